This design comes from an exercise in tuning for small area, a short achievable clock period and few clock cycles on the open sky130 flow, not from production work. Where RTL was checked, it was by simulation tests only, not by an equivalence proof against the original. Order is by start time. A run may have started before the one above it ended, and the first run may already hold edits. The series may have gaps, and a smaller design here may also do less where the tests do not look. Function not checked in run 2: the RTL went through the layout flow alone. Power and IR drop assume default switching activity.

## flow/design.v

```verilog
package mips_cpu_muldiv_pkg;
  typedef enum logic [2:0] {
    MULT  = 3'd0,
    MULTU = 3'd1,
    DIV   = 3'd2,
    DIVU  = 3'd3,
    MTHI  = 3'd4,
    MTLO  = 3'd5
  } muldiv_op_t;
  typedef enum logic [1:0] {
    ST_IDLE,
    ST_MUL,
    ST_DIV,
    ST_DFIX
  } muldiv_state_t;
endpackage
module mips_cpu_div_step #(
  parameter int WIDTH = 32
) (
  input  logic [WIDTH-1:0] rem_i,
  input  logic [WIDTH-1:0] quo_i,
  input  logic [WIDTH-1:0] dvs_i,
  output logic [WIDTH-1:0] rem_o,
  output logic [WIDTH-1:0] quo_o
);
  logic [WIDTH:0] shifted;
  logic [WIDTH:0] diff;
  assign shifted = {rem_i, quo_i[WIDTH-1]};
  assign diff    = shifted - {1'b0, dvs_i};
  assign rem_o   = diff[WIDTH] ? shifted[WIDTH-1:0] : diff[WIDTH-1:0];
  assign quo_o   = {quo_i[WIDTH-2:0], ~diff[WIDTH]};
endmodule
import mips_cpu_muldiv_pkg::*;
module mips_cpu_muldiv #(
  parameter int WIDTH      = 32,
  parameter int MUL_CYCLES = 2
) (
  input  logic             clk,
  input  logic             rst,
  input  logic             start,
  input  logic [2:0]       op,
  input  logic [WIDTH-1:0] a,
  input  logic [WIDTH-1:0] b,
  input  logic             flush,
  output logic             busy,
  output logic             done,
  output logic             div_by_zero,
  output logic [WIDTH-1:0] hi,
  output logic [WIDTH-1:0] lo
);
  mips_cpu_muldiv_pkg::muldiv_op_t bus_op;
  assign bus_op = mips_cpu_muldiv_pkg::muldiv_op_t'(op);
  localparam int CW = $clog2(WIDTH);
  mips_cpu_muldiv_pkg::muldiv_state_t state_q, state_d;
  logic [WIDTH-1:0] hi_q, hi_d, lo_q, lo_d;
  logic [WIDTH-1:0] rem_q, rem_d, quo_q, quo_d, dvs_q, dvs_d;
  logic             qneg_q, qneg_d, rneg_q, rneg_d;
  logic [CW-1:0]    cnt_q, cnt_d;
  logic             done_q, done_d, dbz_q, dbz_d;
  logic [2*WIDTH-1:0]    prod_q [MUL_CYCLES];
  logic [2*WIDTH-1:0]    prod_d [MUL_CYCLES];
  logic [MUL_CYCLES-1:0] vld_q, vld_d;
  logic               mul_sgn, a_neg, b_neg;
  logic [2*WIDTH-1:0] mul_a, mul_b, mul_p;
  logic [WIDTH-1:0]   a_mag, b_mag, step_rem, step_quo;
  assign mul_sgn = (bus_op == MULT);
  assign mul_a   = {{WIDTH{mul_sgn & a[WIDTH-1]}}, a};
  assign mul_b   = {{WIDTH{mul_sgn & b[WIDTH-1]}}, b};
  assign mul_p   = mul_a * mul_b;
  assign a_neg   = (bus_op == DIV) & a[WIDTH-1];
  assign b_neg   = (bus_op == DIV) & b[WIDTH-1];
  assign a_mag   = a_neg ? -a : a;
  assign b_mag   = b_neg ? -b : b;
  mips_cpu_div_step #(.WIDTH(WIDTH)) u_step (
    .rem_i (rem_q),
    .quo_i (quo_q),
    .dvs_i (dvs_q),
    .rem_o (step_rem),
    .quo_o (step_quo)
  );
  always_comb begin
    state_d = state_q;
    hi_d    = hi_q;
    lo_d    = lo_q;
    rem_d   = rem_q;
    quo_d   = quo_q;
    dvs_d   = dvs_q;
    qneg_d  = qneg_q;
    rneg_d  = rneg_q;
    cnt_d   = cnt_q;
    done_d  = 1'b0;
    dbz_d   = 1'b0;
    vld_d   = '0;
    prod_d[0] = mul_p;
    for (int i = 1; i < MUL_CYCLES; i++) begin
      prod_d[i] = prod_q[i-1];
      vld_d[i]  = vld_q[i-1];
    end
    case (state_q)
      ST_IDLE: begin
        if (start && !flush) begin
          case (bus_op)
            MTHI: begin hi_d = a; done_d = 1'b1; end
            MTLO: begin lo_d = a; done_d = 1'b1; end
            MULT, MULTU: begin
              state_d  = ST_MUL;
              vld_d[0] = 1'b1;
            end
            DIV, DIVU: begin
              if (b == '0) begin
                done_d = 1'b1;
                dbz_d  = 1'b1;
              end else begin
                state_d = ST_DIV;
                rem_d   = '0;
                quo_d   = a_mag;
                dvs_d   = b_mag;
                qneg_d  = a_neg ^ b_neg;
                rneg_d  = a_neg;
                cnt_d   = '0;
              end
            end
            default: ;
          endcase
        end
      end
      ST_MUL: begin
        if (vld_q[MUL_CYCLES-1]) begin
          {hi_d, lo_d} = prod_q[MUL_CYCLES-1];
          state_d      = ST_IDLE;
          done_d       = 1'b1;
        end
      end
      ST_DIV: begin
        rem_d = step_rem;
        quo_d = step_quo;
        cnt_d = cnt_q + CW'(1);
        if (cnt_q == CW'(WIDTH-1)) state_d = ST_DFIX;
      end
      ST_DFIX: begin
        lo_d    = qneg_q ? -quo_q : quo_q;
        hi_d    = rneg_q ? -rem_q : rem_q;
        state_d = ST_IDLE;
        done_d  = 1'b1;
      end
      default: state_d = ST_IDLE;
    endcase
    if (flush && state_q != ST_IDLE) begin
      state_d = ST_IDLE;
      vld_d   = '0;
      hi_d    = hi_q;
      lo_d    = lo_q;
      done_d  = 1'b0;
    end
  end
  always_ff @(posedge clk) begin
    if (rst) begin
      state_q <= ST_IDLE;
      hi_q    <= '0;
      lo_q    <= '0;
      rem_q   <= '0;
      quo_q   <= '0;
      dvs_q   <= '0;
      qneg_q  <= 1'b0;
      rneg_q  <= 1'b0;
      cnt_q   <= '0;
      done_q  <= 1'b0;
      dbz_q   <= 1'b0;
      vld_q   <= '0;
      for (int i = 0; i < MUL_CYCLES; i++) prod_q[i] <= '0;
    end else begin
      state_q <= state_d;
      hi_q    <= hi_d;
      lo_q    <= lo_d;
      rem_q   <= rem_d;
      quo_q   <= quo_d;
      dvs_q   <= dvs_d;
      qneg_q  <= qneg_d;
      rneg_q  <= rneg_d;
      cnt_q   <= cnt_d;
      done_q  <= done_d;
      dbz_q   <= dbz_d;
      vld_q   <= vld_d;
      for (int i = 0; i < MUL_CYCLES; i++) prod_q[i] <= prod_d[i];
    end
  end
  assign busy        = (state_q != ST_IDLE);
  assign done        = done_q;
  assign div_by_zero = dbz_q;
  assign hi          = hi_q;
  assign lo          = lo_q;
endmodule
```

## flow/run.sh

```bash
#!/bin/bash
# synth_recipe.tcl (not shown) runs the flow's synth.tcl, then flattens the netlist and writes it again
# the make line also repeats each setting of config.mk as NAME=value (left out here)
make -C /OpenROAD-flow-scripts/flow DESIGN_CONFIG=/design/flow/config.mk WORK_HOME=/design/flow/orfs CLKGATE_MAP_FILE= SYNTH_SCRIPT=/design/flow/synth_recipe.tcl finish
```

## flow/config.mk

```make
export PLATFORM = sky130hd
export DESIGN_NAME = mips_cpu_muldiv
export DESIGN_NICKNAME = mips_cpu_muldiv
export VERILOG_FILES = /design/flow/design.v
export SDC_FILE = /design/flow/constraint.sdc
export NUM_CORES = 4
export LEC_CHECK = 0
export CAP_MARGIN = 20
export CORE_MARGIN = 2
export CORE_UTILIZATION = 40
export SLEW_MARGIN = 20
```

## flow/constraint.sdc

```tcl
create_clock -name core_clock -period 11.0 [get_ports {clk}]
set_input_delay 2.2000 -clock core_clock [delete_from_list [all_inputs] [get_ports {clk}]]
set_output_delay 2.2000 -clock core_clock [all_outputs]
set_load 0.01 [all_outputs]
```

==> results of run 1 <==
-- Yosys cell counts (9+ instances only) --
master       n  area, µm²
inv_1     1194       4480
fa_1      1126      22500
nand2_1   1035       3880
and2_1     305       1910
clkbuf_1   301       1130
dfxtp_1    301       6030
ha_1       258       3230
nor2_1     193        724
o21ai_0    175        876
a21oi_1    154        771
xnor2_1    147       1290
buf_1       87        327
nor2b_1     85        532
xor2_1      66        578
a211oi_1    50        375
a21o_1      50        375
a31oi_1     49        307
a22oi_1     47        353
o31ai_1     40        300
nand3_1     39        195
nor3_1      37        185
and3_1      31        194
mux2i_1     30        300
a221oi_1    25        219
o21bai_1    22        165
o211ai_1    19        143
nand2b_1    16        100
o21a_1      16        120
o41ai_1     16        140
or4_1       14        105
nand4_1     13       81.3
nor4_1      13       81.3
or2_2       13       81.3
or3_1       11       68.8
buf_2       10       50.1
a311oi_1     9       78.8
-- worst max-delay path, delay by kind of cell --
kind / cells / cell delay [ns]
buffers and inverters: 10 / 2.19
AND/OR/NAND/NOR: 4 / 0.55
adder cells (fa/ha/maj): 9 / 4.07
AO/OA/AOI/OAI: 7 / 1.96
-- stage by stage --
step / cell area, µm² / worst slack [ns] / util / hold slack [ns] / cells
floorplan: 53100 / 0.790 / - / 0.394 / 6082
global route: 57400 / 0.179 / 0.436 / 0.438 / 7803
CTS: 57400 / 0.516 / 0.436 / 0.414 / 7801
detailed placement: 56400 / -0.126 / 0.429 / 0.411 / 7749
global placement: 56400 / -0.145 / 0.429 / 0.400 / 7749
finish: 57400 / 0.572 / 0.436 / 0.420 / 7807
-- cells by family after synthesis --
family / after synthesis / share of synthesized area
multiplexers: 30 / 0.00566
XOR/XNOR: 214 / 0.0355
AO/OA/AOI/OAI: 729 / 0.0890
adder cells (fa/ha/maj): 1384 / 0.486
buffers and inverters: 1594 / 0.113
flip-flops: 301 / 0.114
AND/OR/NAND/NOR: 1830 / 0.158
-- cell type report --
class | count | area (µm²)
diodes | 6 | 15.0
clock buffers | 32 | 757
clock inverters | 20 | 174
fillers | 13000 | 74300
inverters | 1196 | 4490
multi-input cells | 4187 | 41100
flip-flops and latches | 301 | 6030
well taps | 1755 | 2200
repair buffers | 310 | 2610
-- worst paths after layout --
kind                            cells past startpoint       endpoint  slack [ns]         start
worst min register to register                      1   prod_q[1][0]        0.42  prod_q[0][0]
worst min-delay path                                1   prod_q[1][0]        0.42  prod_q[0][0]
worst max-delay path                               30  prod_q[0][62]        0.57         b[17]
worst max register to register                     15       rem_q[0]        6.76     quo_q[31]
-- state kept, by name, summed over array words and instances, names as in the netlist --
name     cells
dbz_q        1
hi_q        32
quo_q       32
dvs_q       32
rem_q       32
lo_q        32
prod_q     128
state_q      2
done_q       1
vld_q        2
cnt_q        5
qneg_q       1
rneg_q       1
-- metal layers --
| metal | vias to the layer above | GRT usage | part of all wire |
|---|---|---|---|
| met1 | 21100 | 0.351 | 0.42 |
| met5 | - | 0 | 0.00072 |
| met3 | 300 | 0.0418 | 0.084 |
| li1 | 18300 | - | - |
| met4 | 18 | 0.0970 | 0.043 |
| met2 | 1607 | 0.407 | 0.45 |
==> flow_summary.ini, run 1 <==
[status]
outcome = finished clean

[run]
drv_cap = 0

[route]
wl_per_cell_um = 22.0
vias = 41300
drt_wl_total_um = 172000
drc_errors = 0
drtPass1Iterations = 5
drtIter0Drc = 3237
post_drt_via_cell_ratio = 5.29
antenna_left = 0

[timing]
fmax_ghz = 0.0959
report.final.slew_viol_count = 0
finalCritPeriodShare = 0.948
period_minus_slack_ns = 10.43
clock_skew_ns = 0.0163
rsz0062_at_grt = false
finalSetupViolCount = 0
finalSetupTns_ns = 0
slew_headroom = 0.277
hold_violations = 0
tightest_slew_ns = 1.08

[global_route]
antenna_found_initial = 18
track_usage = 0.256
grt_max_degree = 100
grt_pass1_vias = 43100
grt_pass1_wl_um = 264000
grt_overflow = 0

[yosys]
synth_warnings = 3
ys_types = 75
ys_seq_area_frac = 0.114
avgSynthCellArea_um2 = 8.72
syn-cell-area_mm2 = 0.0531
synth_edf_count = 0
netlist_instances = 6082
synth_fp_nets = 7537
ys_async_sr_fraction = 0
ys.flop_type = dfxtp_1
ys_seq_elements = 301

[floorplanning]
fp.dieH_um = 368
core.rowCount = 133
start_util = 0.403
coreArea_mm2 = 0.132
die_x_um = 368
ios = 138
fp.dieArea_mm2 = 0.136

[clocking]
cts_buffers = 29
cts_resized = 0
htreeDepth = 1
cts_setup_buffers = 0
path_clk_slew_ns = 0.07
clkLatencyLatePin_ns = 0.61
cts_buffer_depth = 3
cts-root-buf = clkbuf_16
ctsHoldBuffers = 0
clock_sinks = 301
cts_tree = built

[setup_path]
crit_top_cell = fa_1
cp-end-kind = flop
crit_fanout = 8
cp.arrival_ns = 10.97
slowest_stage = clkdlybuf4s50_1
cpPeakStageDelay_ns = 1.05
crit_path_start_kind = input port
cp_data_required_time_ns = 11.54
critPathKind = in2reg

[placement]
hpwl_um = 134000
gp_congestion = 0.946
portBuffers = 137

[final_layout]
nets = 7480
synthToLayoutAreaGrowth_pct = 8.13
layout_common_cells = inv_1 (1193), fa_1 (1126), nand2_1 (1034)
final_common_cell = inv_1
drive_gt1_frac = 0.0506

[hold_path]
hold_class = reg2reg
Testbench counts, summed over its fixed seeds: cycles 186,339.
Power of run 1 is left out: the tool's default activity adds up to more than one toggle a clock period on the data nets, which glitch-free logic cannot reach.
==> run 2: changes to the inputs <==
==> flow/design.v (replaced) <==
package mips_cpu_muldiv_pkg;
  typedef enum logic [2:0] {
    MULT  = 3'd0,
    MULTU = 3'd1,
    DIV   = 3'd2,
    DIVU  = 3'd3,
    MTHI  = 3'd4,
    MTLO  = 3'd5
  } muldiv_op_t;
endpackage
module mips_cpu_muldiv_cls (
  input  logic [35:0] v,
  output logic [5:0]  n
);
  logic [35:0] m;
  assign m = v ^ {36{v[35]}};
  always_comb begin
    n = 6'd36;
    for (int i = 0; i < 36; i++)
      if (m[i]) n = 35 - i;
  end
endmodule
import mips_cpu_muldiv_pkg::*;
module mips_cpu_muldiv (
  input  logic        clk,
  input  logic        rst,
  input  logic        start,
  input  logic [2:0]  op,
  input  logic [31:0] a,
  input  logic [31:0] b,
  input  logic        flush,
  output logic        busy,
  output logic        done,
  output logic        div_by_zero,
  output logic [31:0] hi,
  output logic [31:0] lo
);
  localparam logic [1:0] PH_SETUP = 2'd0, PH_MITER = 2'd1, PH_DITER = 2'd2, PH_DFIN = 2'd3;
  mips_cpu_muldiv_pkg::muldiv_op_t bus_op;
  assign bus_op = mips_cpu_muldiv_pkg::muldiv_op_t'(op);
  logic        busy_q, done_q, dbz_q;
  logic [1:0]  ph_q;
  logic        mul_q, sa_q, sb_q;
  logic [4:0]  cnt_q;
  logic [35:0] x_q, y_q;
  logic [63:0] p_q;
  logic [31:0] hi_q, lo_q;
  logic accept, sgn_in;
  assign accept = start & ~flush & ~busy_q;
  assign sgn_in = (bus_op == MULT) | (bus_op == DIV);
  logic [5:0] ca, cb;
  mips_cpu_muldiv_cls u_cls_a (.v(x_q), .n(ca));
  mips_cpu_muldiv_cls u_cls_b (.v(y_q), .n(cb));
  logic [3:0]  ja, jb;
  logic        swap;
  logic [6:0]  s_full;
  logic [4:0]  s_div;
  logic        div_early;
  logic [35:0] sh_in, sh_out;
  logic [5:0]  sh_amt;
  assign ja   = ca[5:2] - {3'b0, ~|ca[1:0]};
  assign jb   = cb[5:2] - {3'b0, ~|cb[1:0]};
  assign swap = ja > jb;                        
  assign s_full    = {1'b0, cb} - {1'b0, ca} + {6'b0, x_q[35]};
  assign div_early = s_full[6];
  assign s_div     = (s_full[5:0] > 6'd31) ? 5'd31 : s_full[4:0];
  assign sh_in  = (mul_q & swap) ? x_q : y_q;
  assign sh_amt = mul_q ? {(swap ? ja : jb), 2'b00} : {1'b0, s_div};
  assign sh_out = sh_in << sh_amt;
  logic [2:0]  bd1, bd0;
  logic [63:0] xs, t1, t2, t3, cs_s, cs_c, sum;
  logic        dsub;
  assign bd1  = {y_q[35], (y_q[35] & ~y_q[34] & ~y_q[33]) | (~y_q[35] & y_q[34] & y_q[33]), y_q[34] ^ y_q[33]};
  assign bd0  = {y_q[33], (y_q[33] & ~y_q[32] & ~y_q[31]) | (~y_q[33] & y_q[32] & y_q[31]), y_q[32] ^ y_q[31]};
  assign xs   = {{28{x_q[35]}}, x_q};
  assign dsub = (sa_q == sb_q);
  logic        miter;
  logic [63:0] m1, m0;
  assign miter = (ph_q == PH_MITER);
  assign m1 = bd1[0] ? xs : (bd1[1] ? {xs[62:0], 1'b0} : 64'd0);
  assign m0 = bd0[0] ? xs : (bd0[1] ? {xs[62:0], 1'b0} : 64'd0);
  assign t1 = miter ? {p_q[59:0], 1'b0, bd1[2], 2'b00} : p_q;
  assign t2 = miter ? {(bd1[2] ? ~m1[61:0] : m1[61:0]), 2'b00} : 64'd0;
  assign t3 = miter ? (bd0[2] ? ~m0 : m0) : (dsub ? ~xs : xs);
  assign cs_s = t1 ^ t2 ^ t3;
  assign cs_c = {((t1[62:0] & t2[62:0]) | (t1[62:0] & t3[62:0]) | (t2[62:0] & t3[62:0])),
                 miter ? bd0[2] : dsub};
  assign sum  = cs_s + cs_c;
  logic [35:0] rr, tt;
  logic        tzero, dacc;
  assign rr    = p_q[35:0];
  assign tt    = sum[35:0];
  assign tzero = dsub ? (rr == x_q) : ((rr ^ x_q) == {(rr[34:0] | x_q[34:0]), 1'b0});
  assign dacc  = sa_q ? (tt[35] | tzero) : ~tt[35];
  logic [31:0] qneg;
  assign qneg = -y_q[31:0];
  always_ff @(posedge clk) begin
    if (rst) begin
      busy_q <= 1'b0;
      done_q <= 1'b0;
      dbz_q  <= 1'b0;
      hi_q   <= '0;
      lo_q   <= '0;
    end else begin
      done_q <= 1'b0;
      dbz_q  <= 1'b0;
      if (!busy_q) begin
        if (accept) begin
          case (bus_op)
            MTHI: begin hi_q <= a; done_q <= 1'b1; end
            MTLO: begin lo_q <= a; done_q <= 1'b1; end
            MULT, MULTU: busy_q <= 1'b1;
            DIV, DIVU: begin
              if (b == 32'd0) begin done_q <= 1'b1; dbz_q <= 1'b1; end
              else busy_q <= 1'b1;
            end
            default: ;
          endcase
        end
      end else if (flush) begin
        busy_q <= 1'b0;
      end else begin
        case (ph_q)
          PH_SETUP: if (!mul_q && div_early) begin
            hi_q   <= x_q[31:0];
            lo_q   <= 32'd0;
            done_q <= 1'b1;
            busy_q <= 1'b0;
          end
          PH_MITER: if (cnt_q == 5'd0) begin
            {hi_q, lo_q} <= sum;
            done_q <= 1'b1;
            busy_q <= 1'b0;
          end
          PH_DFIN: begin
            hi_q   <= p_q[31:0];
            lo_q   <= (sa_q ^ sb_q) ? qneg : y_q[31:0];
            done_q <= 1'b1;
            busy_q <= 1'b0;
          end
          default: ;
        endcase
      end
    end
  end
  always_ff @(posedge clk) begin
    if (!busy_q) begin
      ph_q  <= PH_SETUP;
      mul_q <= (bus_op == MULT) | (bus_op == MULTU);
      x_q   <= {{4{sgn_in & a[31]}}, a};
      y_q   <= {{4{sgn_in & b[31]}}, b};
    end else begin
      case (ph_q)
        PH_SETUP: begin
          sa_q <= x_q[35];
          sb_q <= y_q[35];
          if (mul_q) begin
            ph_q  <= PH_MITER;
            x_q   <= swap ? y_q : x_q;
            y_q   <= sh_out;
            p_q   <= 64'd0;
            cnt_q <= {1'b0, 4'd8 - (swap ? ja : jb)};
          end else begin
            ph_q  <= PH_DITER;
            x_q   <= sh_out;
            y_q   <= 36'd0;
            p_q   <= {{28{x_q[35]}}, x_q};
            cnt_q <= s_div;
          end
        end
        PH_MITER: begin
          p_q   <= sum;
          y_q   <= {y_q[31:0], 4'd0};
          cnt_q <= cnt_q - 5'd1;
        end
        PH_DITER: begin
          if (dacc) p_q[35:0] <= tt;
          y_q   <= {y_q[34:0], dacc};
          x_q   <= {x_q[35], x_q[35:1]};
          cnt_q <= cnt_q - 5'd1;
          if (cnt_q == 5'd0) ph_q <= PH_DFIN;
        end
        default: ;
      endcase
    end
  end
  assign busy        = busy_q;
  assign done        = done_q;
  assign div_by_zero = dbz_q;
  assign hi          = hi_q;
  assign lo          = lo_q;
endmodule
==> run 2 against run 1 <==
Effect of this change: core utilization is 1.2 points higher; flip-flop and latch count fell by 89; sequential share of layout area rose by 9.3 points; fmax grew 28%; clock skew is 0.0041 ns higher; die area decreased by 51%; register-to-register slack got worse by 3.9 ns; synthesized cell count down 45%; final area fell by 50%; worst hold slack improved by 0.032 ns; routed wire length decreased by 27%; area after synthesis shrank 51%; critical endpoint is now p_q[35].
==> flow_summary.ini, run 2 <==
[status]
outcome = finished clean

[yosys]
synth_warnings = 2
synth_edf_count = 143
ys.flop_type = edfxtp_1
ys_seq_elements = 212
ys_types = 97
synth_most_common_cell = nand2_1
synth_area_leader_cell = edfxtp_1
synth.area.top_cells = edfxtp_1 (17%), ha_1 (6.4%), a21oi_1 (5.6%)
synth_common_cells = nand2_1 (338), nor2_1 (298), a21oi_1 (292), clkbuf_1 (239), o21ai_0 (213)
avgSynthCellArea_um2 = 7.69
netlist.area_leader.share = 0.166
ys_seq_area_frac = 0.219
synth_fp_nets = 3635
netlist_instances = 3369
ys_async_sr_fraction = 0
syn-cell-area_mm2 = 0.0259

[global_route]
track_usage = 0.359
grt_overflow = 0
grt_max_degree = 118
grt_pass1_wl_um = 179000
antenna_found_initial = 3
grt_pass1_vias = 25900

[hold_path]
hold_class = reg2reg

[setup_path]
cp_data_required_time_ns = 11.29
cp.arrival_ns = 8.43
cp-end-kind = flop
crit_path_start_kind = flop
cp_cell_sequence = inv_2, buf_4, ha_1, nand3_1, nand2_1, buf_4, a22oi_1, xnor2_1, nor2_1, fa_1, ha_1, nand4_1, or3_1, a2111oi_0, nor3_2, o21ai_1, a21oi_1, xnor2_1, mux2i_1, a21oi_1, nor2_4, buf_16
path_buf_inv = 4
critPathKind = reg2reg
critical-path-top-delay-family = simple AND/OR/NAND/NOR gates
cpPeakStageDelay_ns = 0.67
crit_fanout = 40
slowest_stage = mux2i_1

[power_and_ir_drop]
combPwrFrac = 0.704
p_sw_frac = 0.550
clockPowerShare = 0.142
total_power_uw = 6850
intPower_uw = 3080
p_per_area_mw_per_mm2 = 238
seq_power_share = 0.155
switchingPower_uw = 3770
power.leakage_uw = 0.0108
irDropWorstVdd_v = 0.000273

[timing]
fmax_ghz = 0.123
rsz0062_at_grt = false
finalSetupViolCount = 0
hold_violations = 0
period_minus_slack_ns = 8.15
slew_headroom = 0.200
report.final.slew_viol_count = 0
finalSetupTns_ns = 0
tightest_slew_ns = 1.19
clock_skew_ns = 0.0204
finalCritPeriodShare = 0.741

[floorplanning]
coreArea_mm2 = 0.0642
die_x_um = 258
fp.dieArea_mm2 = 0.0668
core.rowCount = 93
fp.dieH_um = 258
start_util = 0.403
ios = 138

[final_layout]
top_register = p_q
fill_cells = 6470
design_area_mm2 = 0.0287
final_common_cell = nand2_1
fin_cells = 4171
drive_gt1_frac = 0.0730
nets = 3560
final_util = 0.447
top_regs = p_q x63, x_q x36, y_q x36
largest_reg_flops = 63
layout_common_cells = nand2_1 (338), nor2_1 (293), a21oi_1 (291)
synthToLayoutAreaGrowth_pct = 11.0

[route]
wl_per_cell_um = 29.9
antenna_left = 0
drc_errors = 0
vias = 27800
post_drt_via_cell_ratio = 6.66
drtPass1Iterations = 8
drtIter0Drc = 4256
drt_wl_total_um = 125000

[clocking]
ctsHoldBuffers = 0
cts_tree = built
clkLatencyLatePin_ns = 0.60
htreeDepth = 1
path_clk_slew_ns = 0.06
cts-root-buf = clkbuf_16
clock_sinks = 212
cts_setup_buffers = 0
cts_resized = 0
cts_buffer_depth = 3
cts_buffers = 27

[placement]
gp_congestion = 1.04
dp.cells = 4120
dpl-instance-area_mm2 = 0.0278
portBuffers = 137
hpwl_um = 93200

[run]
drv_cap = 0
-- run 2: cell count changes after synthesis, sizes merged, moves of 66 or more --
cell / change
a21oi: +140
nor2b: -66
nand2: -697
edfxtp: +143
fa: -1064
inv: -1055
nor2: +105
ha: -125
and2: -291
dfxtp: -232
-- run 2: routing by layer --
metal | up-vias | global-route usage | wire, µm | part of all wire
met5 | - | 0 | 0 | 0
met4 | 0 | 0.238 | 10200 | 0.082
met3 | 437 | 0.0658 | 12900 | 0.10
met2 | 1878 | 0.550 | 53800 | 0.43
met1 | 13100 | 0.462 | 47700 | 0.38
li1 | 12300 | - | - | -
-- run 2: per-stage QoR --
step           hold WS, ns  setup slack, ns
6_report             0.452             2.85
5_1_grt              0.476             2.51
2_1_floorplan        0.455             3.21
4_1_cts              0.450             3.02
3_3_place_gp         0.442             2.79
3_5_place_dp         0.442             3.07
-- run 2: worst paths after layout --
kind	slack [ns]	endpoint	from	depth (start not counted)
setup / recovery	2.85	p_q[35]	y_q[35]	22
hold / removal	0.45	hi_q[17]	hi_q[17]	2
setup reg to reg	2.85	p_q[35]	y_q[35]	22
hold reg to reg	0.45	hi_q[17]	hi_q[17]	2
-- run 2: cells by family (layout without fill, tap and decap cells) --
| logic type | Yosys count | count (layout) | share of synthesized area |
|---|---|---|---|
| compound gates | 1213 | 1213 | 0.312 |
| xor+xnor | 205 | 205 | 0.0696 |
| fa+ha+maj | 195 | 195 | 0.112 |
| buf+inv | 462 | 408 | 0.0703 |
| flops | 212 | 212 | 0.219 |
| mux | 115 | 115 | 0.0480 |
| other cells | 0 | 1 | 0 |
| simple gates | 967 | 967 | 0.169 |
-- run 2: area by class of cell --
cell class | instances | area, µm² | area share
clock inverters | 9 | 83.8 | 0.00292
well taps | 855 | 1070 | 0.0372
inverters | 140 | 526 | 0.0183
multi-input cells | 2695 | 18500 | 0.644
clock buffers | 41 | 852 | 0.0296
diodes | 1 | 2.50 | 0.0000871
flip-flops and latches | 212 | 5680 | 0.198
repair buffers | 218 | 2010 | 0.0701
-- run 2: power by group through the flow --
| stage | logic, µW | registers (µW) | clock network, µW |
|---|---|---|---|
| floorplan | 3170 | 985 | 0 |
| global placement | 4640 | 1060 | 0 |
| detailed placement | 4590 | 1060 | 0 |
| CTS | 4610 | 1050 | 965 |
| global route | 5040 | 1060 | 993 |
| finish | 4820 | 1060 | 970 |
-- run 2: worst reg2reg max path, delay by kind of cell (launching register included) --
| kind | cells | cell delay [ns] |
|---|---|---|
| AND/OR/NAND/NOR | 7 | 1.81 |
| buffers and inverters | 4 | 1.41 |
| AO/OA/AOI/OAI | 5 | 1.35 |
| adder cells (fa/ha/maj) | 3 | 1.18 |
| XOR/XNOR | 2 | 0.79 |
| multiplexers | 1 | 0.68 |
| flip-flops | 1 | 0.61 |
==> run 3: changes to the inputs <==
==> flow/design.v (replaced) <==
package mips_cpu_muldiv_pkg;
  typedef enum logic [2:0] {
    MULT  = 3'd0,
    MULTU = 3'd1,
    DIV   = 3'd2,
    DIVU  = 3'd3,
    MTHI  = 3'd4,
    MTLO  = 3'd5
  } muldiv_op_t;
endpackage
module mips_cpu_muldiv_cls (
  input  logic [35:0] v,
  output logic [5:0]  n
);
  logic [63:0] m;
  assign m = {v[34:0] ^ {35{v[35]}}, 1'b1, 28'd0};
  logic [31:0]  v1;  logic [31:0]  c1;
  logic [15:0]  v2;  logic [31:0]  c2;
  logic [7:0]   v3;  logic [23:0]  c3;
  logic [3:0]   v4;  logic [15:0]  c4;
  logic [1:0]   v5;  logic [9:0]   c5;
  logic [5:0]   c6;
  for (genvar g = 0; g < 32; g++) begin : g_l1
    assign v1[g] = m[2*g+1] | m[2*g];
    assign c1[g] = ~m[2*g+1];
  end
  for (genvar g = 0; g < 16; g++) begin : g_l2
    assign v2[g] = v1[2*g+1] | v1[2*g];
    assign c2[2*g+1:2*g] = v1[2*g+1] ? {1'b0, c1[2*g+1]} : {1'b1, c1[2*g]};
  end
  for (genvar g = 0; g < 8; g++) begin : g_l3
    assign v3[g] = v2[2*g+1] | v2[2*g];
    assign c3[3*g+2:3*g] = v2[2*g+1] ? {1'b0, c2[4*g+3:4*g+2]} : {1'b1, c2[4*g+1:4*g]};
  end
  for (genvar g = 0; g < 4; g++) begin : g_l4
    assign v4[g] = v3[2*g+1] | v3[2*g];
    assign c4[4*g+3:4*g] = v3[2*g+1] ? {1'b0, c3[6*g+5:6*g+3]} : {1'b1, c3[6*g+2:6*g]};
  end
  for (genvar g = 0; g < 2; g++) begin : g_l5
    assign v5[g] = v4[2*g+1] | v4[2*g];
    assign c5[5*g+4:5*g] = v4[2*g+1] ? {1'b0, c4[8*g+7:8*g+4]} : {1'b1, c4[8*g+3:8*g]};
  end
  assign c6 = v5[1] ? {1'b0, c5[9:5]} : {1'b1, c5[4:0]};
  assign n  = c6;
endmodule
module mips_cpu_muldiv_add #(
  parameter int W = 64
) (
  input  logic [W-1:0] a,
  input  logic [W-1:0] b,
  input  logic         ci,
  output logic [W-1:0] s
);
  localparam int L = $clog2(W);
  logic [W-1:0] g [L+1];
  logic [W-1:0] p [L+1];
  logic [W-1:0] c;
  assign g[0] = a & b;
  assign p[0] = a ^ b;
  for (genvar l = 0; l < L; l++) begin : g_lvl
    for (genvar i = 0; i < W; i++) begin : g_bit
      if (((i >> l) & 1) == 1) begin : g_op
        localparam int J = ((i >> l) << l) - 1;
        assign g[l+1][i] = g[l][i] | (p[l][i] & g[l][J]);
        assign p[l+1][i] = p[l][i] & p[l][J];
      end else begin : g_pass
        assign g[l+1][i] = g[l][i];
        assign p[l+1][i] = p[l][i];
      end
    end
  end
  assign c[0] = ci;
  for (genvar i = 1; i < W; i++) begin : g_c
    assign c[i] = g[L][i-1] | (p[L][i-1] & ci);
  end
  assign s = p[0] ^ c;
endmodule
import mips_cpu_muldiv_pkg::*;
module mips_cpu_muldiv (
  input  logic        clk,
  input  logic        rst,
  input  logic        start,
  input  logic [2:0]  op,
  input  logic [31:0] a,
  input  logic [31:0] b,
  input  logic        flush,
  output logic        busy,
  output logic        done,
  output logic        div_by_zero,
  output logic [31:0] hi,
  output logic [31:0] lo
);
  localparam logic [1:0] PH_DSET = 2'd0, PH_MITER = 2'd1, PH_DITER = 2'd2, PH_DFIN = 2'd3;
  mips_cpu_muldiv_pkg::muldiv_op_t bus_op;
  assign bus_op = mips_cpu_muldiv_pkg::muldiv_op_t'(op);
  logic        busy_q, done_q, dbz_q;
  logic [1:0]  ph_q;
  logic        sa_q, sb_q, dsub_q, last_q;
  logic [5:0]  cnt_q;
  logic [35:0] x_q, y_q;
  logic [63:0] p_q;
  logic [31:0] hi_q, lo_q;
  logic [5:0]  ca_q, cb_q;
  logic [5:0]  bc_q;           
  logic        accept, sgn_in, mul_in;
  logic [35:0] a_ext, b_ext;
  assign accept = start & ~flush & ~busy_q;
  assign sgn_in = (bus_op == MULT) | (bus_op == DIV);
  assign mul_in = (bus_op == MULT) | (bus_op == MULTU);
  assign a_ext  = {{4{sgn_in & a[31]}}, a};
  assign b_ext  = {{4{sgn_in & b[31]}}, b};
  logic [34:0] eqa, eqb;
  logic [8:1]  ta, tb, tm;
  logic [8:0]  hm;             
  logic        swap;
  logic [35:0] mpl, mcd, ynorm;
  logic [3:0]  jm;
  assign eqa = ~(a_ext[34:0] ^ {35{a_ext[35]}});
  assign eqb = ~(b_ext[34:0] ^ {35{b_ext[35]}});
  for (genvar j = 1; j <= 8; j++) begin : g_therm
    assign ta[j] = &eqa[34:35-4*j];
    assign tb[j] = &eqb[34:35-4*j];
  end
  assign swap = |(ta & ~tb);                     
  assign tm   = swap ? ta : tb;
  assign hm   = {tm[8], tm[7:1] & ~tm[8:2], ~tm[1]};
  assign mpl  = swap ? a_ext : b_ext;
  assign mcd  = swap ? b_ext : a_ext;
  always_comb begin
    ynorm = 36'd0;
    for (int j = 0; j <= 8; j++)
      ynorm = ynorm | ({36{hm[j]}} & (mpl << (4 * j)));
  end
  assign jm = {hm[8], |hm[7:4], hm[7] | hm[6] | hm[3] | hm[2], hm[7] | hm[5] | hm[3] | hm[1]};
  logic [5:0]  ca, cb;
  logic        div_early;
  mips_cpu_muldiv_cls u_cls_a (.v(a_ext), .n(ca));
  mips_cpu_muldiv_cls u_cls_b (.v(b_ext), .n(cb));
  assign div_early = {1'b0, ca} > ({1'b0, cb} + {6'd0, a_ext[35]});
  logic [6:0]  s_full;
  logic [4:0]  s_div;
  assign s_full = {1'b0, cb_q} - {1'b0, ca_q} + {6'd0, sa_q};
  assign s_div  = (s_full[5:0] > 6'd31) ? 5'd31 : s_full[4:0];
  function automatic logic [5:0] booth2(input logic [4:0] w);
    logic [5:0] r;
    r[5] = w[4];
    r[4] = (w[4] & ~w[3] & ~w[2]) | (~w[4] & w[3] & w[2]);
    r[3] = w[3] ^ w[2];
    r[2] = w[2];
    r[1] = (w[2] & ~w[1] & ~w[0]) | (~w[2] & w[1] & w[0]);
    r[0] = w[1] ^ w[0];
    booth2 = r;
  endfunction
  logic        miter;
  logic [63:0] xs, m1, m0, t1, t2, t3, cs_s, cs_c, sum;
  assign miter = (ph_q == PH_MITER);
  assign xs    = {{28{x_q[35]}}, x_q};
  assign m1 = bc_q[3] ? xs : (bc_q[4] ? {xs[62:0], 1'b0} : 64'd0);
  assign m0 = bc_q[0] ? xs : (bc_q[1] ? {xs[62:0], 1'b0} : 64'd0);
  assign t1 = miter ? {p_q[59:0], 1'b0, bc_q[5], 2'b00} : p_q;
  assign t2 = miter ? {(bc_q[5] ? ~m1[61:0] : m1[61:0]), 2'b00} : 64'd0;
  assign t3 = miter ? (bc_q[2] ? ~m0 : m0) : (dsub_q ? ~xs : xs);
  assign cs_s = t1 ^ t2 ^ t3;
  assign cs_c = {((t1[62:0] & t2[62:0]) | (t1[62:0] & t3[62:0]) | (t2[62:0] & t3[62:0])),
                 miter ? bc_q[2] : dsub_q};
  mips_cpu_muldiv_add #(.W(64)) u_add (.a(cs_s), .b(cs_c), .ci(1'b0), .s(sum));
  logic [35:0] rr, tt;
  logic        tzero, dacc;
  assign rr    = p_q[35:0];
  assign tt    = sum[35:0];
  assign tzero = dsub_q ? (rr == x_q) : ((rr ^ x_q) == {(rr[34:0] | x_q[34:0]), 1'b0});
  assign dacc  = sa_q ? (tt[35] | tzero) : ~tt[35];
  logic [31:0] qneg;
  assign qneg = -y_q[31:0];
  always_ff @(posedge clk) begin
    if (rst) begin
      busy_q <= 1'b0;
      done_q <= 1'b0;
      dbz_q  <= 1'b0;
      hi_q   <= '0;
      lo_q   <= '0;
    end else begin
      done_q <= 1'b0;
      dbz_q  <= 1'b0;
      if (!busy_q) begin
        if (accept) begin
          case (bus_op)
            MTHI: begin hi_q <= a; done_q <= 1'b1; end
            MTLO: begin lo_q <= a; done_q <= 1'b1; end
            MULT, MULTU: busy_q <= 1'b1;
            DIV, DIVU: begin
              if (b == 32'd0) begin
                done_q <= 1'b1;
                dbz_q  <= 1'b1;
              end else if (div_early) begin
                hi_q   <= a;
                lo_q   <= 32'd0;
                done_q <= 1'b1;
              end else busy_q <= 1'b1;
            end
            default: ;
          endcase
        end
      end else if (flush) begin
        busy_q <= 1'b0;
      end else begin
        case (ph_q)
          PH_MITER: if (last_q) begin
            {hi_q, lo_q} <= sum;
            done_q <= 1'b1;
            busy_q <= 1'b0;
          end
          PH_DFIN: begin
            hi_q   <= p_q[31:0];
            lo_q   <= (sa_q ^ sb_q) ? qneg : y_q[31:0];
            done_q <= 1'b1;
            busy_q <= 1'b0;
          end
          default: ;
        endcase
      end
    end
  end
  always_ff @(posedge clk) begin
    if (!busy_q) begin
      sa_q   <= a_ext[35];
      sb_q   <= b_ext[35];
      dsub_q <= (a_ext[35] == b_ext[35]);
      ca_q   <= ca;
      cb_q   <= cb;
      if (mul_in) begin
        ph_q   <= PH_MITER;
        x_q    <= mcd;
        y_q    <= ynorm;
        bc_q   <= booth2(ynorm[35:31]);
        p_q    <= 64'd0;
        cnt_q  <= {2'b0, jm};
        last_q <= hm[8];
      end else begin
        ph_q   <= PH_DSET;
        x_q    <= b_ext;
        p_q    <= {{28{a_ext[35]}}, a_ext};
      end
    end else begin
      case (ph_q)
        PH_DSET: begin
          ph_q   <= PH_DITER;
          x_q    <= x_q << s_div;
          y_q    <= 36'd0;
          cnt_q  <= {1'b1, ~s_div};
          last_q <= s_div == 5'd0;
        end
        PH_MITER: begin
          p_q    <= sum;
          y_q    <= {y_q[31:0], 4'd0};
          bc_q   <= booth2(y_q[31:27]);
          cnt_q  <= cnt_q + 6'd1;
          last_q <= cnt_q == 6'd7;
        end
        PH_DITER: begin
          if (dacc) p_q[35:0] <= tt;
          y_q    <= {y_q[34:0], dacc};
          x_q    <= {x_q[35], x_q[35:1]};
          cnt_q  <= cnt_q + 6'd1;
          last_q <= cnt_q == 6'd62;
          if (last_q) ph_q <= PH_DFIN;
        end
        default: ;
      endcase
    end
  end
  assign busy        = busy_q;
  assign done        = done_q;
  assign div_by_zero = dbz_q;
  assign hi          = hi_q;
  assign lo          = lo_q;
endmodule
--- a/flow/config.mk
+++ b/flow/config.mk
@@ -5,7 +5,9 @@
 export SDC_FILE = /design/flow/constraint.sdc
 export NUM_CORES = 4
 export LEC_CHECK = 0
+export ABC_CLOCK_PERIOD_IN_PS = 3000
 export CAP_MARGIN = 20
 export CORE_MARGIN = 2
 export CORE_UTILIZATION = 40
+export SETUP_SLACK_MARGIN = 5
 export SLEW_MARGIN = 20
==> run 3 against run 2 <==
Effect of this change: still clean on timing, DRC and antenna; routed wire length fell by 3.6%; clock-buffer cell count rose by 2; area after synthesis fell by 2.4%; final cell count fell by 3.4%; register-to-register slack improved by 2.1 ns; flip-flop and latch count rose by 17; setup slack improved by 1.7 ns; die area fell by 2.4%; synthesized cell count fell by 7.3%; sequential power rose by 11%; first-iteration DRC count fell by 16%; clock skew fell by 0.00084 ns.
==> flow_summary.ini, run 3 <==
[status]
outcome = finished clean

[yosys]
synth_most_common_cell = nand2_1
synth.area.top_cells = edfxtp_1 (19%), ha_1 (6.3%), dfxtp_1 (5.3%)
netlist_instances = 3123
ys_async_sr_fraction = 0
ys_seq_area_frac = 0.245
ys.flop_type = edfxtp_1
avgSynthCellArea_um2 = 8.10
ys_seq_elements = 229
netlist.area_leader.share = 0.192
synth_fp_nets = 3388
synth_warnings = 4
ys_types = 88
synth_common_cells = nand2_1 (349), nor2_1 (233), clkbuf_1 (228), o21ai_0 (207), a21oi_1 (168)
syn-cell-area_mm2 = 0.0253
synth_area_leader_cell = edfxtp_1
synth_edf_count = 162

[setup_path]
cpPeakStageDelay_ns = 0.46
r2r_end = hi_q[1]
critical-path-top-delay-family = compound AO/OA/AOI/OAI gates
cp_data_required_time_ns = 11.43
cp-end-kind = flop
r2r_slack_ns = 4.98
r2r_start = ph_q[1]
rr_worst_depth = 20
crit_top_cell = buf_12
crit_fanout = 7
critPathKind = in2reg
slowest_stage = or3b_4
crit_path_start_kind = input port
cp.arrival_ns = 6.90
path_buf_inv = 6

[global_route]
track_usage = 0.352
grt_overflow = 0
grt_pass1_vias = 25000
antenna_found_initial = 5
grt_max_degree = 78
grt_pass1_wl_um = 173000

[clocking]
cts_buffers = 29
cts-root-buf = clkbuf_16
cts_buffer_depth = 3
clkLatencyLatePin_ns = 0.61
clock_sinks = 229
cts_tree = built
htreeDepth = 1
path_clk_slew_ns = 0.06

[final_layout]
layout_common_cells = nand2_1 (344), nor2_1 (192), o21ai_0 (184)
design_area_mm2 = 0.0303
final_common_cell = nand2_1
num_antenna_cells = 0
top_regs = p_q x64, x_q x36
synthToLayoutAreaGrowth_pct = 19.7
fill_cells = 6035
top_register = p_q
drive_gt1_frac = 0.146
nets = 3428
largest_reg_flops = 64

[power_and_ir_drop]
clockPowerShare = 0.178
p_per_area_mw_per_mm2 = 182
switchingPower_uw = 2770
combPwrFrac = 0.608
intPower_uw = 2740
total_power_uw = 5520
p_sw_frac = 0.503
irDropWorstVdd_v = 0.000128
seq_power_share = 0.215
power.leakage_uw = 0.0118

[floorplanning]
die_x_um = 255
coreArea_mm2 = 0.0627
core.rowCount = 92
fp.dieArea_mm2 = 0.0652
ios = 138
start_util = 0.403
fp.dieH_um = 255

[timing]
slew_headroom = 0.213
finalSetupViolCount = 0
report.final.slew_viol_count = 0
period_minus_slack_ns = 6.47
hold_violations = 0
tightest_slew_ns = 1.17
whs_ns = 0.479
final.setup.worst_slack_ns = 4.53
finalSetupTns_ns = 0
clock_skew_ns = 0.0196
fmax_ghz = 0.155
rsz0062_at_grt = true
finalCritPeriodShare = 0.588

[placement]
hpwl_um = 86700
place_worst_setup_slack_ns = 2.15
gp_congestion = 0.980
dpl-instance-area_mm2 = 0.0273
portBuffers = 137

[route]
drt_wl_total_um = 120000
antenna_left = 0
drc_errors = 0
drtIter0Drc = 3575
vias = 26700
drtPass1Iterations = 8
post_drt_via_cell_ratio = 6.62
wl_per_cell_um = 29.8

[run]
drv_cap = 0

[hold_path]
hold_class = reg2reg
worstHoldStart = hi_q[21]
worstHoldPathCells = 2
min_to = hi_q[21]
-- run 3: changes by cell type after synthesis, moves of 39 or more --
cell / delta
nor2_1: -65
xor2_1: +52
o221ai_1: +42
a21o_1: -44
a221oi_1: -39
a21oi_1: -124
mux2i_1: +53
-- run 3: power groups by stage --
stage | logic [µW] | registers, µW | clock network [µW]
CTS | 3160 | 1180 | 983
global route | 3540 | 1190 | 1010
global placement | 3020 | 1190 | 0
detailed placement | 3050 | 1190 | 0
floorplan | 2010 | 1090 | 0
finish | 3350 | 1180 | 979
-- run 3: cell type report --
| cell class | instances | area (µm²) | share of cell area |
|---|---|---|---|
| well taps | 846 | 1060 | 0.0350 |
| repair buffers | 279 | 2900 | 0.0959 |
| flip-flops and latches | 229 | 6210 | 0.205 |
| multi-input cells | 2457 | 18500 | 0.611 |
| clock inverters | 10 | 103 | 0.00339 |
| inverters | 166 | 638 | 0.0211 |
| repair inverters | 1 | 8.76 | 0.000289 |
| clock buffers | 43 | 842 | 0.0278 |
-- run 3: kinds of logic after synthesis --
kind of cell / share of synthesized area
AOI/OAI and AO/OA: 0.258
and+or+nand+nor: 0.163
buffers and inverters: 0.0671
DFF: 0.245
xor gates and xnor gates: 0.0762
adders and majority gates: 0.116
muxes: 0.0743
-- run 3: how the worst max path moves through the flow --
stage | from | endpoint | cells after the start
2_1_floorplan | b[31] | hi_q[19] | 31
3_3_place_gp | b[31] | hi_q[15] | 28
3_5_place_dp | b[31] | hi_q[15] | 28
4_1_cts | op[0] | hi_q[30] | 29
5_1_grt | op[2] | lo_q[16] | 30
6_report | op[2] | lo_q[16] | 30
-- run 3: tightest hold or removal path, stage by stage, from the launching register on --
cell and delay, ns:
dfxtp_1 0.31, nand2_1 0.05, o31ai_1 0.06
-- run 3: per-stage QoR --
| step | util | cells |
|---|---|---|
| 2_1_floorplan | - | 3123 |
| 3_3_place_gp | 0.435 | 3904 |
| 3_5_place_dp | 0.435 | 3904 |
| 4_1_cts | 0.474 | 4011 |
| 5_1_grt | 0.482 | 4031 |
| 6_report | 0.482 | 4031 |
-- run 3: layer usage --
layer	vias to the layer above	global-route usage	routed length [µm]
li1	11600	-	-
met1	13200	0.481	49200
met4	2	0.148	5370
met3	283	0.0556	11800
met5	-	0	13
met2	1634	0.550	53700
-- run 3: timing repair --
action / CTS / global route
gates resized for setup: 293 / 79
hold endpoints to repair: 0 / 0
setup endpoints to repair: 221 / 141
pin swaps: 41 / 31
cloned: 10 / 2
setup buffers: 44 / 18
hold buffers: 0 / 0
Testbench counts for the RTL of run 3, summed over its fixed seeds: cycles 78,644.
==> run 4: changes to the inputs <==
--- a/flow/design.v
+++ b/flow/design.v
@@ -75,6 +75,26 @@
   end
   assign s = p[0] ^ c;
 endmodule
+module mips_cpu_muldiv_orpre #(
+  parameter int W = 35
+) (
+  input  logic [W-1:0] v,
+  output logic [W-1:0] w
+);
+  localparam int L = $clog2(W);
+  logic [W-1:0] o [L+1];
+  assign o[0] = v;
+  for (genvar l = 0; l < L; l++) begin : g_lvl
+    for (genvar i = 0; i < W; i++) begin : g_bit
+      if (i + (1 << l) < W) begin : g_or
+        assign o[l+1][i] = o[l][i] | o[l][i + (1 << l)];
+      end else begin : g_pass
+        assign o[l+1][i] = o[l][i];
+      end
+    end
+  end
+  assign w = o[L];
+endmodule
 import mips_cpu_muldiv_pkg::*;
 module mips_cpu_muldiv (
   input  logic        clk,
@@ -90,57 +110,17 @@
   output logic [31:0] hi,
   output logic [31:0] lo
 );
-  localparam logic [1:0] PH_DSET = 2'd0, PH_MITER = 2'd1, PH_DITER = 2'd2, PH_DFIN = 2'd3;
+  localparam logic [3:0] PH_DSET = 4'b0001, PH_MITER = 4'b0010, PH_DITER = 4'b0100, PH_DFIN = 4'b1000;
   mips_cpu_muldiv_pkg::muldiv_op_t bus_op;
   assign bus_op = mips_cpu_muldiv_pkg::muldiv_op_t'(op);
   logic        busy_q, done_q, dbz_q;
-  logic [1:0]  ph_q;
+  logic [3:0]  ph_q;
   logic        sa_q, sb_q, dsub_q, last_q;
   logic [5:0]  cnt_q;
   logic [35:0] x_q, y_q;
   logic [63:0] p_q;
   logic [31:0] hi_q, lo_q;
-  logic [5:0]  ca_q, cb_q;
   logic [5:0]  bc_q;           
-  logic        accept, sgn_in, mul_in;
-  logic [35:0] a_ext, b_ext;
-  assign accept = start & ~flush & ~busy_q;
-  assign sgn_in = (bus_op == MULT) | (bus_op == DIV);
-  assign mul_in = (bus_op == MULT) | (bus_op == MULTU);
-  assign a_ext  = {{4{sgn_in & a[31]}}, a};
-  assign b_ext  = {{4{sgn_in & b[31]}}, b};
-  logic [34:0] eqa, eqb;
-  logic [8:1]  ta, tb, tm;
-  logic [8:0]  hm;             
-  logic        swap;
-  logic [35:0] mpl, mcd, ynorm;
-  logic [3:0]  jm;
-  assign eqa = ~(a_ext[34:0] ^ {35{a_ext[35]}});
-  assign eqb = ~(b_ext[34:0] ^ {35{b_ext[35]}});
-  for (genvar j = 1; j <= 8; j++) begin : g_therm
-    assign ta[j] = &eqa[34:35-4*j];
-    assign tb[j] = &eqb[34:35-4*j];
-  end
-  assign swap = |(ta & ~tb);                     
-  assign tm   = swap ? ta : tb;
-  assign hm   = {tm[8], tm[7:1] & ~tm[8:2], ~tm[1]};
-  assign mpl  = swap ? a_ext : b_ext;
-  assign mcd  = swap ? b_ext : a_ext;
-  always_comb begin
-    ynorm = 36'd0;
-    for (int j = 0; j <= 8; j++)
-      ynorm = ynorm | ({36{hm[j]}} & (mpl << (4 * j)));
-  end
-  assign jm = {hm[8], |hm[7:4], hm[7] | hm[6] | hm[3] | hm[2], hm[7] | hm[5] | hm[3] | hm[1]};
-  logic [5:0]  ca, cb;
-  logic        div_early;
-  mips_cpu_muldiv_cls u_cls_a (.v(a_ext), .n(ca));
-  mips_cpu_muldiv_cls u_cls_b (.v(b_ext), .n(cb));
-  assign div_early = {1'b0, ca} > ({1'b0, cb} + {6'd0, a_ext[35]});
-  logic [6:0]  s_full;
-  logic [4:0]  s_div;
-  assign s_full = {1'b0, cb_q} - {1'b0, ca_q} + {6'd0, sa_q};
-  assign s_div  = (s_full[5:0] > 6'd31) ? 5'd31 : s_full[4:0];
   function automatic logic [5:0] booth2(input logic [4:0] w);
     logic [5:0] r;
     r[5] = w[4];
@@ -151,25 +131,92 @@
     r[0] = w[1] ^ w[0];
     booth2 = r;
   endfunction
-  logic        miter;
-  logic [63:0] xs, m1, m0, t1, t2, t3, cs_s, cs_c, sum;
-  assign miter = (ph_q == PH_MITER);
+  logic        accept, sgn_in, mul_in;
+  logic [35:0] a_ext, b_ext;
+  assign accept = start & ~flush & ~busy_q;
+  assign sgn_in = (bus_op == MULT) | (bus_op == DIV);
+  assign mul_in = (bus_op == MULT) | (bus_op == MULTU);
+  assign a_ext  = {{4{sgn_in & a[31]}}, a};
+  assign b_ext  = {{4{sgn_in & b[31]}}, b};
+  logic [30:0] eqa_s, eqb_s, eqa_u, eqb_u;
+  assign eqa_s = ~(a[30:0] ^ {31{a[31]}});
+  assign eqb_s = ~(b[30:0] ^ {31{b[31]}});
+  assign eqa_u = ~a[30:0];
+  assign eqb_u = ~b[30:0];
+  logic [8:1]  ta_s, tb_s, ta_u, tb_u, ta, tb, tm;
+  logic [8:0]  hm;             
+  logic        swap;
+  logic [35:0] mpl, mcd, ynorm;
+  logic [3:0]  jm;
+  assign ta_s[1] = 1'b1;
+  assign tb_s[1] = 1'b1;
+  assign ta_u[1] = ~a[31];
+  assign tb_u[1] = ~b[31];
+  for (genvar j = 2; j <= 8; j++) begin : g_therm
+    assign ta_s[j] = &eqa_s[30:35-4*j];
+    assign tb_s[j] = &eqb_s[30:35-4*j];
+    assign ta_u[j] = ~a[31] & (&eqa_u[30:35-4*j]);
+    assign tb_u[j] = ~b[31] & (&eqb_u[30:35-4*j]);
+  end
+  assign ta   = sgn_in ? ta_s : ta_u;
+  assign tb   = sgn_in ? tb_s : tb_u;
+  assign swap = |(ta & ~tb);                     
+  assign tm   = swap ? ta : tb;
+  assign hm   = {tm[8], tm[7:1] & ~tm[8:2], ~tm[1]};
+  assign mpl  = swap ? a_ext : b_ext;
+  assign mcd  = swap ? b_ext : a_ext;
+  always_comb begin
+    ynorm = 36'd0;
+    for (int j = 0; j <= 8; j++)
+      ynorm = ynorm | ({36{hm[j]}} & (mpl << (4 * j)));
+  end
+  assign jm = {hm[8], |hm[7:4], hm[7] | hm[6] | hm[3] | hm[2], hm[7] | hm[5] | hm[3] | hm[1]};
+  logic [30:0] wa_s, wb_s, wa_u, wb_u;
+  logic [31:0] wa, wb, wa1;
+  logic        div_early;
+  mips_cpu_muldiv_orpre #(.W(31)) u_was (.v(~eqa_s), .w(wa_s));
+  mips_cpu_muldiv_orpre #(.W(31)) u_wbs (.v(~eqb_s), .w(wb_s));
+  mips_cpu_muldiv_orpre #(.W(31)) u_wau (.v(~eqa_u), .w(wa_u));
+  mips_cpu_muldiv_orpre #(.W(31)) u_wbu (.v(~eqb_u), .w(wb_u));
+  assign wa  = sgn_in ? {1'b0, wa_s} : {a[31], wa_u | {31{a[31]}}};
+  assign wb  = sgn_in ? {1'b0, wb_s} : {b[31], wb_u | {31{b[31]}}};
+  assign wa1 = (sgn_in & a[31]) ? {wa[30:0], 1'b1} : wa;
+  assign div_early = |(wb & ~wa1);
+  logic [5:0]  ca, cb;
+  logic [6:0]  s_full;
+  logic [4:0]  s_div;
+  mips_cpu_muldiv_cls u_cls_a (.v(p_q[35:0]), .n(ca));
+  mips_cpu_muldiv_cls u_cls_b (.v(x_q), .n(cb));
+  assign s_full = {1'b0, cb} - {1'b0, ca} + {6'd0, sa_q};
+  assign s_div  = (s_full[5:0] > 6'd31) ? 5'd31 : (s_full[4:0] | 5'd1);
+  logic        dset, miter, diter;
+  logic [63:0] xs, xh, m1, m0, t1, t2, t3, cs_s, cs_c, sum;
+  assign dset  = ph_q[0];
+  assign miter = ph_q[1];
+  assign diter = ph_q[2];
   assign xs    = {{28{x_q[35]}}, x_q};
+  assign xh    = {{29{x_q[35]}}, x_q[35:1]};
   assign m1 = bc_q[3] ? xs : (bc_q[4] ? {xs[62:0], 1'b0} : 64'd0);
   assign m0 = bc_q[0] ? xs : (bc_q[1] ? {xs[62:0], 1'b0} : 64'd0);
   assign t1 = miter ? {p_q[59:0], 1'b0, bc_q[5], 2'b00} : p_q;
-  assign t2 = miter ? {(bc_q[5] ? ~m1[61:0] : m1[61:0]), 2'b00} : 64'd0;
-  assign t3 = miter ? (bc_q[2] ? ~m0 : m0) : (dsub_q ? ~xs : xs);
+  assign t2 = miter ? {(bc_q[5] ? ~m1[61:0] : m1[61:0]), 2'b00} :
+              diter ? (dsub_q ? ~xh : xh) : 64'd0;
+  assign t3 = miter ? (bc_q[2] ? ~m0 : m0) :
+              diter ? (dsub_q ? ~xs : xs) : {64{dset & sa_q}};
   assign cs_s = t1 ^ t2 ^ t3;
   assign cs_c = {((t1[62:0] & t2[62:0]) | (t1[62:0] & t3[62:0]) | (t2[62:0] & t3[62:0])),
-                 miter ? bc_q[2] : dsub_q};
-  mips_cpu_muldiv_add #(.W(64)) u_add (.a(cs_s), .b(cs_c), .ci(1'b0), .s(sum));
-  logic [35:0] rr, tt;
-  logic        tzero, dacc;
-  assign rr    = p_q[35:0];
-  assign tt    = sum[35:0];
-  assign tzero = dsub_q ? (rr == x_q) : ((rr ^ x_q) == {(rr[34:0] | x_q[34:0]), 1'b0});
-  assign dacc  = sa_q ? (tt[35] | tzero) : ~tt[35];
+                 miter ? bc_q[2] : diter ? dsub_q : (~dset & sa_q)};
+  mips_cpu_muldiv_add #(.W(64)) u_add (.a(cs_s), .b(cs_c), .ci(diter & dsub_q), .s(sum));
+  logic [35:0] u1, u2, rnew;
+  logic        acc1, acc2, acc3;
+  mips_cpu_muldiv_add #(.W(36)) u_add1 (.a(p_q[35:0]), .b(dsub_q ? ~xh[35:0] : xh[35:0]),
+                                        .ci(dsub_q), .s(u1));
+  mips_cpu_muldiv_add #(.W(36)) u_add2 (.a(p_q[35:0]), .b(dsub_q ? ~x_q : x_q),
+                                        .ci(dsub_q), .s(u2));
+  assign acc1 = (u1[35] == sa_q);
+  assign acc2 = (u2[35] == sa_q);
+  assign acc3 = (sum[35] == sa_q);
+  assign rnew = acc3 ? sum[35:0] : acc2 ? u2 : acc1 ? u1 : p_q[35:0];
   logic [31:0] qneg;
   assign qneg = -y_q[31:0];
   always_ff @(posedge clk) begin
@@ -204,20 +251,17 @@
       end else if (flush) begin
         busy_q <= 1'b0;
       end else begin
-        case (ph_q)
-          PH_MITER: if (last_q) begin
-            {hi_q, lo_q} <= sum;
-            done_q <= 1'b1;
-            busy_q <= 1'b0;
-          end
-          PH_DFIN: begin
-            hi_q   <= p_q[31:0];
-            lo_q   <= (sa_q ^ sb_q) ? qneg : y_q[31:0];
-            done_q <= 1'b1;
-            busy_q <= 1'b0;
-          end
-          default: ;
-        endcase
+        if (miter && last_q) begin
+          {hi_q, lo_q} <= sum;
+          done_q <= 1'b1;
+          busy_q <= 1'b0;
+        end
+        if (ph_q[3]) begin
+          hi_q   <= sum[31:0];
+          lo_q   <= (sa_q ^ sb_q) ? qneg : y_q[31:0];
+          done_q <= 1'b1;
+          busy_q <= 1'b0;
+        end
       end
     end
   end
@@ -226,8 +270,6 @@
       sa_q   <= a_ext[35];
       sb_q   <= b_ext[35];
       dsub_q <= (a_ext[35] == b_ext[35]);
-      ca_q   <= ca;
-      cb_q   <= cb;
       if (mul_in) begin
         ph_q   <= PH_MITER;
         x_q    <= mcd;
@@ -242,31 +284,29 @@
         p_q    <= {{28{a_ext[35]}}, a_ext};
       end
     end else begin
-      case (ph_q)
-        PH_DSET: begin
-          ph_q   <= PH_DITER;
-          x_q    <= x_q << s_div;
-          y_q    <= 36'd0;
-          cnt_q  <= {1'b1, ~s_div};
-          last_q <= s_div == 5'd0;
-        end
-        PH_MITER: begin
-          p_q    <= sum;
-          y_q    <= {y_q[31:0], 4'd0};
-          bc_q   <= booth2(y_q[31:27]);
-          cnt_q  <= cnt_q + 6'd1;
-          last_q <= cnt_q == 6'd7;
-        end
-        PH_DITER: begin
-          if (dacc) p_q[35:0] <= tt;
-          y_q    <= {y_q[34:0], dacc};
-          x_q    <= {x_q[35], x_q[35:1]};
-          cnt_q  <= cnt_q + 6'd1;
-          last_q <= cnt_q == 6'd62;
-          if (last_q) ph_q <= PH_DFIN;
-        end
-        default: ;
-      endcase
+      if (dset) begin
+        ph_q   <= PH_DITER;
+        x_q    <= x_q << s_div;
+        y_q    <= 36'd0;
+        p_q    <= sum;
+        cnt_q  <= {2'b11, ~s_div[4:1]};
+        last_q <= s_div[4:1] == 4'd0;
+      end
+      if (miter) begin
+        p_q    <= sum;
+        y_q    <= {y_q[31:0], 4'd0};
+        bc_q   <= booth2(y_q[31:27]);
+        cnt_q  <= cnt_q + 6'd1;
+        last_q <= cnt_q == 6'd7;
+      end
+      if (diter) begin
+        p_q[35:0] <= rnew;
+        y_q    <= {y_q[33:0], acc2 | acc3, acc3 | (acc1 & ~acc2)};
+        x_q    <= {{2{x_q[35]}}, x_q[35:2]};
+        cnt_q  <= cnt_q + 6'd1;
+        last_q <= cnt_q == 6'd62;
+        if (last_q) ph_q <= PH_DFIN;
+      end
     end
   end
   assign busy        = busy_q;
==> run 4 against run 3 <==
Effect of this change: still clean; area after synthesis grew 18%; setup slack gained 0.43 ns; via count grew 24%; global-route usage grew 0.27 points; clock power grew 2%; first-iteration DRC count grew 29%; die area grew 17%; worst hold slack lost 0.025 ns; critical endpoint is now bc_q[1]; largest cell class unchanged.
==> flow_summary.ini, run 4 <==
[yosys]
synth_warnings = 9
netlist.area_leader.share = 0.150
ys.flop_type = edfxtp_1
synth_edf_count = 148
syn-cell-area_mm2 = 0.0297
ys_seq_elements = 219
synth_fp_nets = 4134
synth_area_leader_cell = edfxtp_1
netlist_instances = 3846
synth_fa_ha_area_frac = 0.108
muxShareOfSynthArea = 0.0695
synth.area.top_cells = edfxtp_1 (15%), ha_1 (6.4%), mux2i_1 (5.5%)
avgSynthCellArea_um2 = 7.73
synth_comb_area_leader = compound AO/OA/AOI/OAI gates
ys_seq_area_frac = 0.197
ys_async_sr_fraction = 0
yosys.area_share.simple = 0.195
synthXorXnorAreaFrac = 0.0835
synth_common_cells = nand2_1 (369), nor2_1 (305), a21oi_1 (286), clkbuf_1 (234), o21ai_0 (208)
ys_types = 102
synth-compound-area-share = 0.282
synth_most_common_cell = nand2_1

[clocking]
path_clk_slew_ns = 0.06
ctsHoldBuffers = 0
cts_tree = built
clock_sinks = 219
cts-root-buf = clkbuf_16
htreeDepth = 1
cts_buffer_depth = 3
clkLatencyLatePin_ns = 0.65
cts_buffers = 30

[timing]
rsz0062_at_grt = true
hold_violations = 0
report.final.slew_viol_count = 0
clock_skew_ns = 0.0725
finalSetupTns_ns = 0
finalSetupViolCount = 0
final.setup.worst_slack_ns = 4.96
tightest_slew_ns = 1.22
fmax_ghz = 0.166
finalCritPeriodShare = 0.549
slew_headroom = 0.183
period_minus_slack_ns = 6.04

[final_layout]
top_regs = p_q x64, x_q x36
final_common_cell = nand2_1
fin_cells = 4922
largest_reg_flops = 64
synthToLayoutAreaGrowth_pct = 19.6
nets = 4226
fill_cells = 7173
design_area_mm2 = 0.0355
regArea_mm2 = 0.00588
top_register = p_q
multi_input_area_mm2 = 0.0234
layout_common_cells = nand2_1 (364), nor2_1 (294), a21oi_1 (265)
drive_gt1_frac = 0.149

[setup_path]
crit_fanout = 11
critPathKind = in2reg
cp_data_required_time_ns = 11.31
cp-end-kind = flop
cp.arrival_ns = 6.35
crit_path_start_kind = input port

[route]
post_drt_via_cell_ratio = 6.70
wl_per_cell_um = 29.1
drtPass1Iterations = 7
antenna_left = 0
drtIter0Drc = 4621
drc_errors = 0
drt_wl_total_um = 143000
vias = 33000

[floorplanning]
coreArea_mm2 = 0.0732
die_x_um = 277
core.rowCount = 99
fp.dieH_um = 277
start_util = 0.406
fp.dieArea_mm2 = 0.0765
ios = 138

[placement]
dp.cells = 4698
dpl-instance-area_mm2 = 0.0318
gp_congestion = 1.01
hpwl_um = 99900
portBuffers = 137
place_worst_setup_slack_ns = 2.82

[power_and_ir_drop]
seq_power_share = 0.177
irDropWorstVdd_v = 0.000192
clockPowerShare = 0.163
switchingPower_uw = 3110
intPower_uw = 2990
combPwrFrac = 0.660
p_per_area_mw_per_mm2 = 172
p_sw_frac = 0.510
power.leakage_uw = 0.0140

[global_route]
grt_overflow = 0
grt_pass1_vias = 30300
grt_pass1_wl_um = 206000
grt_max_degree = 84
track_usage = 0.354
antenna_found_initial = 4

[hold_path]
hold_class = reg2reg

[status]
outcome = finished clean

[run]
drv_cap = 0
run 4: cell types whose count changed after synthesis, sizes merged, moves of 30 or more:
| cell | before | now |
|---|---|---|
| a21o | 25 | 63 |
| nand3 | 48 | 101 |
| mux2i | 121 | 167 |
| nor3 | 51 | 102 |
| a22oi | 80 | 135 |
| a21oi | 169 | 286 |
| o221ai | 52 | 22 |
| nor2b | 10 | 41 |
| nor2 | 233 | 306 |
| xor2 | 105 | 140 |
| buf | 43 | 87 |
run 4: timing repair:
item | 4_1_cts | 5_1_grt
setup endpoints to repair | 244 | 195
setup buffers | 106 | 50
resized for setup | 210 | 158
gates cloned | 6 | 5
pin swaps | 32 | 42
run 4: critical path, cell delays in order:
cell and delay (ns):
dlygate4sd2_1 0.88, nor2_1 0.18, nand3_1 0.39, nor3_2 0.12
and3_1 0.25, o21bai_4 0.25, o2111a_2 0.35, buf_4 0.18
buf_12 0.17, mux2i_4 0.25, o22ai_1 0.12, or4_4 0.60
nor2b_1 0.16, mux2i_1 0.15, mux2i_1 0.08
run 4: path summary, 6_finish.rpt:
kind             from  endpoint  slack (ns)  cells after the start
max             a[12]   bc_q[1]        4.96                     15
min          hi_q[23]  hi_q[23]        0.45                      2
max reg2reg   p_q[35]   x_q[28]        5.16                     25
min reg2reg  hi_q[23]  hi_q[23]        0.45                      2
run 4: cell type report:
type / instances / share of cell area
Tap cell: 959 / 0.0338
Timing Repair Buffer: 375 / 0.0994
Inverter: 159 / 0.0168
Antenna cell: 1 / 0.0000704
Sequential cell: 219 / 0.165
Clock inverter: 17 / 0.00345
Clock buffer: 39 / 0.0236
Multi-Input combinational cell: 3153 / 0.658
run 4: per-layer routing:
layer | share of wire | vias up | track usage
li1 | - | 14600 | -
met1 | 0.40 | 15800 | 0.473
met2 | 0.42 | 2098 | 0.541
met3 | 0.12 | 461 | 0.0882
met4 | 0.056 | 6 | 0.155
met5 | 0.00021 | - | 0
run 4: power by group through the flow:
stage	Clock (µW)	Sequential [µW]	Combinational (µW)
after global routing	1030	1080	4250
after CTS	1000	1080	3660
after global placement	0	1140	3360
after detailed placement	0	1140	3360
final	997	1080	4020
after floorplan	0	1030	2400
run 4: logic make-up after synthesis:
| group | after synthesis |
|---|---|
| AND/OR/NAND/NOR | 1203 |
| buffers and inverters | 480 |
| AO/OA/AOI/OAI | 1245 |
| adder cells (fa/ha/maj) | 217 |
| XOR/XNOR | 281 |
| multiplexers | 201 |
| flip-flops | 219 |
run 4: metrics by stage:
stage                      util  hold slack (ns)  total power, µW
after floorplan               -            0.475             3430
after global placement    0.434            0.447             4500
after detailed placement  0.434            0.448             4490
after CTS                 0.470            0.458             5740
after global routing      0.485            0.481             6370
final                     0.485            0.453             6100
Testbench counts for the RTL of run 4, summed over its fixed seeds: cycles 66,624.
==> run 5: changes to the inputs <==
--- a/flow/design.v
+++ b/flow/design.v
@@ -120,16 +120,16 @@
   logic [35:0] x_q, y_q;
   logic [63:0] p_q;
   logic [31:0] hi_q, lo_q;
-  logic [5:0]  bc_q;           
-  function automatic logic [5:0] booth2(input logic [4:0] w);
-    logic [5:0] r;
-    r[5] = w[4];
-    r[4] = (w[4] & ~w[3] & ~w[2]) | (~w[4] & w[3] & w[2]);
-    r[3] = w[3] ^ w[2];
-    r[2] = w[2];
-    r[1] = (w[2] & ~w[1] & ~w[0]) | (~w[2] & w[1] & w[0]);
-    r[0] = w[1] ^ w[0];
-    booth2 = r;
+  logic [11:0] bc_q;           
+  logic [4:0]  ptr_q;          
+  function automatic logic [11:0] booth4(input logic [8:0] w);
+    logic [11:0] r;
+    for (int i = 0; i < 4; i++) begin
+      r[3*i+2] = w[2*i+2];
+      r[3*i+1] = (w[2*i+2] & ~w[2*i+1] & ~w[2*i]) | (~w[2*i+2] & w[2*i+1] & w[2*i]);
+      r[3*i]   = w[2*i+1] ^ w[2*i];
+    end
+    booth4 = r;
   endfunction
   logic        accept, sgn_in, mul_in;
   logic [35:0] a_ext, b_ext;
@@ -143,34 +143,36 @@
   assign eqb_s = ~(b[30:0] ^ {31{b[31]}});
   assign eqa_u = ~a[30:0];
   assign eqb_u = ~b[30:0];
-  logic [8:1]  ta_s, tb_s, ta_u, tb_u, ta, tb, tm;
-  logic [8:0]  hm;             
+  logic [4:1]  ta_s, tb_s, ta_u, tb_u, ta, tb, tm;
+  logic [4:0]  hm;             
   logic        swap;
-  logic [35:0] mpl, mcd, ynorm;
-  logic [3:0]  jm;
+  logic [35:0] mpl, mcd;
   assign ta_s[1] = 1'b1;
   assign tb_s[1] = 1'b1;
   assign ta_u[1] = ~a[31];
   assign tb_u[1] = ~b[31];
-  for (genvar j = 2; j <= 8; j++) begin : g_therm
-    assign ta_s[j] = &eqa_s[30:35-4*j];
-    assign tb_s[j] = &eqb_s[30:35-4*j];
-    assign ta_u[j] = ~a[31] & (&eqa_u[30:35-4*j]);
-    assign tb_u[j] = ~b[31] & (&eqb_u[30:35-4*j]);
+  for (genvar j = 2; j <= 4; j++) begin : g_therm
+    assign ta_s[j] = &eqa_s[30:39-8*j];
+    assign tb_s[j] = &eqb_s[30:39-8*j];
+    assign ta_u[j] = ~a[31] & (&eqa_u[30:39-8*j]);
+    assign tb_u[j] = ~b[31] & (&eqb_u[30:39-8*j]);
   end
   assign ta   = sgn_in ? ta_s : ta_u;
   assign tb   = sgn_in ? tb_s : tb_u;
   assign swap = |(ta & ~tb);                     
   assign tm   = swap ? ta : tb;
-  assign hm   = {tm[8], tm[7:1] & ~tm[8:2], ~tm[1]};
+  assign hm   = {tm[4], tm[3:1] & ~tm[4:2], ~tm[1]};
   assign mpl  = swap ? a_ext : b_ext;
   assign mcd  = swap ? b_ext : a_ext;
-  always_comb begin
-    ynorm = 36'd0;
-    for (int j = 0; j <= 8; j++)
-      ynorm = ynorm | ({36{hm[j]}} & (mpl << (4 * j)));
-  end
-  assign jm = {hm[8], |hm[7:4], hm[7] | hm[6] | hm[3] | hm[2], hm[7] | hm[5] | hm[3] | hm[1]};
+  function automatic logic [8:0] window(input logic [35:0] y, input logic [4:0] k);
+    logic [40:0] yp;
+    logic [8:0]  w;
+    yp = {{4{y[35]}}, y, 1'b0};
+    w  = 9'd0;
+    for (int j = 0; j <= 4; j++)
+      w = w | ({9{k[j]}} & yp[40-8*j -: 9]);
+    window = w;
+  endfunction
   logic [30:0] wa_s, wb_s, wa_u, wb_u;
   logic [31:0] wa, wb, wa1;
   logic        div_early;
@@ -190,25 +192,45 @@
   assign s_full = {1'b0, cb} - {1'b0, ca} + {6'd0, sa_q};
   assign s_div  = (s_full[5:0] > 6'd31) ? 5'd31 : (s_full[4:0] | 5'd1);
   logic        dset, miter, diter;
-  logic [63:0] xs, xh, m1, m0, t1, t2, t3, cs_s, cs_c, sum;
+  logic [45:0] xs, xh, t1, t2, t3, t4, t5, s1, c1, s2, c2, s3, c3, sum;
+  logic [45:0] row [4];
+  logic [19:0] up, up_inc, up_dec, up_new;
+  logic [63:0] p_new;
   assign dset  = ph_q[0];
   assign miter = ph_q[1];
   assign diter = ph_q[2];
-  assign xs    = {{28{x_q[35]}}, x_q};
-  assign xh    = {{29{x_q[35]}}, x_q[35:1]};
-  assign m1 = bc_q[3] ? xs : (bc_q[4] ? {xs[62:0], 1'b0} : 64'd0);
-  assign m0 = bc_q[0] ? xs : (bc_q[1] ? {xs[62:0], 1'b0} : 64'd0);
-  assign t1 = miter ? {p_q[59:0], 1'b0, bc_q[5], 2'b00} : p_q;
-  assign t2 = miter ? {(bc_q[5] ? ~m1[61:0] : m1[61:0]), 2'b00} :
-              diter ? (dsub_q ? ~xh : xh) : 64'd0;
-  assign t3 = miter ? (bc_q[2] ? ~m0 : m0) :
-              diter ? (dsub_q ? ~xs : xs) : {64{dset & sa_q}};
-  assign cs_s = t1 ^ t2 ^ t3;
-  assign cs_c = {((t1[62:0] & t2[62:0]) | (t1[62:0] & t3[62:0]) | (t2[62:0] & t3[62:0])),
-                 miter ? bc_q[2] : diter ? dsub_q : (~dset & sa_q)};
-  mips_cpu_muldiv_add #(.W(64)) u_add (.a(cs_s), .b(cs_c), .ci(diter & dsub_q), .s(sum));
+  assign xs    = {{10{x_q[35]}}, x_q};
+  assign xh    = {{11{x_q[35]}}, x_q[35:1]};
+  for (genvar i = 0; i < 4; i++) begin : g_row
+    logic [45:0] m;
+    assign m = bc_q[3*i] ? xs : (bc_q[3*i+1] ? {xs[44:0], 1'b0} : 46'd0);
+    if (i == 0) begin : g_r0
+      assign row[i] = bc_q[3*i+2] ? ~m : m;
+    end else begin : g_ri
+      assign row[i] = {(bc_q[3*i+2] ? ~m[45-2*i:0] : m[45-2*i:0]), {(2*i){1'b0}}};
+    end
+  end
+  assign t1 = miter ? {2'b00, p_q[35:0], 1'b0, bc_q[11], 1'b0, bc_q[8], 1'b0, bc_q[5], 1'b0, bc_q[2]}
+                    : {{10{p_q[35]}}, p_q[35:0]};
+  assign t2 = miter ? row[3] : diter ? (dsub_q ? ~xh : xh) : 46'd0;
+  assign t3 = miter ? row[2] : diter ? (dsub_q ? ~xs : xs) : {46{dset & sa_q}};
+  assign t4 = miter ? row[1] : 46'd0;
+  assign t5 = miter ? row[0] : 46'd0;
+  assign s1 = t1 ^ t2 ^ t3;
+  assign c1 = {((t1[44:0] & t2[44:0]) | (t1[44:0] & t3[44:0]) | (t2[44:0] & t3[44:0])),
+               diter ? dsub_q : (~miter & ~dset & sa_q)};
+  assign s2 = s1 ^ c1 ^ t4;
+  assign c2 = {((s1[44:0] & c1[44:0]) | (s1[44:0] & t4[44:0]) | (c1[44:0] & t4[44:0])), 1'b0};
+  assign s3 = s2 ^ c2 ^ t5;
+  assign c3 = {((s2[44:0] & c2[44:0]) | (s2[44:0] & t5[44:0]) | (c2[44:0] & t5[44:0])), 1'b0};
+  mips_cpu_muldiv_add #(.W(46)) u_add (.a(s3), .b(c3), .ci(diter & dsub_q), .s(sum));
+  assign up     = p_q[55:36];
+  assign up_inc = up + 20'd1;
+  assign up_dec = up - 20'd1;
+  assign up_new = sum[45] ? up_dec : (sum[44] ? up_inc : up);
+  assign p_new  = {up_new, sum[43:0]};
   logic [35:0] u1, u2, rnew;
-  logic        acc1, acc2, acc3;
+  logic        acc1, acc2, acc3, qb1, qb0;
   mips_cpu_muldiv_add #(.W(36)) u_add1 (.a(p_q[35:0]), .b(dsub_q ? ~xh[35:0] : xh[35:0]),
                                         .ci(dsub_q), .s(u1));
   mips_cpu_muldiv_add #(.W(36)) u_add2 (.a(p_q[35:0]), .b(dsub_q ? ~x_q : x_q),
@@ -217,6 +239,8 @@
   assign acc2 = (u2[35] == sa_q);
   assign acc3 = (sum[35] == sa_q);
   assign rnew = acc3 ? sum[35:0] : acc2 ? u2 : acc1 ? u1 : p_q[35:0];
+  assign qb1  = acc2 | acc3;
+  assign qb0  = acc3 | (acc1 & ~acc2);
   logic [31:0] qneg;
   assign qneg = -y_q[31:0];
   always_ff @(posedge clk) begin
@@ -252,7 +276,13 @@
         busy_q <= 1'b0;
       end else begin
         if (miter && last_q) begin
-          {hi_q, lo_q} <= sum;
+          {hi_q, lo_q} <= p_new;
+          done_q <= 1'b1;
+          busy_q <= 1'b0;
+        end
+        if (diter && last_q && !sa_q && !sb_q) begin
+          hi_q   <= rnew[31:0];
+          lo_q   <= {y_q[29:0], qb1, qb0};
           done_q <= 1'b1;
           busy_q <= 1'b0;
         end
@@ -273,11 +303,11 @@
       if (mul_in) begin
         ph_q   <= PH_MITER;
         x_q    <= mcd;
-        y_q    <= ynorm;
-        bc_q   <= booth2(ynorm[35:31]);
+        y_q    <= mpl;
+        bc_q   <= booth4(window(mpl, hm));
+        ptr_q  <= hm;
         p_q    <= 64'd0;
-        cnt_q  <= {2'b0, jm};
-        last_q <= hm[8];
+        last_q <= hm[4];
       end else begin
         ph_q   <= PH_DSET;
         x_q    <= b_ext;
@@ -288,20 +318,19 @@
         ph_q   <= PH_DITER;
         x_q    <= x_q << s_div;
         y_q    <= 36'd0;
-        p_q    <= sum;
+        p_q[35:0] <= sum[35:0];
         cnt_q  <= {2'b11, ~s_div[4:1]};
         last_q <= s_div[4:1] == 4'd0;
       end
       if (miter) begin
-        p_q    <= sum;
-        y_q    <= {y_q[31:0], 4'd0};
-        bc_q   <= booth2(y_q[31:27]);
-        cnt_q  <= cnt_q + 6'd1;
-        last_q <= cnt_q == 6'd7;
+        p_q    <= p_new;
+        bc_q   <= booth4(window(y_q, {ptr_q[3:0], 1'b0}));
+        ptr_q  <= {ptr_q[3:0], 1'b0};
+        last_q <= ptr_q[3];
       end
       if (diter) begin
         p_q[35:0] <= rnew;
-        y_q    <= {y_q[33:0], acc2 | acc3, acc3 | (acc1 & ~acc2)};
+        y_q    <= {y_q[33:0], qb1, qb0};
         x_q    <= {{2{x_q[35]}}, x_q[35:2]};
         cnt_q  <= cnt_q + 6'd1;
         last_q <= cnt_q == 6'd62;
==> run 5 against run 4 <==
Effect of this change: final cell count is 11% higher; synthesized cell count is 8.6% higher; clock skew is 0.015 ns lower; setup slack worse by 0.48 ns; global-route usage is 1.7 points higher; largest power group unchanged; still clean on timing, DRC and antenna; clock-buffer cell count is 3 higher; highest routed layer unchanged; critical path depth is 2 lower; core utilization is 3.3 points higher; sequential power is 4% higher; die area is 8.7% higher; total power is 57% higher.
==> flow_summary.ini, run 5 <==
[route]
post_drt_via_cell_ratio = 6.74
drt_wl_total_um = 162000
drtIter0Drc = 5663
drtPass1Iterations = 7
antenna_left = 0
wl_per_cell_um = 29.7
drc_errors = 0
vias = 36700

[yosys]
ys_seq_area_frac = 0.183
synth.area.top_cells = edfxtp_1 (14%), fa_1 (8.2%), xnor2_1 (5.9%)
synth_common_cells = nand2_1 (414), clkbuf_1 (286), a21oi_1 (277), nor2_1 (276), o21ai_0 (244)
ys.flop_type = edfxtp_1
syn-cell-area_mm2 = 0.0323
netlist.area_leader.share = 0.139
synth_area_leader_cell = edfxtp_1
avgSynthCellArea_um2 = 7.74
ys_seq_elements = 221
synth_warnings = 10
ys_async_sr_fraction = 0
synth_edf_count = 150
synth_fp_nets = 4519
netlist_instances = 4177
synth_most_common_cell = nand2_1
ys_types = 96

[placement]
portBuffers = 137
hpwl_um = 109000
dp.cells = 5102
gp_congestion = 0.997

[global_route]
grt_pass1_vias = 34200
track_usage = 0.372
grt_pass1_wl_um = 230000
grt_max_degree = 156
antenna_found_initial = 5
grt_overflow = 0

[floorplanning]
ios = 138
start_util = 0.403
fp.dieH_um = 288
die_x_um = 288
fp.dieArea_mm2 = 0.0831
coreArea_mm2 = 0.0803
core.rowCount = 104

[hold_path]
worstHoldStart = hi_q[5]
worstHoldPathCells = 2
hold_class = reg2reg

[setup_path]
crit_fanout = 20
cp.arrival_ns = 7.01
rr_worst_depth = 28
cp-end-kind = flop
crit_path_start_kind = input port
r2r_start = bc_q[6]
critPathLaunch = b[12]
cp_data_required_time_ns = 11.49
critPathKind = in2reg

[clocking]
cts_buffers = 26
cts-root-buf = clkbuf_16
clkLatencyLatePin_ns = 0.61
ctsHoldBuffers = 0
cts_tree = built
cts_buffer_depth = 3
htreeDepth = 1
clock_sinks = 221
path_clk_slew_ns = 0.06

[final_layout]
final_common_cell = nand2_1
layout_common_cells = nand2_1 (396), buf_4 (267), nor2_1 (256)
top_regs = p_q x36, x_q x36
final_util = 0.518
nets = 4696
fill_cells = 7431
synthToLayoutAreaGrowth_pct = 28.6
drive_gt1_frac = 0.208
fin_cells = 5440

[timing]
rsz0062_at_grt = true
whs_ns = 0.468
finalSetupTns_ns = 0
hold_violations = 0
tightest_slew_ns = 1.26
fmax_ghz = 0.154
period_minus_slack_ns = 6.51
slew_headroom = 0.160
clock_skew_ns = 0.0573
finalSetupViolCount = 0
report.final.slew_viol_count = 0
finalCritPeriodShare = 0.592

[status]
outcome = finished clean

[run]
drv_cap = 0

[power_and_ir_drop]
power.leakage_uw = 0.0160
p_per_area_mw_per_mm2 = 230
irDropWorstVdd_v = 0.000194
-- run 5: metal layers --
layer	global-route usage	wire length, µm	vias to the layer above
li1	-	-	15600
met1	0.468	58300	17400
met2	0.551	67300	2903
met3	0.0972	21500	785
met4	0.264	14400	10
met5	0	89	-
-- run 5: cells by family (layout without fill, tap and decap cells) --
kind of cell / Yosys count / after routing / share of synthesized area
xor gates and xnor gates: 358 / 358 / 0.0989
AOI/OAI and AO/OA: 1264 / 1268 / 0.258
muxes: 207 / 207 / 0.0650
adders and majority gates: 271 / 271 / 0.136
buffers and inverters: 555 / 742 / 0.0670
other: 0 / 6 / 0
and+or+nand+nor: 1301 / 1307 / 0.192
DFF: 221 / 221 / 0.183
-- run 5: critical path, stage by stage --
cell,delay [ns]
clkdlybuf4s50_1,0.68
nor4_1,0.76
nand4b_1,0.24
nor4_1,0.49
nor4b_1,0.55
o22ai_1,0.13
nor4_1,0.25
nand4_1,0.19
or4b_1,0.57
buf_4,0.28
nand2_8,0.21
nor3_1,0.07
a2111oi_1,0.38
-- run 5: repair_timing --
item | CTS | global route
endpoints found under the hold margin | 0 | 0
gates resized for setup | 439 | 257
pin swaps | 136 | 102
setup endpoints to repair | 208 | 171
cloned | 24 | 10
setup buffers | 167 | 83
-- run 5: cell type report --
class                           count  area [µm²]  share of cell area
Antenna cell                        6        15.0            0.000361
Inverter                          186         706              0.0170
Clock inverter                      6        75.1             0.00181
Timing Repair Buffer              508        5210               0.125
Clock buffer                       42         845              0.0203
Multi-Input combinational cell   3411       27500               0.661
Sequential cell                   221        5940               0.143
Tap cell                         1060        1330              0.0319
-- run 5: per-stage QoR --
step	power [µW]	area, µm²	setup slack (ns)
detailed placement	6490	34500	2.90
finish	9570	41600	4.49
CTS	8310	39400	4.65
global route	9870	41600	4.42
global placement	6500	34500	2.99
floorplan	4630	32600	4.98
-- run 5: worst paths after layout --
kind | end | slack, ns
max | hi_q[26] | 4.49
min | hi_q[5] | 0.47
max reg2reg | hi_q[12] | 4.53
min reg2reg | hi_q[5] | 0.47
-- run 5: where the power goes --
group | internal (µW) | leakage (µW) | switching, µW | total [µW]
combinational | 2960 | 0.0134 | 4550 | 7510
sequential | 975 | 0.00216 | 140 | 1120
clock | 551 | 0.000455 | 397 | 948
total | 4490 | 0.0160 | 5080 | 9570
Testbench counts for the RTL of run 5, summed over its fixed seeds: cycles 51,344.
==> run 6: changes to the inputs <==
==> flow/flow/run.sh (new file) <==
#!/bin/bash
# The standard layout (standard synthesis, floorplan, placement, CTS, routing), with two
# changes to how it is made: every port still gets its own buffer, but a sky130 buf_2 rather
# than the delay buffer buffer_ports picks by default, and timing repair may resize a cell to
# any footprint. make's full output goes to standard.log in this folder; each ORFS step also
# keeps its own log under orfs/logs/.
set -euo pipefail
bash standard.sh "BUFFER_PORTS_ARGS=-buffer_cell sky130_fd_sc_hd__buf_2" MATCH_CELL_FOOTPRINT=0 finish \
  > standard.log 2>&1
==> flow/standard.sh (new file) <==
#!/bin/bash
# synth_recipe.tcl (not shown) runs the flow's synth.tcl, then flattens the netlist and writes it again
# the make line also repeats each setting of config.mk as NAME=value (left out here)
make -C /OpenROAD-flow-scripts/flow DESIGN_CONFIG=/design/flow/config.mk WORK_HOME=/design/flow/orfs CLKGATE_MAP_FILE= SYNTH_SCRIPT=/design/flow/synth_recipe.tcl "${@:-finish}"
removed: flow/run.sh
==> run 6 against run 5 <==
Effect of this change: now fails the layout checks on capacitance limit, slew limit; combinational power rose by 2%; flip-flop and latch count unchanged; synthesized cell count unchanged; fmax rose by 1.1%; total power rose by 1.6%; worst hold slack got worse by 0.011 ns; clock power down 2%; die area unchanged; routed wire length increased by 2.0%.
==> flow_summary.ini, run 6 <==
[timing]
slew_headroom = -0.0285
report.final.slew_viol_count = 3
period_minus_slack_ns = 6.45
clock_skew_ns = 0.0574
finalSetupTns_ns = 0
finalSetupViolCount = 0
finalCritPeriodShare = 0.586
rsz0062_at_grt = true
fmax_ghz = 0.155
tightest_slew_ns = 1.53
hold_violations = 0

[yosys]
ys_seq_elements = 221
synth.area.top_cells = edfxtp_1 (14%), fa_1 (8.2%), xnor2_1 (5.9%)
synthXorXnorAreaFrac = 0.0989
synth_comb_area_leader = compound AO/OA/AOI/OAI gates
netlist_instances = 4177
netlist.area_leader.share = 0.139
avgSynthCellArea_um2 = 7.74
ys_seq_area_frac = 0.183
synth-compound-area-share = 0.258
muxShareOfSynthArea = 0.0650
ys_async_sr_fraction = 0
ys_types = 96
yosys.area_share.simple = 0.192
syn-cell-area_mm2 = 0.0323
synth_common_cells = nand2_1 (414), clkbuf_1 (286), a21oi_1 (277), nor2_1 (276), o21ai_0 (244)
synth_edf_count = 150
synth_warnings = 10
synth_fp_nets = 4519
synth_most_common_cell = nand2_1
synth_fa_ha_area_frac = 0.136
ys.flop_type = edfxtp_1
synth_area_leader_cell = edfxtp_1

[floorplanning]
start_util = 0.403
core.rowCount = 104
fp.dieArea_mm2 = 0.0831
coreArea_mm2 = 0.0803
die_x_um = 288
fp.dieH_um = 288
ios = 138

[hold_path]
hold_class = reg2reg

[route]
drtPass1Iterations = 7
post_drt_via_cell_ratio = 6.79
antenna_left = 0
vias = 37100
drt_wl_total_um = 165000
drc_errors = 0
wl_per_cell_um = 30.2
drtIter0Drc = 5347

[clocking]
cts_tree = built
cts-root-buf = clkbuf_16
ctsHoldBuffers = 0
cts_buffer_depth = 3
path_clk_slew_ns = 0.07
htreeDepth = 1
clkLatencyLatePin_ns = 0.62
clock_sinks = 221
cts_buffers = 25

[final_layout]
top_regs = p_q x36, x_q x36
final_common_cell = nand2_1
design_area_mm2 = 0.0414
synthToLayoutAreaGrowth_pct = 27.9
layout_common_cells = nand2_1 (401), buf_4 (285), nor2_1 (253)
fill_cells = 7404
drive_gt1_frac = 0.244
nets = 4720

[setup_path]
crit_fanout = 11
cpPeakStageDelay_ns = 0.62
cp-end-kind = flop
critPathKind = reg2reg
cp_data_required_time_ns = 11.47
crit_path_start_kind = flop
slowest_stage = fa_1
crit_top_cell = buf_4
cp.arrival_ns = 6.92

[status]
so_faults = capacitance limit, slew limit
outcome = failed layout checks

[power_and_ir_drop]
clockPowerShare = 0.095
p_sw_frac = 0.537
seq_power_share = 0.114
irDropWorstVdd_v = 0.000152
p_per_area_mw_per_mm2 = 235
power.leakage_uw = 0.0162
switchingPower_uw = 5220
intPower_uw = 4510
combPwrFrac = 0.791

[global_route]
grt_max_degree = 84
antenna_found_initial = 12
grt_pass1_wl_um = 232000
track_usage = 0.378
grt_pass1_vias = 34000
grt_overflow = 0

[run]
drv_cap = 1

[placement]
dpl-instance-area_mm2 = 0.0337
gp_congestion = 1.01
portBuffers = 137
hpwl_um = 110000
==> run 6: cell counts after synthesis <==
Identical to the previous run, type by type.
==> run 6: cell families (layout without fill, tap and decap cells) <==
group,Yosys count,in the layout
xor gates and xnor gates,358,358
and+or+nand+nor,1301,1305
AOI/OAI and AO/OA,1264,1265
adders and majority gates,271,271
other,0,4
buffers and inverters,555,770
DFF,221,221
muxes,207,207
==> run 6: stage by stage <==
step	setup slack (ns)	power (µW)	cells	hold slack [ns]	utilization
finish	4.55	9730	5461	0.457	0.515
global route	4.37	9990	5457	0.487	0.515
CTS	4.72	8370	5370	0.460	0.488
detailed placement	3.02	6520	5088	0.451	0.420
global placement	3.09	6520	5088	0.448	0.420
floorplan	5.00	4630	4177	0.456	-
==> run 6: routing by layer <==
layer  share of wire  track usage
met2            0.41        0.551
met4           0.098        0.293
met1            0.35        0.462
met5          0.0010            0
met3            0.14        0.121
==> run 6: power groups by stage <==
| stage | logic, µW | clock network (µW) | registers [µW] |
|---|---|---|---|
| after floorplan | 3570 | 0 | 1060 |
| after global placement | 5360 | 0 | 1160 |
| after detailed placement | 5360 | 0 | 1160 |
| after CTS | 6340 | 923 | 1100 |
| after global routing | 7940 | 948 | 1110 |
| final | 7690 | 928 | 1110 |
==> run 6: area by class of cell <==
type	instances	area, µm²	area share
flip-flops and latches	221	5940	0.144
clock buffers	28	647	0.0156
multi-input cells	3406	27700	0.669
well taps	1060	1330	0.0321
clock inverters	18	213	0.00514
repair buffers	538	4840	0.117
diodes	4	10.0	0.000242
inverters	186	709	0.0172
==> run 6: repair_timing <==
item / 4_1_cts / 5_1_grt
pin swaps: 137 / 115
setup buffers: 208 / 83
gates resized for setup: 425 / 284
gates cloned: 28 / 4
setup endpoints to repair: 178 / 164
==> run 6: worst max-delay path: cells and delay by family, from the launching register on <==
kind | cells | cell delay [ns]
adders and majority gates | 4 | 1.89
AOI/OAI and AO/OA | 8 | 1.50
and+or+nand+nor | 5 | 1.24
buffers and inverters | 6 | 0.93
DFF | 1 | 0.44
xor gates and xnor gates | 2 | 0.31
==> run 6: worst paths after layout <==
check | cells after the start | from | slack (ns) | end
hold reg to reg | 2 | hi_q[5] | 0.46 | hi_q[5]
setup reg to reg | 25 | bc_q[9] | 4.55 | hi_q[23]
hold / removal | 2 | hi_q[5] | 0.46 | hi_q[5]
setup / recovery | 25 | bc_q[9] | 4.55 | hi_q[23]
==> run 7: changes to the inputs <==
--- a/flow/config.mk
+++ b/flow/config.mk
@@ -6,8 +6,8 @@
 export NUM_CORES = 4
 export LEC_CHECK = 0
 export ABC_CLOCK_PERIOD_IN_PS = 3000
-export CAP_MARGIN = 20
+export CAP_MARGIN = 30
 export CORE_MARGIN = 2
 export CORE_UTILIZATION = 40
 export SETUP_SLACK_MARGIN = 5
-export SLEW_MARGIN = 20
+export SLEW_MARGIN = 30
==> run 7 against run 6 <==
Effect of this change: the run now finishes clean; critical path type unchanged; total power rose by 0.32%; clock power fell by 2.3%; global-route usage fell by 0.51 points; highest routed layer unchanged.
==> flow_summary.ini, run 7 <==
[power_and_ir_drop]
intPower_uw = 4530
combPwrFrac = 0.793
switchingPower_uw = 5230
clockPowerShare = 0.093
p_per_area_mw_per_mm2 = 238
power.leakage_uw = 0.0161
p_sw_frac = 0.536
seq_power_share = 0.114
irDropWorstVdd_v = 0.000177

[yosys]
synth_warnings = 10
ys_types = 96
ys.flop_type = edfxtp_1
synth.area.top_cells = edfxtp_1 (14%), fa_1 (8.2%), xnor2_1 (5.9%)
synth_fp_nets = 4519
synth_common_cells = nand2_1 (414), clkbuf_1 (286), a21oi_1 (277), nor2_1 (276), o21ai_0 (244)
netlist_instances = 4177
ys_async_sr_fraction = 0
netlist.area_leader.share = 0.139
syn-cell-area_mm2 = 0.0323
avgSynthCellArea_um2 = 7.74
synth_edf_count = 150
synth_area_leader_cell = edfxtp_1
synth_most_common_cell = nand2_1
ys_seq_elements = 221
ys_seq_area_frac = 0.183

[clocking]
cts_tree = built
ctsHoldBuffers = 0
cts-root-buf = clkbuf_16
clkLatencyLatePin_ns = 0.61
clock_sinks = 221
htreeDepth = 1
cts_buffer_depth = 3
cts_buffers = 25
path_clk_slew_ns = 0.07

[final_layout]
nets = 4690
final_common_cell = nand2_1
top_regs = p_q x36, x_q x36
fill_cells = 7431
multi_input_area_mm2 = 0.0276
regArea_mm2 = 0.00594
drive_gt1_frac = 0.234
layout_common_cells = nand2_1 (397), nor2_1 (256), buf_4 (251)
synthToLayoutAreaGrowth_pct = 27.0

[floorplanning]
ios = 138
core.rowCount = 104
start_util = 0.403
fp.dieH_um = 288
coreArea_mm2 = 0.0803
die_x_um = 288
fp.dieArea_mm2 = 0.0831

[route]
drtPass1Iterations = 7
wl_per_cell_um = 30.3
drt_wl_total_um = 165000
drc_errors = 0
drtIter0Drc = 5679
antenna_left = 0
post_drt_via_cell_ratio = 6.78
vias = 36900

[setup_path]
r2r_end = hi_q[29]
cp.arrival_ns = 7.05
critPathKind = reg2reg
cp-end-kind = flop
slowest_stage = edfxtp_1
crit_top_cell = fa_1
critical-path-top-delay-family = adder cells
r2r_slack_ns = 4.42
rr_worst_depth = 25
r2r_start = bc_q[7]
crit_path_start_kind = flop
cpPeakStageDelay_ns = 0.53
cp_data_required_time_ns = 11.48
crit_cells = 25
crit_fanout = 5
path_buf_inv = 6

[timing]
finalCritPeriodShare = 0.598
period_minus_slack_ns = 6.58
finalSetupTns_ns = 0
clock_skew_ns = 0.0504
final.setup.worst_slack_ns = 4.42
hold_violations = 0
fmax_ghz = 0.152
tightest_slew_ns = 1.06
report.final.slew_viol_count = 0
rsz0062_at_grt = true
finalSetupViolCount = 0
whs_ns = 0.458
slew_headroom = 0.292

[global_route]
grt_overflow = 0
grt_max_degree = 84
antenna_found_initial = 11
grt_pass1_wl_um = 229000
track_usage = 0.373
grt_pass1_vias = 33600

[hold_path]
hold_class = reg2reg
worstHoldStart = hi_q[5]
worstHoldPathCells = 2
min_to = hi_q[5]

[placement]
gp_congestion = 1.01
hpwl_um = 110000
place_worst_setup_slack_ns = 3.08
portBuffers = 137

[run]
drv_cap = 0

[status]
outcome = finished clean
run 7: cell types whose count changed in the layout (fill, tap and decap cells not counted), sizes merged:
cell and change:
nand2 -1, clkbuf +9, buf -36, diode +8, inv +1, bufinv -2
xnor3 +1, clkinvlp -2
run 7: repair_timing:
action / CTS / global route
endpoints found under the hold margin: 0 / 0
cloned: 22 / 12
resized for setup: 431 / 252
pin swaps: 152 / 109
setup endpoints to repair: 177 / 159
setup buffers: 191 / 64
run 7: power by group through the flow:
| stage | combinational, µW | sequential, µW | clock (µW) |
|---|---|---|---|
| floorplan | 3570 | 1060 | 0 |
| global placement | 5360 | 1160 | 0 |
| detailed placement | 5360 | 1160 | 0 |
| CTS | 6440 | 1100 | 902 |
| global route | 7980 | 1110 | 924 |
| finish | 7740 | 1110 | 907 |
run 7: worst max path at each step:
stage,end,startpoint,slack (ns)
floorplan,p_q[29],bc_q[6],5.00
global placement,hi_q[26],bc_q[6],3.09
detailed placement,p_q[9],bc_q[6],3.08
CTS,hi_q[27],bc_q[9],4.66
global route,hi_q[11],bc_q[9],4.30
finish,hi_q[29],bc_q[7],4.42
run 7: metrics by stage:
stage | cell area (µm²) | utilization | total power (µW) | instances
2_1_floorplan | 32600 | - | 4630 | 4177
3_3_place_gp | 33700 | 0.420 | 6520 | 5088
3_5_place_dp | 33800 | 0.421 | 6520 | 5091
4_1_cts | 39000 | 0.486 | 8450 | 5350
5_1_grt | 41100 | 0.511 | 10000 | 5431
6_report | 41100 | 0.512 | 9760 | 5439
run 7: kinds of logic (layout without fill, tap and decap cells):
family	after synthesis	after routing	synth area share
AND/OR/NAND/NOR	1301	1304	0.192
AO/OA/AOI/OAI	1264	1265	0.258
buffers and inverters	555	740	0.0670
XOR/XNOR	358	359	0.0989
adder cells (fa/ha/maj)	271	271	0.136
flip-flops	221	221	0.183
multiplexers	207	207	0.0650
other	0	12	0
run 7: area by class of cell:
| type | instances | share of cell area |
|---|---|---|
| multi-input combinational | 3406 | 0.671 |
| clock buffer | 31 | 0.0168 |
| clock inverter | 15 | 0.00372 |
| sequential | 221 | 0.145 |
| tap | 1060 | 0.0323 |
| timing repair buffer | 508 | 0.114 |
| inverter | 186 | 0.0173 |
| antenna | 12 | 0.000731 |
run 7: routing by layer:
metal / vias to the layer above / routed length, µm / part of all wire / track usage
li1: 15600 / - / - / -
met1: 17400 / 58200 / 0.35 / 0.462
met2: 3038 / 67800 / 0.41 / 0.548
met3: 843 / 22700 / 0.14 / 0.108
met4: 8 / 15900 / 0.096 / 0.282
met5: - / 85 / 0.00052 / 0
run 7: worst register-to-register path: cells and delay by family (launching register included):
kind	cells	cell delay (ns)
AOI/OAI and AO/OA	8	1.71
DFF	1	0.53
xor gates and xnor gates	2	0.52
adders and majority gates	4	1.89
buffers and inverters	6	0.82
and+or+nand+nor	5	1.01
==> run 8: changes to the inputs <==
==> flow/design.v: back to that of run 4 <==
==> run 8 against run 7 <==
Effect of this change: synthesized cell count is 7.9% lower; critical path depth is 3 lower; global-route usage is 3.4 points lower; fmax is 10% higher; highest routed layer unchanged.
==> flow_summary.ini, run 8 <==
[timing]
slew_headroom = 0.254
finalSetupViolCount = 0
report.final.slew_viol_count = 0
finalSetupTns_ns = 0
hold_violations = 0
tightest_slew_ns = 1.11
whs_ns = 0.446
period_minus_slack_ns = 5.98
clock_skew_ns = 0.0424
rsz0062_at_grt = true
finalCritPeriodShare = 0.544
fmax_ghz = 0.167

[power_and_ir_drop]
total_power_uw = 6130
irDropWorstVdd_v = 0.000159
p_per_area_mw_per_mm2 = 178
power.leakage_uw = 0.0138

[floorplanning]
fp.dieArea_mm2 = 0.0765
core.rowCount = 99
start_util = 0.406
die_x_um = 277
ios = 138
coreArea_mm2 = 0.0732
fp.dieH_um = 277

[final_layout]
synthToLayoutAreaGrowth_pct = 15.9
design_area_mm2 = 0.0345
top_register = p_q
largest_reg_flops = 64
drive_gt1_frac = 0.164
nets = 4178
layout_common_cells = nand2_1 (363), nor2_1 (297), a21oi_1 (265)
final_common_cell = nand2_1
top_regs = p_q x64, x_q x36
fin_cells = 4875

[yosys]
synth_edf_count = 148
netlist_instances = 3846
synth.area.top_cells = edfxtp_1 (15%), ha_1 (6.4%), mux2i_1 (5.5%)
synth_common_cells = nand2_1 (369), nor2_1 (305), a21oi_1 (286), clkbuf_1 (234), o21ai_0 (208)
syn-cell-area_mm2 = 0.0297
netlist.area_leader.share = 0.150
ys_seq_elements = 219
ys.flop_type = edfxtp_1
ys_types = 102
ys_async_sr_fraction = 0
synth_fp_nets = 4134
synth_area_leader_cell = edfxtp_1
synth_most_common_cell = nand2_1
ys_seq_area_frac = 0.197
synth_warnings = 9
avgSynthCellArea_um2 = 7.73

[setup_path]
cp-end-kind = flop
r2r_end = x_q[32]
cp-endpoint = x_q[32]
crit_fanout = 6
r2r_start = x_q[35]
crit_path_start_kind = flop
critPathLaunch = x_q[35]
rr_worst_depth = 22
critPathKind = reg2reg
cp.arrival_ns = 6.30
r2r_slack_ns = 5.02
cp_data_required_time_ns = 11.32

[clocking]
htreeDepth = 1
ctsHoldBuffers = 0
clock_sinks = 219
cts-root-buf = clkbuf_16
cts_tree = built
cts_buffer_depth = 3
clkLatencyLatePin_ns = 0.62
cts_buffers = 28
path_clk_slew_ns = 0.06

[route]
post_drt_via_cell_ratio = 6.73
drtPass1Iterations = 6
drt_wl_total_um = 139000
drtIter0Drc = 4170
drc_errors = 0
antenna_left = 0
wl_per_cell_um = 28.4
vias = 32800

[global_route]
grt_max_degree = 73
grt_pass1_vias = 29800
track_usage = 0.339
grt_pass1_wl_um = 199000
antenna_found_initial = 7
grt_overflow = 0

[placement]
dp.cells = 4673
dpl-instance-area_mm2 = 0.0310
hpwl_um = 96700
gp_congestion = 0.985
portBuffers = 137

[status]
outcome = finished clean

[run]
drv_cap = 0

[hold_path]
worstHoldStart = hi_q[2]
hold_class = reg2reg
[run 8: worst min-delay path by stage]
stage	end	slack, ns	cells after the start
6_report	hi_q[2]	0.45	2
5_1_grt	hi_q[26]	0.46	2
4_1_cts	hi_q[2]	0.45	2
3_5_place_dp	hi_q[2]	0.44	2
3_3_place_gp	hi_q[20]	0.44	2
2_1_floorplan	hi_q[19]	0.48	2
[run 8: metrics by stage]
step	utilization	worst slack, ns
detailed placement	0.423	3.21
global placement	0.423	3.25
floorplan	-	4.88
finish	0.471	5.02
global route	0.471	4.83
CTS	0.450	4.97
[run 8: logic make-up after synthesis]
family | after synthesis | share of synthesized area
muxes | 201 | 0.0695
AOI/OAI and AO/OA | 1245 | 0.282
and+or+nand+nor | 1203 | 0.195
xor gates and xnor gates | 281 | 0.0835
DFF | 219 | 0.197
adders and majority gates | 217 | 0.108
buffers and inverters | 480 | 0.0647
[run 8: repair_timing]
item	4_1_cts	5_1_grt
endpoints found under the setup margin	238	205
cloned	7	8
gates resized for setup	80	154
pin swaps	17	48
setup buffers	69	62
endpoints found under the hold margin	0	0
[run 8: power by group]
part | leakage, µW | internal [µW] | switching [µW]
Sequential | 0.00217 | 959 | 131
Clock | 0.000466 | 562 | 427
Combinational | 0.0111 | 1500 | 2550
Total | 0.0138 | 3020 | 3110
[run 8: worst max-delay path: stages, from the launching register on]
cell and delay (ns):
edfxtp_1 0.50, buf_12 0.19, or4_1 0.46, o22a_1 0.23, buf_4 0.15, or4_4 0.55
nor2b_4 0.18, o211ai_1 0.15, o21ai_0 0.15, ha_1 0.27, ha_1 0.37, o21ai_2 0.11
a21oi_2 0.09, or4_1 0.41, a2111o_1 0.51, nand3_4 0.18, clkbuf_16 0.20, mux2i_4 0.29
mux2i_4 0.12, mux2_4 0.28, nand2_2 0.08, a32o_2 0.15, nand3_1 0.09
[run 8: final cells by class]
type                    count  area (µm²)
fillers                  7216       38700
multi-input cells        3156       23300
flip-flops and latches    219        5880
repair buffers            326        2520
well taps                 959        1200
clock buffers              31         733
inverters                 159         603
clock inverters            21         244
diodes                      4        10.0
[run 8: per-layer routing]
layer	part of all wire	wire length (µm)	GRT usage	vias to the layer above
li1	-	-	-	14400
met1	0.40	55100	0.447	15800
met2	0.42	58200	0.510	2138
met3	0.12	16500	0.0870	455
met4	0.063	8730	0.178	10
met5	0.00048	66	0	-
Testbench counts for the RTL of run 8, summed over its fixed seeds: cycles 66,624.
==> run 9: changes to the inputs <==
--- a/flow/design.v
+++ b/flow/design.v
@@ -121,6 +121,7 @@
   logic [63:0] p_q;
   logic [31:0] hi_q, lo_q;
   logic [5:0]  bc_q;           
+  logic [8:0]  ptr_q;          
   function automatic logic [5:0] booth2(input logic [4:0] w);
     logic [5:0] r;
     r[5] = w[4];
@@ -146,8 +147,7 @@
   logic [8:1]  ta_s, tb_s, ta_u, tb_u, ta, tb, tm;
   logic [8:0]  hm;             
   logic        swap;
-  logic [35:0] mpl, mcd, ynorm;
-  logic [3:0]  jm;
+  logic [35:0] mpl, mcd;
   assign ta_s[1] = 1'b1;
   assign tb_s[1] = 1'b1;
   assign ta_u[1] = ~a[31];
@@ -165,12 +165,15 @@
   assign hm   = {tm[8], tm[7:1] & ~tm[8:2], ~tm[1]};
   assign mpl  = swap ? a_ext : b_ext;
   assign mcd  = swap ? b_ext : a_ext;
-  always_comb begin
-    ynorm = 36'd0;
+  function automatic logic [4:0] window(input logic [35:0] y, input logic [8:0] k);
+    logic [39:0] yp;
+    logic [4:0]  w;
+    yp = {y, 4'd0};
+    w  = 5'd0;
     for (int j = 0; j <= 8; j++)
-      ynorm = ynorm | ({36{hm[j]}} & (mpl << (4 * j)));
-  end
-  assign jm = {hm[8], |hm[7:4], hm[7] | hm[6] | hm[3] | hm[2], hm[7] | hm[5] | hm[3] | hm[1]};
+      w = w | ({5{k[j]}} & yp[39-4*j -: 5]);
+    window = w;
+  endfunction
   logic [30:0] wa_s, wb_s, wa_u, wb_u;
   logic [31:0] wa, wb, wa1;
   logic        div_early;
@@ -208,7 +211,7 @@
                  miter ? bc_q[2] : diter ? dsub_q : (~dset & sa_q)};
   mips_cpu_muldiv_add #(.W(64)) u_add (.a(cs_s), .b(cs_c), .ci(diter & dsub_q), .s(sum));
   logic [35:0] u1, u2, rnew;
-  logic        acc1, acc2, acc3;
+  logic        acc1, acc2, acc3, qb1, qb0;
   mips_cpu_muldiv_add #(.W(36)) u_add1 (.a(p_q[35:0]), .b(dsub_q ? ~xh[35:0] : xh[35:0]),
                                         .ci(dsub_q), .s(u1));
   mips_cpu_muldiv_add #(.W(36)) u_add2 (.a(p_q[35:0]), .b(dsub_q ? ~x_q : x_q),
@@ -217,6 +220,8 @@
   assign acc2 = (u2[35] == sa_q);
   assign acc3 = (sum[35] == sa_q);
   assign rnew = acc3 ? sum[35:0] : acc2 ? u2 : acc1 ? u1 : p_q[35:0];
+  assign qb1  = acc2 | acc3;
+  assign qb0  = acc3 | (acc1 & ~acc2);
   logic [31:0] qneg;
   assign qneg = -y_q[31:0];
   always_ff @(posedge clk) begin
@@ -256,6 +261,12 @@
           done_q <= 1'b1;
           busy_q <= 1'b0;
         end
+        if (diter && last_q && !sa_q && !sb_q) begin
+          hi_q   <= rnew[31:0];
+          lo_q   <= {y_q[29:0], qb1, qb0};
+          done_q <= 1'b1;
+          busy_q <= 1'b0;
+        end
         if (ph_q[3]) begin
           hi_q   <= sum[31:0];
           lo_q   <= (sa_q ^ sb_q) ? qneg : y_q[31:0];
@@ -273,10 +284,10 @@
       if (mul_in) begin
         ph_q   <= PH_MITER;
         x_q    <= mcd;
-        y_q    <= ynorm;
-        bc_q   <= booth2(ynorm[35:31]);
+        y_q    <= mpl;
+        bc_q   <= booth2(window(mpl, hm));
+        ptr_q  <= hm;
         p_q    <= 64'd0;
-        cnt_q  <= {2'b0, jm};
         last_q <= hm[8];
       end else begin
         ph_q   <= PH_DSET;
@@ -294,14 +305,13 @@
       end
       if (miter) begin
         p_q    <= sum;
-        y_q    <= {y_q[31:0], 4'd0};
-        bc_q   <= booth2(y_q[31:27]);
-        cnt_q  <= cnt_q + 6'd1;
-        last_q <= cnt_q == 6'd7;
+        bc_q   <= booth2(window(y_q, {ptr_q[7:0], 1'b0}));
+        ptr_q  <= {ptr_q[7:0], 1'b0};
+        last_q <= ptr_q[7];
       end
       if (diter) begin
         p_q[35:0] <= rnew;
-        y_q    <= {y_q[33:0], acc2 | acc3, acc3 | (acc1 & ~acc2)};
+        y_q    <= {y_q[33:0], qb1, qb0};
         x_q    <= {{2{x_q[35]}}, x_q[35:2]};
         cnt_q  <= cnt_q + 6'd1;
         last_q <= cnt_q == 6'd62;
==> run 9 against run 8 <==
Effect of this change: still clean on timing, DRC and antenna; first-iteration DRC count up 21%; largest cell class unchanged; highest routed layer unchanged; routed wire length rose by 4.4%; register-to-register slack better by 0.13 ns; total power rose by 9.8%; critical path depth down 8; setup slack gained 0.033 ns; fmax up 0.56%; sequential share of layout area rose by 0.54 points; area after synthesis grew 0.96%.
==> flow_summary.ini, run 9 <==
[status]
outcome = finished clean

[yosys]
ys_types = 98
netlist_instances = 3879
synth_most_common_cell = nand2_1
ys_seq_elements = 227
ys.flop_type = edfxtp_1
synth_area_leader_cell = edfxtp_1
ys_seq_area_frac = 0.203
synth_common_cells = nand2_1 (461), nor2_1 (271), o21ai_0 (266), a21oi_1 (254), clkbuf_1 (245)
ys_async_sr_fraction = 0
synth_fp_nets = 4166
avgSynthCellArea_um2 = 7.74
synth.area.top_cells = edfxtp_1 (16%), ha_1 (6.3%), nand2_1 (5.8%)
netlist.area_leader.share = 0.156
syn-cell-area_mm2 = 0.0300
synth_edf_count = 156
synth_warnings = 9

[floorplanning]
core.rowCount = 100
start_util = 0.404
die_x_um = 278
fp.dieH_um = 278
fp.dieArea_mm2 = 0.0772
coreArea_mm2 = 0.0743
ios = 138

[placement]
place_worst_setup_slack_ns = 3.44
portBuffers = 137
dpl-instance-area_mm2 = 0.0312
hpwl_um = 102000
gp_congestion = 0.996

[hold_path]
worstHoldStart = hi_q[14]
hold_class = reg2reg
worstHoldPathCells = 2

[power_and_ir_drop]
p_per_area_mw_per_mm2 = 194
irDropWorstVdd_v = 0.000172
total_power_uw = 6730
power.leakage_uw = 0.0139

[timing]
tightest_slew_ns = 1.23
finalSetupTns_ns = 0
clock_skew_ns = 0.0270
period_minus_slack_ns = 5.95
final.setup.worst_slack_ns = 5.05
rsz0062_at_grt = false
report.final.slew_viol_count = 0
hold_violations = 0
finalCritPeriodShare = 0.541
slew_headroom = 0.180
fmax_ghz = 0.168
finalSetupViolCount = 0

[clocking]
cts_buffer_depth = 3
ctsHoldBuffers = 0
cts_buffers = 28
cts-root-buf = clkbuf_16
path_clk_slew_ns = 0.06
cts_tree = built
htreeDepth = 1
clock_sinks = 227
clkLatencyLatePin_ns = 0.60

[setup_path]
r2r_start = dsub_q
critPathKind = in2reg
cpPeakStageDelay_ns = 0.58
cp_cell_sequence = buf_2, or2_4, nand4_1, or3_1, o32a_1, and2_1, o211ai_1, nor2_4, buf_12, mux2_2, a221o_1, a221o_1, nor3b_1, o31a_1
crit_top_cell = a221o_1
cp.arrival_ns = 6.29
crit_fanout = 22
critPathLaunch = op[2]
cp_data_required_time_ns = 11.34
crit_path_start_kind = input port
cp-end-kind = flop
slowest_stage = or3_1
rr_worst_depth = 23

[route]
post_drt_via_cell_ratio = 6.79
antenna_left = 0
wl_per_cell_um = 29.5
drtIter0Drc = 5062
vias = 33300
drc_errors = 0
drt_wl_total_um = 145000
drtPass1Iterations = 12

[final_layout]
drive_gt1_frac = 0.166
synthToLayoutAreaGrowth_pct = 15.9
final_common_cell = nand2_1
layout_common_cells = nand2_1 (457), o21ai_0 (260), nor2_1 (258)
top_regs = p_q x64, x_q x36
design_area_mm2 = 0.0348
largest_reg_flops = 64
nets = 4194
fill_cells = 7402
top_register = p_q

[global_route]
grt_pass1_vias = 30600
grt_overflow = 0
track_usage = 0.350
antenna_found_initial = 7
grt_max_degree = 87
grt_pass1_wl_um = 204000

[run]
drv_cap = 0
-- run 9: cell types whose count changed after synthesis, moves of 13 or more --
cell      before  now
nand2_1      369  461
inv_1        158  117
o21ai_0      208  266
mux2i_1      164  135
a31oi_1       41   54
a21oi_1      286  254
o31a_1        19    3
o22ai_1       85   28
xnor2_1      139  126
a211oi_1      62   44
nand3_1      100  116
mux2_2        34   67
nor2_1       305  271
-- run 9: per-layer routing --
layer	wire, µm	up-vias	global-route usage	part of all wire
li1	-	14500	-	-
met1	55100	15800	0.443	0.38
met2	61400	2346	0.534	0.42
met3	18000	595	0.102	0.12
met4	9980	10	0.196	0.069
met5	122	-	0	0.00084
-- run 9: area by class of cell --
class	instances	area, µm²	area share
clock buffer	38	863	0.0248
multi-input combinational	3209	23300	0.671
antenna	8	20.0	0.000575
tap	969	1210	0.0349
timing repair buffer	322	2670	0.0768
clock inverter	14	93.8	0.00270
inverter	119	459	0.0132
sequential	227	6120	0.176
-- run 9: path summary, 6_finish.rpt --
check	endpoint	slack (ns)
max	bc_q[4]	5.05
min	hi_q[14]	0.48
max reg2reg	hi_q[31]	5.15
min reg2reg	hi_q[14]	0.48
-- run 9: report_power, final --
part | internal [µW] | switching, µW | total (µW)
Combinational | 1690 | 2940 | 4630
Clock | 551 | 419 | 970
Sequential | 1000 | 136 | 1140
-- run 9: critical path: cells and delay by family --
| family | cells | cell delay [ns] |
|---|---|---|
| AND/OR/NAND/NOR | 6 | 1.81 |
| AO/OA/AOI/OAI | 5 | 1.59 |
| buffers and inverters | 2 | 0.39 |
| multiplexers | 1 | 0.28 |
-- run 9: repair_timing --
action                     in CTS  in global routing
setup buffers                  33                 75
resized for setup              91                131
gates cloned                    3                 17
pin swaps                      10                 36
setup endpoints to repair     181                160
hold endpoints to repair        0                  0
-- run 9: per-stage QoR --
| stage | cells | util | hold slack [ns] |
|---|---|---|---|
| after floorplan | 3879 | - | 0.479 |
| after global placement | 4717 | 0.419 | 0.477 |
| after detailed placement | 4717 | 0.420 | 0.474 |
| after CTS | 4805 | 0.443 | 0.482 |
| after global routing | 4899 | 0.468 | 0.485 |
| final | 4906 | 0.468 | 0.478 |
-- run 9: kinds of logic after synthesis --
logic type / count (synthesis) / synth area share
adder cells (fa/ha/maj): 216 / 0.106
AO/OA/AOI/OAI: 1230 / 0.277
XOR/XNOR: 278 / 0.0818
buffers and inverters: 446 / 0.0588
flip-flops: 227 / 0.203
multiplexers: 202 / 0.0702
AND/OR/NAND/NOR: 1280 / 0.202
Testbench counts for the RTL of run 9, summed over its fixed seeds: cycles 64,859.
==> run 10: changes to the inputs <==
==> flow/design.v: back to that of run 4 <==
--- a/flow/config.mk
+++ b/flow/config.mk
@@ -8,6 +8,7 @@
 export ABC_CLOCK_PERIOD_IN_PS = 3000
 export CAP_MARGIN = 30
 export CORE_MARGIN = 2
-export CORE_UTILIZATION = 40
+export CORE_UTILIZATION = 50
+export PLACE_DENSITY = 0.65
 export SETUP_SLACK_MARGIN = 5
 export SLEW_MARGIN = 30
==> run 10 against run 9 <==
Effect of this change: core utilization rose by 11 points; die area shrank 20%; largest cell class unchanged; total power decreased by 9.4%; global-route usage up 7.3 points; area after synthesis decreased by 0.95%; routed wire length fell by 6.0%; clock skew fell by 0.0018 ns; register-to-register slack got worse by 0.20 ns; fmax fell by 1.7%; critical endpoint is now x_q[25]; final cell count fell by 4.4%; setup slack worse by 0.10 ns.
==> flow_summary.ini, run 10 <==
[final_layout]
largest_reg_flops = 64
fill_cells = 5485
fin_cells = 4692
final_common_cell = nand2_1
drive_gt1_frac = 0.162
regArea_mm2 = 0.00588
multi_input_area_mm2 = 0.0232
top_register = p_q
nets = 4182
layout_common_cells = nand2_1 (361), nor2_1 (297), a21oi_1 (265)
synthToLayoutAreaGrowth_pct = 14.8
top_regs = p_q x64, x_q x36
final_util = 0.579

[timing]
hold_violations = 0
report.final.slew_viol_count = 0
clock_skew_ns = 0.0253
tightest_slew_ns = 1.12
finalSetupTns_ns = 0
finalSetupViolCount = 0
fmax_ghz = 0.165
slew_headroom = 0.247
rsz0062_at_grt = true
period_minus_slack_ns = 6.05
finalCritPeriodShare = 0.550
final.setup.worst_slack_ns = 4.95

[clocking]
clock_sinks = 219
path_clk_slew_ns = 0.06
cts_buffer_depth = 3
cts_buffers = 26
clkLatencyLatePin_ns = 0.57
cts_tree = built
cts-root-buf = clkbuf_16
htreeDepth = 1
ctsHoldBuffers = 0

[yosys]
ys_seq_area_frac = 0.197
avgSynthCellArea_um2 = 7.73
muxShareOfSynthArea = 0.0695
synth-compound-area-share = 0.282
synth.area.top_cells = edfxtp_1 (15%), ha_1 (6.4%), mux2i_1 (5.5%)
synth_edf_count = 148
synthXorXnorAreaFrac = 0.0835
synth_area_leader_cell = edfxtp_1
ys_seq_elements = 219
synth_comb_area_leader = compound AO/OA/AOI/OAI gates
ys_types = 102
synth_fp_nets = 4134
netlist_instances = 3846
ys_async_sr_fraction = 0
synth_common_cells = nand2_1 (369), nor2_1 (305), a21oi_1 (286), clkbuf_1 (234), o21ai_0 (208)
ys.flop_type = edfxtp_1
synth_warnings = 9
synth_most_common_cell = nand2_1
syn-cell-area_mm2 = 0.0297
synth_fa_ha_area_frac = 0.108
netlist.area_leader.share = 0.150
yosys.area_share.simple = 0.195

[setup_path]
critPathKind = reg2reg
crit_fanout = 7
cp.arrival_ns = 6.32
critPathLaunch = x_q[35]
rr_worst_depth = 27
cp_data_required_time_ns = 11.27
r2r_end = x_q[25]
r2r_start = x_q[35]
cp-end-kind = flop
r2r_slack_ns = 4.95
crit_path_start_kind = flop

[power_and_ir_drop]
p_per_area_mw_per_mm2 = 179
power.leakage_uw = 0.0138
irDropWorstVdd_v = 0.000253

[route]
drtPass1Iterations = 8
drt_wl_total_um = 136000
antenna_left = 0
drc_errors = 0
vias = 32900
post_drt_via_cell_ratio = 7.02
wl_per_cell_um = 29.0
drtIter0Drc = 4393

[run]
drv_cap = 0

[floorplanning]
start_util = 0.505
fp.dieH_um = 248
ios = 138
core.rowCount = 89
die_x_um = 248
fp.dieArea_mm2 = 0.0614
coreArea_mm2 = 0.0589

[status]
outcome = finished clean

[hold_path]
worstHoldPathCells = 2
min_to = hi_q[11]
hold_class = reg2reg
worstHoldStart = hi_q[11]

[placement]
hpwl_um = 94000
dp.cells = 4492
portBuffers = 137
place_worst_setup_slack_ns = 3.06
gp_congestion = 1.02

[global_route]
grt_max_degree = 74
grt_overflow = 0
grt_pass1_vias = 29500
track_usage = 0.424
grt_pass1_wl_um = 195000
antenna_found_initial = 8
## run 10: routing by layer
layer | routed length [µm] | GRT usage | vias to the layer above | part of all wire
li1 | - | - | 14500 | -
met1 | 51900 | 0.560 | 15500 | 0.38
met2 | 56300 | 0.622 | 2452 | 0.41
met3 | 19100 | 0.133 | 527 | 0.14
met4 | 8620 | 0.207 | 8 | 0.063
met5 | 130 | 0.0103 | - | 0.00096
## run 10: cell families after synthesis
group	count (synthesis)
buffers and inverters	480
xor gates and xnor gates	281
DFF	219
and+or+nand+nor	1203
muxes	201
AOI/OAI and AO/OA	1245
adders and majority gates	217
## run 10: cell type report
cell class	count	share of cell area
tap	773	0.0283
timing repair buffer	336	0.0764
clock inverter	8	0.00220
antenna	6	0.000440
inverter	159	0.0176
clock buffer	39	0.0236
multi-input combinational	3152	0.679
sequential	219	0.172
## run 10: what timing repair did
item	CTS	global route
resized for setup	95	146
endpoints found under the setup margin	244	201
cloned	7	4
setup buffers	61	75
pin swaps	14	42
## run 10: worst max-delay path, cell delays in order, from the launching register on
cell	delay, ns
edfxtp_1	0.49
buf_12	0.19
or4_1	0.49
o22a_1	0.23
a311oi_2	0.23
o32ai_2	0.12
a21oi_1	0.16
nor3_1	0.06
a31oi_1	0.26
o21ai_1	0.13
nand2_1	0.12
ha_4	0.16
inv_2	0.05
ha_4	0.22
and3b_1	0.16
o21ai_2	0.16
a21oi_2	0.10
or4_1	0.47
a2111o_1	0.50
buf_6	0.16
nand3_4	0.14
buf_6	0.13
mux2i_2	0.24
mux2i_1	0.12
mux2i_1	0.21
mux2i_1	0.17
mux2i_1	0.21
a21oi_1	0.09
## run 10: how the worst max path moves through the flow
stage	endpoint
floorplan	bc_q[1]
detailed placement	x_q[33]
global route	x_q[26]
CTS	p_q[0]
global placement	x_q[33]
finish	x_q[25]
## run 10: metrics by stage
stage	cell area, µm²	hold slack [ns]	total power (µW)
floorplan	29900	0.475	3430
global placement	30700	0.439	4460
detailed placement	30800	0.444	4460
CTS	32700	0.452	5530
global route	34100	0.467	6350
finish	34100	0.450	6100
## run 10: where the power goes
group	switching (µW)	leakage, µW	internal, µW
sequential	134	0.00217	959
clock	380	0.000431	530
combinational	2590	0.0112	1510
total	3100	0.0138	2990
Testbench counts for the RTL of run 10, summed over its fixed seeds: cycles 66,624.
==> run 11: changes to the inputs <==
==> flow/design.v: back to that of run 9 <==
--- a/flow/config.mk
+++ b/flow/config.mk
@@ -8,7 +8,7 @@
 export ABC_CLOCK_PERIOD_IN_PS = 3000
 export CAP_MARGIN = 30
 export CORE_MARGIN = 2
-export CORE_UTILIZATION = 50
-export PLACE_DENSITY = 0.65
+export CORE_UTILIZATION = 40
+export PLACE_DENSITY = 0.55
 export SETUP_SLACK_MARGIN = 5
 export SLEW_MARGIN = 30
==> run 11 against run 10 <==
Effect of this change: clock-buffer cell count down 2; final area up 1.1%; sequential share of layout area grew 0.51 points; clock skew rose by 0.011 ns; area after synthesis increased by 0.96%; final cell count rose by 4.5%; via count is 0.95% lower; sequential power rose by 4%; critical path type is now in2reg; largest power group unchanged.
==> flow_summary.ini, run 11 <==
[floorplanning]
coreArea_mm2 = 0.0743
fp.dieArea_mm2 = 0.0772
die_x_um = 278
ios = 138
start_util = 0.404
fp.dieH_um = 278
core.rowCount = 100

[power_and_ir_drop]
p_per_area_mw_per_mm2 = 194
power.leakage_uw = 0.0138
seq_power_share = 0.168
irDropWorstVdd_v = 0.000136
combPwrFrac = 0.688
p_sw_frac = 0.523
intPower_uw = 3200
clockPowerShare = 0.144
switchingPower_uw = 3510

[final_layout]
multi_input_area_mm2 = 0.0233
nets = 4194
fill_cells = 7527
final_common_cell = nand2_1
layout_common_cells = nand2_1 (456), nor2_1 (260), o21ai_0 (260)
top_regs = p_q x64, x_q x36
final_util = 0.464
synthToLayoutAreaGrowth_pct = 15.0
drive_gt1_frac = 0.164
top_register = p_q
regArea_mm2 = 0.00612
largest_reg_flops = 64

[setup_path]
r2r_slack_ns = 5.08
rr_worst_depth = 21
path_buf_inv = 3
cp.arrival_ns = 6.63
crit_fanout = 56
crit_path_start_kind = input port
cp_cell_sequence = buf_2, buf_12, or4_4, or2_1, nor3_2, nand3_2, a2111oi_2, nand4_1, nor4_4, a21oi_4, o31a_2, buf_12, and2_4, and3_1, a211o_1
slowest_stage = or4_4
cpPeakStageDelay_ns = 0.62
cp-end-kind = flop
cp_data_required_time_ns = 11.50
crit_cells = 15
critical-path-top-delay-family = simple AND/OR/NAND/NOR gates
critPathKind = in2reg
crit_top_cell = buf_12

[yosys]
synth.area.top_cells = edfxtp_1 (16%), ha_1 (6.3%), nand2_1 (5.8%)
synth_warnings = 9
synth_edf_count = 156
ys_seq_area_frac = 0.203
netlist.area_leader.share = 0.156
synth_common_cells = nand2_1 (461), nor2_1 (271), o21ai_0 (266), a21oi_1 (254), clkbuf_1 (245)
synth_fp_nets = 4166
ys_types = 98
synth_area_leader_cell = edfxtp_1
netlist_instances = 3879
ys_seq_elements = 227
avgSynthCellArea_um2 = 7.74
syn-cell-area_mm2 = 0.0300
synth_most_common_cell = nand2_1
ys.flop_type = edfxtp_1
ys_async_sr_fraction = 0

[placement]
portBuffers = 137
gp_congestion = 1.03
hpwl_um = 105000

[clocking]
htreeDepth = 1
cts_buffers = 28
cts_tree = built
cts-root-buf = clkbuf_16
cts_buffer_depth = 3
clkLatencyLatePin_ns = 0.61
clock_sinks = 227
path_clk_slew_ns = 0.06

[route]
post_drt_via_cell_ratio = 6.65
drtIter0Drc = 4445
antenna_left = 0
vias = 32600
drtPass1Iterations = 6
drc_errors = 0
wl_per_cell_um = 29.8
drt_wl_total_um = 146000

[hold_path]
worstHoldPathCells = 1
hold_class = reg2reg

[timing]
tightest_slew_ns = 1.19
hold_violations = 0
period_minus_slack_ns = 6.13
slew_headroom = 0.202
rsz0062_at_grt = true
finalSetupViolCount = 0
clock_skew_ns = 0.0358
fmax_ghz = 0.163
report.final.slew_viol_count = 0
finalCritPeriodShare = 0.557
finalSetupTns_ns = 0

[global_route]
antenna_found_initial = 13
grt_max_degree = 95
track_usage = 0.359
grt_overflow = 0
grt_pass1_vias = 30400
grt_pass1_wl_um = 208000

[status]
outcome = finished clean

[run]
drv_cap = 0
[run 11: cell types whose count changed in the layout (fill, tap and decap cells not counted), moves of 17 or more]
cell	before	now
a211oi_1	58	38
a21oi_1	265	245
inv_1	153	113
mux2_2	33	67
mux2i_2	21	4
nand2_1	361	456
nand3_1	97	115
nor2_1	297	260
o21ai_0	195	260
o22ai_1	82	24
o31a_1	18	1
xnor2_1	133	114
xor2_1	138	121
xor2_2	1	19
[run 11: kinds of logic after synthesis]
kind of cell	Yosys count	synth area share
compound gates	1230	0.277
xor+xnor	278	0.0818
fa+ha+maj	216	0.106
buf+inv	446	0.0588
flops	227	0.203
mux	202	0.0702
simple gates	1280	0.202
[run 11: timing repair]
item,in CTS,in global routing
hold buffers,0,0
setup buffers,63,44
endpoints found under the setup margin,179,155
cloned,2,10
gates resized for setup,96,133
pin swaps,14,19
[run 11: through the flow]
| stage | instance area (µm²) | cells | worst slack, ns | power (µW) | hold WS [ns] |
|---|---|---|---|---|---|
| floorplan | 30000 | 3879 | 5.00 | 3750 | 0.479 |
| global placement | 31200 | 4727 | 3.44 | 5060 | 0.464 |
| detailed placement | 31300 | 4727 | 3.39 | 5070 | 0.464 |
| CTS | 33200 | 4844 | 5.00 | 6140 | 0.479 |
| global route | 34500 | 4898 | 4.80 | 6980 | 0.490 |
| finish | 34500 | 4902 | 4.87 | 6710 | 0.479 |
[run 11: area by class of cell]
type	instances	share of cell area
diodes	4	0.000290
clock buffers	37	0.0225
multi-input cells	3208	0.676
well taps	969	0.0351
repair buffers	323	0.0715
flip-flops and latches	227	0.177
clock inverters	15	0.00446
inverters	119	0.0133
[run 11: routing by layer]
metal  share of wire  routed length (µm)  GRT usage  vias to the layer above
met5         0.00076                 111          0                        -
met4           0.073               10600      0.216                       16
met2            0.43               63000      0.550                     2025
met3            0.11               16600     0.0868                      536
met1            0.38               55700      0.457                    15500
li1                -                   -          -                    14500
[run 11: worst paths after layout]
check | from | end
setup / recovery | b[31] | hi_q[15]
hold reg to reg | hi_q[21] | hi_q[21]
setup reg to reg | bc_q[0] | hi_q[23]
hold / removal | hi_q[21] | hi_q[21]
[run 11: power by group through the flow]
stage	clock, µW	combinational (µW)	sequential, µW
detailed placement	0	3890	1180
floorplan	0	2680	1070
CTS	963	4050	1130
finish	965	4620	1130
global placement	0	3890	1180
global route	989	4850	1130
[run 11: worst register-to-register path, stage by stage (launching register included)]
cell and delay [ns]:
edfxtp_1 0.37, buf_6 0.21, nor2b_4 0.22, buf_8 0.19, a22oi_1 0.10, xor2_1 0.16
a22o_1 0.27, fa_1 0.48, inv_1 0.04, ha_1 0.31, nand4_1 0.15, a211oi_2 0.28
o311ai_4 0.18, a211oi_4 0.35, o211ai_1 0.27, a2111o_1 0.55, a211oi_4 0.42, o21a_1 0.26
a31oi_1 0.13, xnor2_1 0.20, a221oi_2 0.48, o32ai_1 0.17
Testbench counts for the RTL of run 11, summed over its fixed seeds: cycles 64,859.

[afterwards: timing with drivers on the ports]
How much do the figures lean on ideal ports? The routed layouts below were timed once more, with nothing changed but the port constraints.
Step 1 sets driving cells, clkbuf_16 on the clock port and buf_2 on the other inputs (assumed; they add their load-dependent delay and slew).
Step 2, shift: input delay + t, output delay - t, t = (earliest + latest rising clock arrival at the registers) / 2. This alone moves slack from input paths to output paths.
a / b / c = no drivers / after step 1 / after step 2; a / b = the first two.
run | shift t [ns] | setup WS [ns] | worst hold slack (ns) | slew at the worst register clock pin (ns) | worst slew at a driven data input, ns
run 1 | 0.671 | 0.572 / 0.597 / -0.073 | 0.420 / 0.420 / 0.420 | 0.08 / 0.08 | 0.26
run 2 | 0.653 | 2.854 / 2.854 / 2.854 | 0.452 / 0.452 / 0.452 | 0.07 / 0.07 | 0.06
run 3 | 0.667 | 4.530 / 4.535 / 3.868 | 0.479 / 0.479 / 0.479 | 0.07 / 0.07 | 0.08
run 4 | 0.683 | 4.961 / 4.994 / 4.311 | 0.453 / 0.453 / 0.453 | 0.08 / 0.08 | 0.06
run 5 | 0.645 | 4.486 / 4.525 / 3.880 | 0.468 / 0.468 / 0.468 | 0.07 / 0.07 | 0.04
run 6 | 0.659 | 4.555 / 4.555 / 4.256 | 0.457 / 0.457 / 0.457 | 0.07 / 0.07 | 0.05
run 7 | 0.645 | 4.424 / 4.424 / 4.292 | 0.458 / 0.458 / 0.458 | 0.07 / 0.07 | 0.05
run 8 | 0.656 | 5.019 / 5.019 / 4.415 | 0.446 / 0.446 / 0.446 | 0.07 / 0.07 | 0.05
run 9 | 0.655 | 5.053 / 5.104 / 4.449 | 0.478 / 0.478 / 0.478 | 0.07 / 0.07 | 0.04
run 10 | 0.613 | 4.953 / 4.953 / 4.394 | 0.450 / 0.450 / 0.450 | 0.07 / 0.07 | 0.07
run 11 | 0.664 | 4.872 / 4.920 / 4.256 | 0.479 / 0.479 / 0.479 | 0.07 / 0.07 | 0.04
Met with ideal ports but missed after step 2: setup timing in run 1. The setup slack of run 3, which loses most, moves by +0.005 ns with the drivers and by -0.662 ns with both steps.
